Context: an optimization exercise on an open-source flow, tuned for small area, a short achievable clock period and few clock cycles per item. The choices shown serve that exercise and are no tape-out recipe. At most, simulation tests tie the RTL to the original design; equivalence was not proved. The runs stand in the order in which they began. Some may have run side by side, so a run need not build on the results above it, and the first need not be the original design. Not every run is shown, and edits may drop behaviour that the tests do not exercise. Only the layout flow was run in run 3; the RTL was not checked for function there.

==> flow/design.v <==
package ffba_pkg;
	localparam int HEAP_BYTES   = 65536;
	localparam int MAX_BLOCKS   = 64;
	localparam int HEADER_BYTES = 17;
	localparam int MIN_CAPACITY = 24;
	localparam int IDX_W = $clog2(MAX_BLOCKS);
	localparam int CNT_W = $clog2(MAX_BLOCKS + 1);
	localparam int CAP_W = 17;
	localparam int OFS_W = 16;
	localparam logic [1:0] ST_OK       = 2'd0;
	localparam logic [1:0] ST_NO_SPACE = 2'd1;
	localparam logic [1:0] ST_BAD_FREE = 2'd2;
	localparam logic REQ_ALLOC   = 1'b0;
	localparam logic REQ_RELEASE = 1'b1;
	typedef enum logic [2:0] {
		OP_NONE  = 3'd0,
		OP_INIT  = 3'd1,   
		OP_READ  = 3'd2,   
		OP_NEXT  = 3'd3,   
		OP_MOVE  = 3'd4,   
		OP_WRCUR = 3'd5,   
		OP_WRREM = 3'd6    
	} op_t;
	typedef struct packed {
		op_t             op;
		logic [IDX_W-1:0] idx;
		logic [IDX_W-1:0] src;       
		logic            mv_wr;     
		logic            absorb;    
		logic            set_free;
		logic            clr_free;
		logic            cnt_inc;
		logic            cnt_dec;
		logic            load_req;
		logic [CAP_W-1:0] req_bytes;
		logic [OFS_W-1:0] roff;
	} dp_cmd_t;
	typedef struct packed {
		logic [CNT_W-1:0] count;
		logic            cur_free;
		logic            nxt_free;
		logic            fits;       
		logic            can_split;
		logic            match;      
		logic [OFS_W-1:0] payload;
	} dp_stat_t;
endpackage
import ffba_pkg::*;
module ffba_controller (
	input  logic            clk,
	input  logic            arst_n,
	input  logic            in_valid,
	output logic            in_ready,
	input  logic            in_type,
	input  logic [CAP_W-1:0] in_bytes,
	input  logic [OFS_W-1:0] in_roff,
	output logic            out_valid,
	input  logic            out_ready,
	output logic [1:0]      out_status,
	output logic [OFS_W-1:0] out_payload,
	output ffba_pkg::dp_cmd_t cmd,
	input  ffba_pkg::dp_stat_t stat
);
	typedef enum logic [11:0] {
		S_INIT = 12'b000000000001,
		S_IDLE = 12'b000000000010,
		S_RD   = 12'b000000000100,
		S_CHK  = 12'b000000001000,
		S_RDN  = 12'b000000010000,
		S_MCHK = 12'b000000100000,
		S_MOVE = 12'b000001000000,
		S_MNXT = 12'b000010000000,
		S_FIT  = 12'b000100000000,
		S_WRS  = 12'b001000000000,
		S_WRB  = 12'b010000000000,
		S_OUT  = 12'b100000000000
	} state_t;
	state_t           state_q;
	logic             type_q;
	logic [IDX_W-1:0] idx_q;
	logic [CNT_W-1:0] src_q;      
	logic [IDX_W-1:0] dst_q;      
	logic [CNT_W-1:0] left_q;     
	logic             up_q;       
	logic             prim_q;     
	logic [1:0]       st_q;
	logic [OFS_W-1:0] pay_q;
	logic [CNT_W-1:0] idx_n1;
	logic             has_next;
	assign idx_n1   = CNT_W'(idx_q) + CNT_W'(1);
	assign has_next = idx_n1 < stat.count;
	assign in_ready = (state_q == S_IDLE) && !out_valid;
	always_comb begin
		cmd = '0;
		cmd.op = OP_NONE;
		cmd.idx = idx_q;
		cmd.src = src_q[IDX_W-1:0];
		cmd.req_bytes = in_bytes;
		cmd.roff = in_roff;
		case (state_q)
			S_INIT: begin
				cmd.op  = OP_INIT;
				cmd.idx = '0;
			end
			S_IDLE: cmd.load_req = in_valid && in_ready;
			S_RD:   cmd.op = OP_READ;
			S_CHK:  cmd.set_free = (type_q == REQ_RELEASE) && stat.match;
			S_RDN: begin
				cmd.op  = OP_NEXT;
				cmd.idx = idx_n1[IDX_W-1:0];
			end
			S_MCHK: cmd.absorb = stat.nxt_free;
			S_MOVE: begin
				cmd.op      = OP_MOVE;
				cmd.idx     = dst_q;
				cmd.mv_wr   = prim_q;
				cmd.cnt_dec = !up_q && (left_q == '0);
			end
			S_FIT: cmd.clr_free = (type_q == REQ_ALLOC) && stat.cur_free && stat.fits;
			S_WRS: begin
				cmd.op      = OP_WRREM;
				cmd.idx     = idx_n1[IDX_W-1:0];
				cmd.cnt_inc = 1'b1;
			end
			S_WRB: cmd.op = OP_WRCUR;
			default: ;
		endcase
	end
	always_ff @(posedge clk or negedge arst_n) begin
		if (!arst_n) begin
			state_q   <= S_INIT;
			out_valid <= 1'b0;
			type_q    <= REQ_ALLOC;
			idx_q     <= '0;
			src_q     <= '0;
			dst_q     <= '0;
			left_q    <= '0;
			up_q      <= 1'b0;
			prim_q    <= 1'b0;
			st_q      <= ST_OK;
			pay_q     <= '0;
		end else begin
			if (state_q == S_OUT)
				out_valid <= 1'b1;
			else if (out_ready)
				out_valid <= 1'b0;
			case (state_q)
				S_INIT: state_q <= S_IDLE;
				S_IDLE: if (in_valid && in_ready) begin
					type_q  <= in_type;
					idx_q   <= '0;
					pay_q   <= '0;
					st_q    <= (in_type == REQ_ALLOC) ? ST_NO_SPACE : ST_BAD_FREE;
					state_q <= S_RD;
				end
				S_RD: state_q <= S_CHK;
				S_CHK: begin
					if (type_q == REQ_RELEASE) begin
						if (stat.match) begin
							st_q    <= ST_OK;
							state_q <= has_next ? S_RDN : S_WRB;
						end else if (has_next) begin
							idx_q   <= idx_n1[IDX_W-1:0];
							state_q <= S_RD;
						end else
							state_q <= S_OUT;
					end else
						state_q <= (stat.cur_free && has_next) ? S_RDN : S_FIT;
				end
				S_RDN: state_q <= S_MCHK;
				S_MCHK: begin
					if (stat.nxt_free) begin
						src_q   <= idx_n1 + CNT_W'(1);
						left_q  <= stat.count - idx_n1 - CNT_W'(1);
						up_q    <= 1'b0;
						prim_q  <= 1'b0;
						state_q <= S_MOVE;
					end else
						state_q <= (type_q == REQ_RELEASE) ? S_WRB : S_FIT;
				end
				S_MOVE: begin
					if (left_q != '0) begin
						dst_q  <= up_q ? IDX_W'(src_q + CNT_W'(1)) : IDX_W'(src_q - CNT_W'(1));
						src_q  <= up_q ? src_q - CNT_W'(1) : src_q + CNT_W'(1);
						left_q <= left_q - CNT_W'(1);
						prim_q <= 1'b1;
					end else begin
						prim_q  <= 1'b0;
						state_q <= up_q ? S_WRS : S_MNXT;
					end
				end
				S_MNXT: begin
					if (has_next)
						state_q <= S_RDN;
					else
						state_q <= (type_q == REQ_RELEASE) ? S_WRB : S_FIT;
				end
				S_FIT: begin
					if (stat.cur_free && stat.fits) begin
						st_q  <= ST_OK;
						pay_q <= stat.payload;
						if (stat.can_split) begin
							src_q   <= stat.count - CNT_W'(1);
							left_q  <= stat.count - idx_n1;
							up_q    <= 1'b1;
							prim_q  <= 1'b0;
							state_q <= S_MOVE;
						end else
							state_q <= S_WRB;
					end else
						state_q <= S_WRB;
				end
				S_WRS: state_q <= S_WRB;
				S_WRB: begin
					if (st_q == ST_OK)
						state_q <= S_OUT;
					else if (has_next) begin
						idx_q   <= idx_n1[IDX_W-1:0];
						state_q <= S_RD;
					end else
						state_q <= S_OUT;
				end
				S_OUT: state_q <= S_IDLE;
				default: state_q <= S_IDLE;
			endcase
		end
	end
	assign out_status  = st_q;
	assign out_payload = (st_q == ST_OK) ? pay_q : '0;
endmodule
import ffba_pkg::*;
module ffba_datapath (
	input  logic     clk,
	input  logic     arst_n,
	input  ffba_pkg::dp_cmd_t  cmd,
	output ffba_pkg::dp_stat_t stat
);
	logic [OFS_W-1:0] start_mem [MAX_BLOCKS];
	logic [CAP_W-1:0] cap_mem   [MAX_BLOCKS];
	logic             free_mem  [MAX_BLOCKS];
	logic [CNT_W-1:0] count_q;
	logic [OFS_W-1:0] cur_start_q, nxt_start_q;
	logic [CAP_W-1:0] cur_cap_q, nxt_cap_q, req_q;
	logic             cur_free_q, nxt_free_q;
	logic [OFS_W-1:0] roff_q;
	logic [OFS_W-1:0] sh_start_q;
	logic [CAP_W-1:0] sh_cap_q;
	logic             sh_free_q;
	logic [CAP_W-1:0] q_w;
	logic [CAP_W+1:0] split_need;
	assign q_w = (req_q < CAP_W'(MIN_CAPACITY)) ? CAP_W'(MIN_CAPACITY) : req_q;
	assign split_need = {2'b0, q_w} + (CAP_W+2)'(HEADER_BYTES + MIN_CAPACITY);
	always_ff @(posedge clk) begin
		case (cmd.op)
			OP_INIT: begin
				start_mem[cmd.idx] <= '0;
				cap_mem[cmd.idx]   <= CAP_W'(HEAP_BYTES - HEADER_BYTES);
				free_mem[cmd.idx]  <= 1'b1;
			end
			OP_MOVE: begin
				if (cmd.mv_wr) begin
					start_mem[cmd.idx] <= sh_start_q;
					cap_mem[cmd.idx]   <= sh_cap_q;
					free_mem[cmd.idx]  <= sh_free_q;
				end
			end
			OP_WRREM: begin
				start_mem[cmd.idx] <= cur_start_q + OFS_W'(HEADER_BYTES) + q_w[OFS_W-1:0];
				cap_mem[cmd.idx]   <= cur_cap_q - q_w - CAP_W'(HEADER_BYTES);
				free_mem[cmd.idx]  <= 1'b1;
			end
			OP_WRCUR: begin
				start_mem[cmd.idx] <= cur_start_q;
				cap_mem[cmd.idx]   <= cur_cap_q;
				free_mem[cmd.idx]  <= cur_free_q;
			end
			default: ;
		endcase
	end
	always_ff @(posedge clk) begin
		if (cmd.op == OP_READ) begin
			cur_start_q <= start_mem[cmd.idx];
			cur_cap_q   <= cap_mem[cmd.idx];
			cur_free_q  <= free_mem[cmd.idx];
		end else begin
			if (cmd.absorb)
				cur_cap_q <= cur_cap_q + CAP_W'(HEADER_BYTES) + nxt_cap_q;
			else if (cmd.op == OP_WRREM)
				cur_cap_q <= q_w;
			if (cmd.set_free)
				cur_free_q <= 1'b1;
			else if (cmd.clr_free)
				cur_free_q <= 1'b0;
		end
	end
	always_ff @(posedge clk) begin
		if (cmd.op == OP_NEXT) begin
			nxt_start_q <= start_mem[cmd.idx];
			nxt_cap_q   <= cap_mem[cmd.idx];
			nxt_free_q  <= free_mem[cmd.idx];
		end
		if (cmd.op == OP_MOVE) begin
			sh_start_q <= start_mem[cmd.src];
			sh_cap_q   <= cap_mem[cmd.src];
			sh_free_q  <= free_mem[cmd.src];
		end
		if (cmd.load_req) begin
			req_q  <= cmd.req_bytes;
			roff_q <= cmd.roff;
		end
	end
	always_ff @(posedge clk or negedge arst_n) begin
		if (!arst_n) begin
			count_q <= CNT_W'(1);
		end else begin
			if (cmd.cnt_inc)
				count_q <= count_q + CNT_W'(1);
			else if (cmd.cnt_dec)
				count_q <= count_q - CNT_W'(1);
		end
	end
	assign stat.count     = count_q;
	assign stat.cur_free  = cur_free_q;
	assign stat.nxt_free  = nxt_free_q;
	assign stat.fits      = cur_cap_q >= req_q;
	assign stat.can_split = (count_q < CNT_W'(MAX_BLOCKS)) &&
	                        ({2'b0, cur_cap_q} >= split_need);
	assign stat.match     = ({1'b0, cur_start_q} + 17'(HEADER_BYTES)) == {1'b0, roff_q};
	assign stat.payload   = cur_start_q + OFS_W'(HEADER_BYTES);
endmodule
import ffba_pkg::*;
module first_fit_block_allocator_top (
	input  logic        clk,
	input  logic        arst_n,
	input  logic        s_axis_tvalid,
	output logic        s_axis_tready,
	input  logic [39:0] s_axis_tdata,   
	input  logic        s_axis_tuser,   
	output logic        m_axis_tvalid,
	input  logic        m_axis_tready,
	output logic [23:0] m_axis_tdata    
);
	ffba_pkg::dp_cmd_t  cmd;
	ffba_pkg::dp_stat_t stat;
	logic [1:0]       status;
	logic [OFS_W-1:0] payload;
	ffba_controller u_ctrl (
		.clk(clk), .arst_n(arst_n),
		.in_valid(s_axis_tvalid), .in_ready(s_axis_tready),
		.in_type(s_axis_tuser),
		.in_bytes(s_axis_tdata[16:0]), .in_roff(s_axis_tdata[32:17]),
		.out_valid(m_axis_tvalid), .out_ready(m_axis_tready),
		.out_status(status), .out_payload(payload),
		.cmd(cmd), .stat(stat)
	);
	ffba_datapath u_dp (.clk(clk), .arst_n(arst_n), .cmd(cmd), .stat(stat));
	assign m_axis_tdata = {6'b0, payload, status};
endmodule
==> flow/run.sh <==
#!/bin/bash
# synth_recipe.tcl (not shown) runs the flow's synth.tcl, then flattens the netlist and writes it again
# the make line also repeats each setting of config.mk as NAME=value (left out here)
make -C /OpenROAD-flow-scripts/flow DESIGN_CONFIG=/design/flow/config.mk WORK_HOME=/design/flow/orfs CLKGATE_MAP_FILE= SYNTH_SCRIPT=/design/flow/synth_recipe.tcl finish
==> flow/config.mk <==
export PLATFORM = sky130hd
export DESIGN_NAME = first_fit_block_allocator_top
export DESIGN_NICKNAME = first_fit_block_allocator_top
export VERILOG_FILES = /design/flow/design.v
export SDC_FILE = /design/flow/constraint.sdc
export NUM_CORES = 4
export LEC_CHECK = 0
export CAP_MARGIN = 20
export CORE_MARGIN = 2
export CORE_UTILIZATION = 40
export PLACE_DENSITY = 0.6
export SLEW_MARGIN = 20
==> flow/constraint.sdc <==
create_clock -name core_clock -period 8.0 [get_ports {clk}]
set_input_delay 1.6000 -clock core_clock [delete_from_list [all_inputs] [get_ports {clk}]]
set_output_delay 1.6000 -clock core_clock [all_outputs]
set_load 0.01 [all_outputs]
==> out/results.ini, run 1 <==
[run_status]
status = complete, no violations

[synthesis]
synth_common_cells = edfxtp_1 (2295), mux4_2 (640), nand2_1 (373)
ys.flop_type = edfxtp_1
yosysSeqAreaShare = 0.632
synthArstFlopShare = 0.0280
synth_top_area_share = 0.617
yosys.cell_count.top_type = edfxtp_1
ys_seq_elements = 2361
yosysUniqueCellTypes = 92
ys_top_cells_by_area = edfxtp_1 (62%), mux4_2 (13%), mux2i_1 (2.9%)
synth_top_cell_by_area = edfxtp_1
syn_area_um2 = 112000
synth-edff-count = 2295
synth_area_per_cell_um2 = 15.7
syn_inst = 7129
yosysWarnings = 2

[cts]
cts_buffers = 236
cts.path.max_buffers = 3
postCtsSetupRepairBufs = 0
cts_max_level = 4
cts_root_buf = clkbuf_16
clk_latency_ns = 0.94
cts.repair.resized = 0
cts_tree = done
holdBufCountCts = 0
clk_pin_slew_ns = 0.06
clock_sinks = 2361

[floorplanning]
die_width_um = 532
die_h_um = 532
core_area_um2 = 277000
dieArea_um2 = 283000
rows = 193
ios = 71
start_util = 0.403

[critical_path]
crit_chain = nor4_1, o2111ai_1, nand2_1, ha_1, ha_1, fa_1, a21o_1, a21oi_1, nor2b_1, o21a_1, o22a_1, a41o_1, o41a_1, a311oi_1, xor2_1, a221oi_4, buf_8, buf_4
cpMaxStageDelayCell = xor2_1
max_stage_delay_ns = 1.02
worstPathRequired_ns = 8.65
path_common_cell = ha_1
cp-start-kind = flip-flop
worstPathArrival_ns = 7.29
reg2reg_slack_ns = 1.36
worstSetupPathType = flip-flop to flip-flop
end_kind = flip-flop
path_max_fanout = 32

[sta]
max_slew.worst_pin.slew_ns = 1.29
min_period_over_period = 0.830
rsz0062_at_grt = no
setup_viol = 0
hold_viol_final = 0
drv_slew = 0
final.setup.tns_ns = 0
fin_ws_ns = 1.36
finalCriticalPeriod_ns = 6.64
finClkSkew_ns = 0.0589
fmaxAchievable_mhz = 151
slew_headroom = 0.131

[global_route]
grt_pass1_vias = 74400
antenna_found_initial = 20
track_usage = 0.298
grt_max_degree = 110
grt_pass1_wl_um = 594000
gr-total-overflow = 0

[placed_design]
pre_cts_ws_ns = 1.42
hpwlAfterDp_um = 253000
port_buffers = 57
place_congestion = 0.907

[drt]
drc = 0
postRouteAntennaNets = 0
dr.pass1.iters = 10
drt-initial-drc-count = 14400
vias = 78400
drt-wirelength-per-cell_um = 39.3
viasPerCell = 7.07
wl_um = 435000

[final_layout]
n_fill_cell = 23700
syn2layout_area_growth_pct = 13.4
seq_area_um2 = 70600
drive_gt1_frac = 0.202
multiInputGateArea_um2 = 39300
final_nets = 7342

[min_path]
hp-class = flip-flop to flip-flop

[job]
max_cap_violations = 0

[logic make-up (layout without fill, tap and decap cells)]
family | count (synthesis) | in the layout | share of synthesized area
other | 1 | 23 | 0.0000336
adder cells (fa/ha/maj) | 131 | 131 | 0.0150
AND/OR/NAND/NOR | 1053 | 1053 | 0.0437
buffers and inverters | 697 | 929 | 0.0259
AO/OA/AOI/OAI | 1793 | 1793 | 0.114
XOR/XNOR | 117 | 117 | 0.00995
flip-flops | 2361 | 2361 | 0.632
multiplexers | 976 | 976 | 0.159
[worst max-delay path: cells and delay by family (launching register included)]
family                     cells  cell delay [ns]
AOI/OAI and AO/OA              9             2.48
xor gates and xnor gates       1             1.02
adders and majority gates      3             0.96
and+or+nand+nor                3             0.79
DFF                            1             0.60
buffers and inverters          2             0.49
[cell type report]
class	count	share of cell area
clock inverter	156	0.0140
sequential	2361	0.557
antenna	16	0.000316
tap	3705	0.0366
inverter	110	0.00332
clock buffer	283	0.0482
timing repair buffer	380	0.0295
multi-input combinational	4077	0.311
[placed cells by master, fill, tap and decap left out, types with 31 or more instances in the layout]
master | netlist | layout
inv_1 | 108 | 105
nor2_1 | 240 | 154
clkdlybuf4s50_1 | 0 | 56
nor4_1 | 31 | 31
a31oi_1 | 74 | 71
buf_4 | 16 | 264
ha_1 | 127 | 127
a221oi_1 | 240 | 238
nand2_1 | 373 | 370
mux2i_1 | 324 | 324
nor3_1 | 65 | 55
edfxtp_1 | 2295 | 2295
clkbuf_1 | 283 | 46
a22o_1 | 57 | 57
buf_12 | 0 | 59
a222oi_1 | 107 | 107
clkinv_2 | 0 | 38
o21ai_0 | 275 | 264
a22oi_1 | 268 | 268
clkinv_1 | 0 | 55
o221ai_1 | 49 | 49
dfrtp_1 | 64 | 59
xor2_1 | 33 | 32
nor2_4 | 0 | 85
clkbuf_16 | 0 | 237
nand3_1 | 179 | 171
o22ai_1 | 183 | 183
xnor2_1 | 78 | 77
a21oi_1 | 281 | 277
mux4_2 | 640 | 640
[path summary, 6_finish.rpt]
path,to,cells past startpoint,from
setup / recovery,u_dp.cap_mem[53][15],18,u_dp.req_q[8]
hold / removal,u_ctrl.pay_q[10],2,u_ctrl.pay_q[10]
setup reg to reg,u_dp.cap_mem[53][15],18,u_dp.req_q[8]
hold reg to reg,u_ctrl.pay_q[10],2,u_ctrl.pay_q[10]
max in group asynchronous,u_ctrl.src_q[0],1,arst_n
min in group asynchronous,u_ctrl.left_q[3],1,arst_n
[routing by layer]
layer  global-route usage  vias to the layer above  routed length, µm  share of wire
met2                0.444                     7064             191000           0.44
met4                0.169                        8              28000          0.064
met3               0.0984                     1425              67400           0.15
met5                    0                        -                 54        0.00012
met1                0.382                    40000             149000           0.34
li1                     -                    29900                  -              -
[through the flow]
step	util	cells	cell area (µm²)	hold WS [ns]
2_1_floorplan	-	7135	112000	0.450
3_3_place_gp	0.428	10600	119000	0.473
3_5_place_dp	0.428	10600	119000	0.479
4_1_cts	0.456	11100	126000	0.494
5_1_grt	0.457	11100	127000	0.517
6_report	0.457	11100	127000	0.493
[flip-flops by register name, indices dropped and copies added, names as in the netlist, 6 cells and up]
| signal | count |
|---|---|
| u_dp.start_mem | 1024 |
| u_dp.sh_cap_q | 17 |
| u_ctrl.idx_q | 6 |
| u_dp.nxt_cap_q | 17 |
| u_ctrl.dst_q | 6 |
| u_dp.cur_cap_q | 17 |
| u_dp.req_q | 17 |
| u_dp.roff_q | 16 |
| u_dp.cap_mem | 1088 |
| u_ctrl.pay_q | 16 |
| u_dp.sh_start_q | 16 |
| u_ctrl.state_q | 12 |
| u_ctrl.src_q | 6 |
| u_ctrl.left_q | 7 |
| u_dp.count_q | 7 |
| u_dp.cur_start_q | 16 |
| u_dp.free_mem | 64 |
Testbench counts, summed over its fixed seeds: cycles 146,103, items 4,800.
Power of run 1 is not shown: the default activity estimate is doubtful for this run.
==> run 2, diff against run 1 <==
==> flow/design.v (replaced) <==
package ffba_pkg;
	localparam int HEAP_BYTES   = 65536;
	localparam int MAX_BLOCKS   = 64;
	localparam int HEADER_BYTES = 17;
	localparam int MIN_CAPACITY = 24;
	localparam int IDX_W = $clog2(MAX_BLOCKS);
	localparam int CNT_W = $clog2(MAX_BLOCKS + 1);
	localparam int CAP_W = 17;
	localparam int OFS_W = 16;
	localparam logic [1:0] ST_OK       = 2'd0;
	localparam logic [1:0] ST_NO_SPACE = 2'd1;
	localparam logic [1:0] ST_BAD_FREE = 2'd2;
	localparam logic REQ_ALLOC   = 1'b0;
	localparam logic REQ_RELEASE = 1'b1;
	typedef enum logic [2:0] {
		OP_NONE  = 3'd0,
		OP_INIT  = 3'd1,   
		OP_READ  = 3'd2,   
		OP_NEXT  = 3'd3,   
		OP_MOVE  = 3'd4,   
		OP_WRCUR = 3'd5,   
		OP_WRREM = 3'd6    
	} op_t;
	typedef struct packed {
		op_t             op;
		logic [IDX_W-1:0] idx;
		logic [IDX_W-1:0] src;       
		logic            mv_wr;     
		logic            absorb;    
		logic            set_free;
		logic            clr_free;
		logic            cnt_inc;
		logic            cnt_dec;
		logic            load_req;
		logic [CAP_W-1:0] req_bytes;
		logic [OFS_W-1:0] roff;
	} dp_cmd_t;
	typedef struct packed {
		logic [CNT_W-1:0] count;
		logic            cur_free;
		logic            nxt_free;
		logic            fits;       
		logic            can_split;
		logic            match;      
		logic [OFS_W-1:0] payload;
	} dp_stat_t;
endpackage
import ffba_pkg::*;
module first_fit_block_allocator_top (
	input  logic        clk,
	input  logic        arst_n,
	input  logic        s_axis_tvalid,
	output logic        s_axis_tready,
	input  logic [39:0] s_axis_tdata,   
	input  logic        s_axis_tuser,   
	output logic        m_axis_tvalid,
	input  logic        m_axis_tready,
	output logic [23:0] m_axis_tdata    
);
	localparam int N = MAX_BLOCKS;
	localparam logic [1:0] M_ALLOC = 2'd0;
	localparam logic [1:0] M_REL   = 2'd1;   
	localparam logic [1:0] M_MERGE = 2'd2;   
	function automatic logic [N-1:0] above(input logic [N-1:0] v);
		logic [N-1:0] t;
		t = v;
		for (int d = 1; d < N; d = d * 2)
			t = t | (t << d);
		above = t << 1;
	endfunction
	function automatic logic [N-1:0] first1(input logic [N-1:0] v);
		first1 = v & ~above(v);
	endfunction
	logic [15:0]  s [N+2];    
	logic [N+1:0] f;          
	logic         init_q;
	logic [5:0]   icnt_q;
	logic         busy_q;
	logic [1:0]   mode_q;
	logic [N-1:0] cand_q;     
	logic [16:0]  cur_q;      
	logic [18:0]  nbb_q;      
	logic [18:0]  nqs_q;      
	logic [15:0]  q17_q;      
	logic         rq_valid_q, rq_type_q;
	logic [16:0]  rq_val_q;
	logic         out_valid_q;
	logic [1:0]   out_st_q;
	logic [15:0]  out_pay_q;
	logic alloc_m;
	assign alloc_m = (mode_q == M_ALLOC);
	logic [16:0] in_val;
	assign in_val = s_axis_tuser ? ({1'b0, s_axis_tdata[32:17]} - 17'd17) : s_axis_tdata[16:0];
	logic [N-1:0] m, pm, mr;
	logic         r_zero, fm1, fm2, many;
	assign r_zero = (cur_q[15:0] == 16'd0);
	always_comb begin
		m[0] = (cur_q == 17'd0);
		for (int i = 1; i < N; i++)
			m[i] = (s[i] == cur_q[15:0]) && !cur_q[16] && !r_zero;
	end
	assign pm = above(m);
	assign many = |m;
	always_comb begin
		fm1 = 1'b0; fm2 = 1'b0;
		for (int i = 0; i < N; i++) begin
			fm1 = fm1 | (f[i+1] & m[i]);
			fm2 = fm2 | (f[i+2] & m[i]);
		end
	end
	logic [N-1:0] pc, c2, ffm;
	logic         cany, fc1, f_below;
	logic [15:0]  sk, sn;
	assign pc   = above(cand_q);
	assign c2   = first1(f[N-1:0] & pc);
	assign cany = |cand_q;
	always_comb begin
		sk = '0; sn = '0; fc1 = 1'b0; f_below = 1'b0;
		for (int i = 0; i < N; i++) begin
			sk  = sk  | (s[i]   & {16{cand_q[i]}});
			sn  = sn  | (s[i+1] & {16{cand_q[i]}});
			fc1 = fc1 | (f[i+1] & cand_q[i]);
			f_below = f_below | (f[i] & !pc[i] & !cand_q[i]);
		end
	end
	assign mr  = alloc_m ? '0 : m;
	assign ffm = first1(f[N-1:0] | mr);
	logic [18:0] a_v, b_v, fs_v, fc_v, ss_v, sc_v, fsum, ssum;
	logic        fit, split, tbl_room;
	logic [15:0] ns, pay;
	assign a_v = {2'b0, (sn == 16'd0), sn};
	assign b_v = {3'b111, ~sk};
	assign fs_v = a_v ^ b_v ^ nbb_q;
	assign fc_v = (a_v & b_v) | (a_v & nbb_q) | (b_v & nbb_q);
	assign fsum = fs_v + {fc_v[17:0], 1'b1};
	assign ss_v = a_v ^ b_v ^ nqs_q;
	assign sc_v = (a_v & b_v) | (a_v & nqs_q) | (b_v & nqs_q);
	assign ssum = ss_v + {sc_v[17:0], 1'b1};
	assign fit = !fsum[18];
	assign tbl_room = (s[N-1] == 16'd0);
	assign split = tbl_room && !ssum[18];
	assign ns  = sk + q17_q;
	assign pay = sk + 16'd17;
	logic go, fin, del, ins, setf, clrf, to_merge;
	logic [1:0]   res_st;
	logic [15:0]  res_pay;
	logic [N-1:0] cand_d;
	assign go = busy_q && (!out_valid_q || m_axis_tready);
	always_comb begin
		fin = 1'b0; del = 1'b0; ins = 1'b0; setf = 1'b0; clrf = 1'b0;
		to_merge = 1'b0;
		res_st = ST_OK; res_pay = '0;
		cand_d = cand_q;
		if (go) begin
			case (mode_q)
				M_ALLOC: begin
					if (!cany) begin
						fin = 1'b1; res_st = ST_NO_SPACE;
						cand_d = ffm;
					end else if (fc1) begin
						del = 1'b1;
					end else if (fit) begin
						fin = 1'b1; clrf = 1'b1; ins = split; res_pay = pay;
						cand_d = f_below ? ffm : (split ? (cand_q << 1) : c2);
					end else
						cand_d = c2;
				end
				M_REL: begin
					cand_d = ffm;
					if (!many) begin
						fin = 1'b1; res_st = ST_BAD_FREE;
					end else begin
						setf = 1'b1; del = fm1;
						if (!fm1 || !fm2) fin = 1'b1;
						else to_merge = 1'b1;
					end
				end
				default: begin
					cand_d = ffm;
					del = fm1;
					if (!fm1 || !fm2) fin = 1'b1;
				end
			endcase
		end
	end
	logic [N-1:0] sel_p;
	assign sel_p = alloc_m ? pc : pm;
	assign s[N] = '0;
	assign s[N+1] = '0;
	assign f[N+1:N] = '0;
	assign s[0] = '0;
	for (genvar i = 0; i < N; i++) begin : g_ent
		logic dsel, isel, nsel;
		assign dsel = del && sel_p[i];
		if (i == 0) begin : g_z
			assign isel = 1'b0;
			assign nsel = 1'b0;
		end else begin : g_nz
			assign isel = ins && pc[i-1];
			assign nsel = ins && cand_q[i-1];
			logic sh, hsel;
			logic [15:0] s_d;
			assign sh   = init_q || dsel;
			assign hsel = !(sh || isel || nsel);
			assign s_d = (s[i+1] & {16{sh}}) | (s[i-1] & {16{isel}}) |
			             (ns & {16{nsel}}) | (s[i] & {16{hsel}});
			always_ff @(posedge clk)
				s[i] <= s_d;
		end
		always_ff @(posedge clk or negedge arst_n) begin
			if (!arst_n)
				f[i] <= (i == 0);
			else if (!init_q) begin
				if (dsel)
					f[i] <= f[i+1];
				else if (isel)
					f[i] <= f[i-1];
				else if (nsel)
					f[i] <= 1'b1;
				else if (m[i] && setf)
					f[i] <= 1'b1;
				else if (cand_q[i] && clrf)
					f[i] <= 1'b0;
			end
		end
	end
	logic take, start, st_type;
	logic [16:0] st_val, st_q;
	assign s_axis_tready = !rq_valid_q;
	assign take    = s_axis_tvalid && !rq_valid_q;
	assign start   = !init_q && (!busy_q || fin) && (rq_valid_q || take);
	assign st_type = rq_valid_q ? rq_type_q : s_axis_tuser;
	assign st_val  = rq_valid_q ? rq_val_q : in_val;
	assign st_q    = (st_val < 17'd24) ? 17'd24 : st_val;
	always_ff @(posedge clk or negedge arst_n) begin
		if (!arst_n) begin
			init_q      <= 1'b1;
			icnt_q      <= '0;
			busy_q      <= 1'b0;
			mode_q      <= M_ALLOC;
			cand_q      <= {{(N-1){1'b0}}, 1'b1};
			rq_valid_q  <= 1'b0;
			out_valid_q <= 1'b0;
		end else begin
			if (init_q) begin
				icnt_q <= icnt_q + 6'd1;
				if (icnt_q == 6'd63)
					init_q <= 1'b0;
			end
			if (take && !start)
				rq_valid_q <= 1'b1;
			else if (start)
				rq_valid_q <= 1'b0;
			cand_q <= cand_d;
			if (start) begin
				busy_q <= 1'b1;
				mode_q <= st_type ? M_REL : M_ALLOC;
			end else begin
				if (fin)
					busy_q <= 1'b0;
				if (to_merge)
					mode_q <= M_MERGE;
			end
			if (fin)
				out_valid_q <= 1'b1;
			else if (m_axis_tready)
				out_valid_q <= 1'b0;
		end
	end
	always_ff @(posedge clk) begin
		if (take && !start) begin
			rq_type_q <= s_axis_tuser;
			rq_val_q  <= in_val;
		end
		if (start) begin
			cur_q <= st_val;
			nbb_q <= -({2'b0, st_val} + 19'd17);
			nqs_q <= -({2'b0, st_q} + 19'd58);
			q17_q <= st_q[15:0] + 16'd17;
		end
		if (fin) begin
			out_st_q  <= res_st;
			out_pay_q <= res_pay;
		end
	end
	assign m_axis_tvalid = out_valid_q;
	assign m_axis_tdata  = {6'b0, out_pay_q, out_st_q};
endmodule
==> run 2 against run 1 <==
Compared with the run above:
- the flow now stops in global routing (5_1_grt)
- synthesized cell count grew 64%
- area after synthesis is 13% lower
==> out/results.ini, run 2 <==
[global_route]
grt_pass1_vias = 140000
grt_max_degree = 60
gr-total-overflow = 2092
track_usage = 0.854
grt_pass1_wl_um = 1480000

[synthesis]
synth_top_area_share = 0.207
synthArstFlopShare = 0.112
yosysWarnings = 3
yosysUniqueCellTypes = 115
ys.flop_type = dfxtp_1
syn_area_um2 = 97300
ys_seq_elements = 1252
ys_top_cells_by_area = dfxtp_1 (21%), xnor2_1 (8.5%), mux2i_1 (7.1%)
synth_common_cells = nand2_1 (1071), dfxtp_1 (1008), xnor2_1 (945)
yosys.cell_count.top_type = nand2_1
synth_area_per_cell_um2 = 8.32
synth-edff-count = 104
yosysSeqAreaShare = 0.276
synth_top_cell_by_area = dfxtp_1
syn_inst = 11700

[cts]
cts_buffers = 158
cts_max_level = 4
cts_root_buf = clkbuf_16
postCtsSetupRepairBufs = 0
clock_sinks = 1252
cts.repair.resized = 0
holdBufCountCts = 0
cts.path.max_buffers = 3

[placed_design]
pre_cts_ws_ns = 0.571
hpwlAfterDp_um = 783000
port_buffers = 57
place_congestion = 1.45

[floorplanning]
die_width_um = 497
ios = 71
rows = 181
die_h_um = 497
start_util = 0.401

[run_status]
status = did not finish
firstError = [ERROR GRT-0116] Global routing finished with congestion. Check the congestion regions in the DRC Viewer.
lastStage = global routing (5_1_grt)

run 2: cell count changes after synthesis, sizes merged, moves of 396 or more:
cell / before / now
edfxtp: 2295 / 104
xnor2: 78 / 945
clkbuf: 283 / 752
nand2: 373 / 1071
mux4: 640 / 0
nor2b: 12 / 486
a22oi: 268 / 903
dfxtp: 0 / 1008
nand4: 26 / 422
run 2: worst max path at each step:
stage          slack [ns]         end  depth (start not counted)       start
3_5_place_dp         0.57  cand_q[10]                         26  cand_q[33]
2_1_floorplan        0.99    cur_q[0]                         23  cand_q[37]
3_3_place_gp         0.59  cand_q[10]                         26  cand_q[45]
4_1_cts              0.52  cand_q[10]                         26  cand_q[33]
run 2: per-layer routing:
metal / GRT overflow / track usage
met4: 684 / 0.775
met5: 24 / 0.589
met2: 992 / 0.934
met1: 206 / 0.886
met3: 186 / 0.782
run 2: cells by family after synthesis:
kind of cell / count (synthesis) / share of synthesized area
mux: 803 / 0.0841
flops: 1252 / 0.276
fa+ha+maj: 89 / 0.0140
compound gates: 3470 / 0.269
buf+inv: 1306 / 0.0614
xor+xnor: 1101 / 0.0991
other cells: 1 / 0.0000385
simple gates: 3676 / 0.197
run 2: per-stage QoR:
step / util / instance area (µm²) / hold slack [ns] / std cells
floorplan: - / 97300 / 0.442 / 11700
global placement: 0.462 / 112000 / 0.467 / 15400
detailed placement: 0.462 / 112000 / 0.467 / 15400
CTS: 0.485 / 118000 / 0.475 / 15600
Testbench counts for the RTL of run 2, summed over its fixed seeds: cycles 8,531, items 4,800.
==> run 3, diff against run 2 <==
--- a/flow/design.v
+++ b/flow/design.v
@@ -71,6 +71,19 @@
 	function automatic logic [N-1:0] first1(input logic [N-1:0] v);
 		first1 = v & ~above(v);
 	endfunction
+	function automatic logic neg3(input logic [18:0] a, input logic [18:0] b, input logic [18:0] c);
+		logic [18:0] sm, cy, g, p;
+		sm = a ^ b ^ c;
+		cy = {((a[17:0] & b[17:0]) | (a[17:0] & c[17:0]) | (b[17:0] & c[17:0])), 1'b1};
+		g = sm & cy;
+		p = sm | cy;
+		for (int d = 1; d < 18; d = d * 2)
+			for (int i = 17; i >= d; i--) begin
+				g[i] = g[i] | (p[i] & g[i-d]);
+				p[i] = p[i] & p[i-d];
+			end
+		neg3 = sm[18] ^ cy[18] ^ g[17];
+	endfunction
 	logic [15:0]  s [N+2];    
 	logic [N+1:0] f;          
 	logic         init_q;
@@ -91,7 +104,7 @@
 	assign alloc_m = (mode_q == M_ALLOC);
 	logic [16:0] in_val;
 	assign in_val = s_axis_tuser ? ({1'b0, s_axis_tdata[32:17]} - 17'd17) : s_axis_tdata[16:0];
-	logic [N-1:0] m, pm, mr;
+	logic [N-1:0] m, mr;
 	logic         r_zero, fm1, fm2, many;
 	assign r_zero = (cur_q[15:0] == 16'd0);
 	always_comb begin
@@ -99,7 +112,6 @@
 		for (int i = 1; i < N; i++)
 			m[i] = (s[i] == cur_q[15:0]) && !cur_q[16] && !r_zero;
 	end
-	assign pm = above(m);
 	assign many = |m;
 	always_comb begin
 		fm1 = 1'b0; fm2 = 1'b0;
@@ -109,64 +121,68 @@
 		end
 	end
 	logic [N-1:0] pc, c2, ffm;
-	logic         cany, fc1, f_below;
+	logic         cany, fc1, fc2, f_below;
+	logic [N-1:0] c2m;
+	logic [N+1:0] rdn;
 	logic [15:0]  sk, sn;
-	assign pc   = above(cand_q);
-	assign c2   = first1(f[N-1:0] & pc);
+	assign pc   = above(alloc_m ? cand_q : m);
+	assign c2   = first1(f[N-1:0] & pc & ~(cand_q << 1));
+	assign c2m  = fc1 ? (c2 >> 1) : c2;
+	always_comb begin
+		rdn = '0;
+		for (int j = 1; j < N + 2; j++)
+			rdn[j] = (cand_q[j-1] & !f[j]) | ((j >= 2) ? (cand_q[j-2] & f[j-1]) : 1'b0);
+	end
 	assign cany = |cand_q;
 	always_comb begin
-		sk = '0; sn = '0; fc1 = 1'b0; f_below = 1'b0;
+		sk = '0; sn = '0; fc1 = 1'b0; fc2 = 1'b0; f_below = 1'b0;
 		for (int i = 0; i < N; i++) begin
 			sk  = sk  | (s[i]   & {16{cand_q[i]}});
-			sn  = sn  | (s[i+1] & {16{cand_q[i]}});
+			sn  = sn  | (s[i+1] & {16{rdn[i+1]}});
 			fc1 = fc1 | (f[i+1] & cand_q[i]);
+			fc2 = fc2 | (f[i+2] & cand_q[i]);
 			f_below = f_below | (f[i] & !pc[i] & !cand_q[i]);
 		end
 	end
 	assign mr  = alloc_m ? '0 : m;
 	assign ffm = first1(f[N-1:0] | mr);
-	logic [18:0] a_v, b_v, fs_v, fc_v, ss_v, sc_v, fsum, ssum;
+	logic [18:0] a_v, b_v;
 	logic        fit, split, tbl_room;
 	logic [15:0] ns, pay;
 	assign a_v = {2'b0, (sn == 16'd0), sn};
 	assign b_v = {3'b111, ~sk};
-	assign fs_v = a_v ^ b_v ^ nbb_q;
-	assign fc_v = (a_v & b_v) | (a_v & nbb_q) | (b_v & nbb_q);
-	assign fsum = fs_v + {fc_v[17:0], 1'b1};
-	assign ss_v = a_v ^ b_v ^ nqs_q;
-	assign sc_v = (a_v & b_v) | (a_v & nqs_q) | (b_v & nqs_q);
-	assign ssum = ss_v + {sc_v[17:0], 1'b1};
-	assign fit = !fsum[18];
+	assign fit = !neg3(a_v, b_v, nbb_q);
 	assign tbl_room = (s[N-1] == 16'd0);
-	assign split = tbl_room && !ssum[18];
+	assign split = (tbl_room || fc1) && !neg3(a_v, b_v, nqs_q);
 	assign ns  = sk + q17_q;
 	assign pay = sk + 16'd17;
-	logic go, fin, del, ins, setf, clrf, to_merge;
+	logic go, fin, del, ins, ovw, setf, clrf, to_merge;
 	logic [1:0]   res_st;
 	logic [15:0]  res_pay;
 	logic [N-1:0] cand_d;
 	assign go = busy_q && (!out_valid_q || m_axis_tready);
 	always_comb begin
-		fin = 1'b0; del = 1'b0; ins = 1'b0; setf = 1'b0; clrf = 1'b0;
+		fin = 1'b0; del = 1'b0; ins = 1'b0; ovw = 1'b0; setf = 1'b0; clrf = 1'b0;
 		to_merge = 1'b0;
 		res_st = ST_OK; res_pay = '0;
-		cand_d = cand_q;
 		if (go) begin
 			case (mode_q)
 				M_ALLOC: begin
 					if (!cany) begin
 						fin = 1'b1; res_st = ST_NO_SPACE;
-						cand_d = ffm;
-					end else if (fc1) begin
+					end else if (fc1 && fc2) begin
 						del = 1'b1;
-					end else if (fit) begin
-						fin = 1'b1; clrf = 1'b1; ins = split; res_pay = pay;
-						cand_d = f_below ? ffm : (split ? (cand_q << 1) : c2);
-					end else
-						cand_d = c2;
+					end else begin
+						if (fit) begin
+							fin = 1'b1; clrf = 1'b1; res_pay = pay;
+							ins = split && !fc1;
+							ovw = split && fc1;
+							del = fc1 && !split;
+						end else
+							del = fc1;
+					end
 				end
 				M_REL: begin
-					cand_d = ffm;
 					if (!many) begin
 						fin = 1'b1; res_st = ST_BAD_FREE;
 					end else begin
@@ -176,15 +192,31 @@
 					end
 				end
 				default: begin
-					cand_d = ffm;
 					del = fm1;
 					if (!fm1 || !fm2) fin = 1'b1;
 				end
 			endcase
 		end
 	end
+	logic [N-1:0] cand_sp, cand_ns, cand_e;
+	logic         early;
+	assign cand_sp = f_below ? ffm : (cand_q << 1);
+	assign cand_ns = f_below ? ffm : c2m;
+	always_comb begin
+		early  = 1'b1;
+		cand_e = ffm;
+		if (!go)
+			cand_e = cand_q;
+		else if (alloc_m && cany) begin
+			if (fc1 && fc2)
+				cand_e = cand_q;
+			else
+				early = 1'b0;
+		end
+	end
+	assign cand_d = early ? cand_e : (fit ? (split ? cand_sp : cand_ns) : c2m);
 	logic [N-1:0] sel_p;
-	assign sel_p = alloc_m ? pc : pm;
+	assign sel_p = pc;
 	assign s[N] = '0;
 	assign s[N+1] = '0;
 	assign f[N+1:N] = '0;
@@ -197,7 +229,7 @@
 			assign nsel = 1'b0;
 		end else begin : g_nz
 			assign isel = ins && pc[i-1];
-			assign nsel = ins && cand_q[i-1];
+			assign nsel = (ins || ovw) && cand_q[i-1];
 			logic sh, hsel;
 			logic [15:0] s_d;
 			assign sh   = init_q || dsel;
--- a/flow/config.mk
+++ b/flow/config.mk
@@ -7,6 +7,7 @@
 export LEC_CHECK = 0
 export CAP_MARGIN = 20
 export CORE_MARGIN = 2
-export CORE_UTILIZATION = 40
-export PLACE_DENSITY = 0.6
+export CORE_UTILIZATION = 28
+export GPL_ROUTABILITY_DRIVEN = 1
+export PLACE_DENSITY = 0.5
 export SLEW_MARGIN = 20
==> run 3 against run 2 <==
Compared with the run above:
- the run again fails in global routing (5_1_grt)
- area after synthesis is 3.4% lower
- synthesized cell count rose by 3.5%
==> out/results.ini, run 3 <==
[global_route]
grt_pass1_wl_um = 2040000
gr-total-overflow = 7724
grt_pass1_vias = 165000
grt_max_degree = 99
track_usage = 0.865

[cts]
cts_root_buf = clkbuf_16
cts_max_level = 4
holdBufCountCts = 0
cts.path.max_buffers = 4
clock_sinks = 1252
cts_buffers = 171

[floorplanning]
die_h_um = 583
die_width_um = 583
rows = 212
ios = 71
start_util = 0.282

[placed_design]
place_congestion = 1.34
hpwlAfterDp_um = 1050000
port_buffers = 57
dpl_cell_area_um2 = 124000
dpl.cell_count = 18300

[synthesis]
synth_top_cell_by_area = dfxtp_1
syn_area_um2 = 94000
yosysWarnings = 4
synth_area_per_cell_um2 = 7.76
ys.flop_type = dfxtp_1
synth_common_cells = nand2_1 (1388), nor2_1 (1132), dfxtp_1 (1008)
ys_top_cells_by_area = dfxtp_1 (21%), xnor2_1 (9.0%), a221o_1 (7.9%)
synthArstFlopShare = 0.112
ys_seq_elements = 1252
yosysSeqAreaShare = 0.285
synth-edff-count = 104
synth_top_area_share = 0.215
yosysUniqueCellTypes = 111
yosys.cell_count.top_type = nand2_1
syn_inst = 12100

[run_status]
firstError = [ERROR GRT-0116] Global routing finished with congestion. Check the congestion regions in the DRC Viewer.
lastStage = global routing (5_1_grt)
status = did not finish

run 3: worst min-delay path by stage:
stage,startpoint,end,slack [ns],cells past startpoint
floorplan,icnt_q[5],icnt_q[5],0.44,1
global placement,icnt_q[5],icnt_q[5],0.46,1
detailed placement,icnt_q[4],icnt_q[4],0.47,1
CTS,icnt_q[4],icnt_q[4],0.48,1
run 3: logic make-up after synthesis:
family	share of synthesized area
buffers and inverters	0.0608
xor gates and xnor gates	0.102
other	0.0000399
muxes	0.00579
AOI/OAI and AO/OA	0.327
adders and majority gates	0.0103
DFF	0.285
and+or+nand+nor	0.209
run 3: per-layer routing:
layer / GRT overflow / global-route usage
met1: 194 / 0.882
met2: 5217 / 0.986
met3: 241 / 0.761
met4: 2053 / 0.798
met5: 19 / 0.546
run 3: repair_timing:
| item | in CTS |
|---|---|
| setup buffers | 8 |
| setup endpoints to repair | 1195 |
| gates resized for setup | 43 |
| pin swaps | 8 |
run 3: stage by stage:
stage	setup TNS, ns	setup WS (ns)	utilization
floorplan	0	0.293	-
global placement	-220.71	-0.618	0.372
detailed placement	-427.72	-0.791	0.373
CTS	0	0.000139	0.392
==> run 4, diff against run 3 <==
--- a/flow/design.v
+++ b/flow/design.v
@@ -91,6 +91,11 @@
 	logic         busy_q;
 	logic [1:0]   mode_q;
 	logic [N-1:0] cand_q;     
+	logic [N-1:0] th_q;       
+	logic [15:0]  ck_q;       
+	logic [15:0]  cn_q;       
+	logic [15:0]  vk_q;       
+	logic [15:0]  vn_q;       
 	logic [16:0]  cur_q;      
 	logic [18:0]  nbb_q;      
 	logic [18:0]  nqs_q;      
@@ -104,7 +109,7 @@
 	assign alloc_m = (mode_q == M_ALLOC);
 	logic [16:0] in_val;
 	assign in_val = s_axis_tuser ? ({1'b0, s_axis_tdata[32:17]} - 17'd17) : s_axis_tdata[16:0];
-	logic [N-1:0] m, mr;
+	logic [N-1:0] m, mr, pm;
 	logic         r_zero, fm1, fm2, many;
 	assign r_zero = (cur_q[15:0] == 16'd0);
 	always_comb begin
@@ -113,6 +118,7 @@
 			m[i] = (s[i] == cur_q[15:0]) && !cur_q[16] && !r_zero;
 	end
 	assign many = |m;
+	assign pm   = above(m);
 	always_comb begin
 		fm1 = 1'b0; fm2 = 1'b0;
 		for (int i = 0; i < N; i++) begin
@@ -120,25 +126,15 @@
 			fm2 = fm2 | (f[i+2] & m[i]);
 		end
 	end
-	logic [N-1:0] pc, c2, ffm;
+	logic [N-1:0] pc, c2, c2m, ffm;
 	logic         cany, fc1, fc2, f_below;
-	logic [N-1:0] c2m;
-	logic [N+1:0] rdn;
-	logic [15:0]  sk, sn;
-	assign pc   = above(alloc_m ? cand_q : m);
-	assign c2   = first1(f[N-1:0] & pc & ~(cand_q << 1));
+	assign pc   = th_q | (cand_q << 1);
+	assign c2   = first1(f[N-1:0] & th_q);
 	assign c2m  = fc1 ? (c2 >> 1) : c2;
-	always_comb begin
-		rdn = '0;
-		for (int j = 1; j < N + 2; j++)
-			rdn[j] = (cand_q[j-1] & !f[j]) | ((j >= 2) ? (cand_q[j-2] & f[j-1]) : 1'b0);
-	end
 	assign cany = |cand_q;
 	always_comb begin
-		sk = '0; sn = '0; fc1 = 1'b0; fc2 = 1'b0; f_below = 1'b0;
+		fc1 = 1'b0; fc2 = 1'b0; f_below = 1'b0;
 		for (int i = 0; i < N; i++) begin
-			sk  = sk  | (s[i]   & {16{cand_q[i]}});
-			sn  = sn  | (s[i+1] & {16{rdn[i+1]}});
 			fc1 = fc1 | (f[i+1] & cand_q[i]);
 			fc2 = fc2 | (f[i+2] & cand_q[i]);
 			f_below = f_below | (f[i] & !pc[i] & !cand_q[i]);
@@ -146,20 +142,35 @@
 	end
 	assign mr  = alloc_m ? '0 : m;
 	assign ffm = first1(f[N-1:0] | mr);
+	logic [N-1:0] psel;
+	logic [N+1:0] pnx;
+	logic [15:0]  rk, rn;
+	assign psel = alloc_m ? c2 : m;
+	always_comb begin
+		pnx = '0;
+		for (int j = 1; j < N + 2; j++)
+			pnx[j] = (psel[j-1] & !f[j]) | ((j >= 2) ? (psel[j-2] & f[j-1]) : 1'b0);
+	end
+	always_comb begin
+		rk = '0; rn = '0;
+		for (int i = 0; i < N; i++) begin
+			rk = rk | (s[i]   & {16{psel[i]}});
+			rn = rn | (s[i+1] & {16{pnx[i+1]}});
+		end
+	end
 	logic [18:0] a_v, b_v;
 	logic        fit, split, tbl_room;
 	logic [15:0] ns, pay;
-	assign a_v = {2'b0, (sn == 16'd0), sn};
-	assign b_v = {3'b111, ~sk};
+	assign a_v = {2'b0, (cn_q == 16'd0), cn_q};
+	assign b_v = {3'b111, ~ck_q};
 	assign fit = !neg3(a_v, b_v, nbb_q);
 	assign tbl_room = (s[N-1] == 16'd0);
 	assign split = (tbl_room || fc1) && !neg3(a_v, b_v, nqs_q);
-	assign ns  = sk + q17_q;
-	assign pay = sk + 16'd17;
+	assign ns  = ck_q + q17_q;
+	assign pay = ck_q + 16'd17;
 	logic go, fin, del, ins, ovw, setf, clrf, to_merge;
 	logic [1:0]   res_st;
 	logic [15:0]  res_pay;
-	logic [N-1:0] cand_d;
 	assign go = busy_q && (!out_valid_q || m_axis_tready);
 	always_comb begin
 		fin = 1'b0; del = 1'b0; ins = 1'b0; ovw = 1'b0; setf = 1'b0; clrf = 1'b0;
@@ -198,25 +209,44 @@
 			endcase
 		end
 	end
-	logic [N-1:0] cand_sp, cand_ns, cand_e;
+	logic [N-1:0] cand_d, cand_sp, cand_ns, cand_e;
 	logic         early;
+	logic [15:0]  ck_d, ck_sp, ck_ns, ck_e;
+	logic [15:0]  cn_d, cn_sp, cn_ns, cn_e;
+	logic         sv_d;
 	assign cand_sp = f_below ? ffm : (cand_q << 1);
+	assign ck_sp   = f_below ? vk_q : ns;
+	assign cn_sp   = f_below ? vn_q : cn_q;
 	assign cand_ns = f_below ? ffm : c2m;
+	assign ck_ns   = f_below ? vk_q : rk;
+	assign cn_ns   = f_below ? vn_q : rn;
 	always_comb begin
 		early  = 1'b1;
-		cand_e = ffm;
-		if (!go)
-			cand_e = cand_q;
-		else if (alloc_m && cany) begin
-			if (fc1 && fc2)
-				cand_e = cand_q;
-			else
+		cand_e = cand_q;
+		ck_e   = ck_q;
+		cn_e   = cn_q;
+		if (!go) begin
+		end else if (alloc_m) begin
+			if (!cany) begin
+				cand_e = ffm; ck_e = vk_q; cn_e = vn_q;
+			end else if (fc1 && fc2) begin
+				cn_e = rn;
+			end else
 				early = 1'b0;
+		end else if (fin && many) begin
+			cand_e = ffm;
+			if ((ffm & m) != '0) begin
+				ck_e = rk; cn_e = rn;
+			end else if ((m & (cand_q << 1)) != '0)
+				cn_e = rn;
 		end
 	end
 	assign cand_d = early ? cand_e : (fit ? (split ? cand_sp : cand_ns) : c2m);
+	assign ck_d   = early ? ck_e   : (fit ? (split ? ck_sp   : ck_ns)   : rk);
+	assign cn_d   = early ? cn_e   : (fit ? (split ? cn_sp   : cn_ns)   : rn);
+	assign sv_d   = go && alloc_m && cany && !(fc1 && fc2) && !fit && !f_below;
 	logic [N-1:0] sel_p;
-	assign sel_p = pc;
+	assign sel_p = alloc_m ? pc : pm;
 	assign s[N] = '0;
 	assign s[N+1] = '0;
 	assign f[N+1:N] = '0;
@@ -271,6 +301,9 @@
 			busy_q      <= 1'b0;
 			mode_q      <= M_ALLOC;
 			cand_q      <= {{(N-1){1'b0}}, 1'b1};
+			th_q        <= {{(N-2){1'b1}}, 2'b00};
+			ck_q        <= 16'd0;
+			cn_q        <= 16'd0;
 			rq_valid_q  <= 1'b0;
 			out_valid_q <= 1'b0;
 		end else begin
@@ -284,6 +317,9 @@
 			else if (start)
 				rq_valid_q <= 1'b0;
 			cand_q <= cand_d;
+			th_q   <= above(cand_d << 1);
+			ck_q   <= ck_d;
+			cn_q   <= cn_d;
 			if (start) begin
 				busy_q <= 1'b1;
 				mode_q <= st_type ? M_REL : M_ALLOC;
@@ -310,6 +346,10 @@
 			nqs_q <= -({2'b0, st_q} + 19'd58);
 			q17_q <= st_q[15:0] + 16'd17;
 		end
+		if (sv_d) begin
+			vk_q <= ck_q;
+			vn_q <= cn_q;
+		end
 		if (fin) begin
 			out_st_q  <= res_st;
 			out_pay_q <= res_pay;
--- a/flow/config.mk
+++ b/flow/config.mk
@@ -7,7 +7,7 @@
 export LEC_CHECK = 0
 export CAP_MARGIN = 20
 export CORE_MARGIN = 2
-export CORE_UTILIZATION = 28
-export GPL_ROUTABILITY_DRIVEN = 1
-export PLACE_DENSITY = 0.5
+export CORE_UTILIZATION = 22
+export PLACE_DENSITY = 0.4
+export SETUP_SLACK_MARGIN = 1.5
 export SLEW_MARGIN = 20
==> run 4 against run 3 <==
Compared with the run above:
- the run now finishes clean
- synthesized cell count down 5.4%
- area after synthesis is essentially flat
==> out/results.ini, run 4 <==
[run_status]
status = complete, no violations

[final_layout]
n_fill_cell = 45900
reg.largest.list = s: 1008 flops, cand_q: 64 flops, f: 64 flops
drive_gt1_frac = 0.190
syn2layout_area_growth_pct = 27.2
largest_reg_flops = 1008
final_common_cell = nand2_1
mostFrequentLayoutCells = nand2_1 (1893), buf_4 (1312), a222oi_1 (1020)
regMostFlops = s
final_nets = 12200

[synthesis]
synth_common_cells = nand2_1 (1906), a222oi_1 (1020), dfxtp_1 (1008)
synth_area_per_cell_um2 = 8.20
syn_area_um2 = 93900
yosysWarnings = 4
ys.flop_type = dfxtp_1
synth_top_area_share = 0.215
ys_seq_elements = 1377
yosysUniqueCellTypes = 114
yosys.cell_count.top_type = nand2_1
ys_top_cells_by_area = dfxtp_1 (21%), a222oi_1 (11%), xnor2_1 (8.6%)
synth-edff-count = 136
yosysSeqAreaShare = 0.321
synth_top_cell_by_area = dfxtp_1
syn_inst = 11500
synthArstFlopShare = 0.169

[critical_path]
r2r-end = cn_q[11]
reg2regPathDepth = 16
crit_family = simple AND/OR/NAND/NOR gates
worstPathArrival_ns = 7.89
worstSetupPathType = flip-flop to flip-flop
max_stage_delay_ns = 0.87
end_kind = flip-flop
reg2reg_slack_ns = 0.91
reg2reg_from = cur_q[4]
path_max_fanout = 17
cpMaxStageDelayCell = nor4b_2
worstPathRequired_ns = 8.80
cp_num_buf_inv = 4
crit_chain = buf_6, or4_4, o41ai_4, buf_12, nor2_4, buf_12, o2bb2ai_1, buf_4, a22o_2, a222oi_1, a21boi_0, nand4_1, nor4b_2, nand4_1, o32ai_1, mux2i_1
cp-start-kind = flip-flop

[drt]
vias = 123000
viasPerCell = 6.80
drc = 0
drt-initial-drc-count = 27300
dr.pass1.iters = 14
postRouteAntennaNets = 0
drt-wirelength-per-cell_um = 51.2
wl_um = 925000

[placed_design]
place_congestion = 1.10
port_buffers = 57
hpwlAfterDp_um = 710000

[cts]
cts_root_buf = clkbuf_16
holdBufCountCts = 0
cts_max_level = 4
cts_tree = done
cts.path.max_buffers = 4
clk_pin_slew_ns = 0.06
clock_sinks = 1377
clk_latency_ns = 1.00
cts_buffers = 190

[sta]
min_period_over_period = 0.887
hold_viol_final = 0
drv_slew = 0
fmaxAchievable_mhz = 141
slew_headroom = 0.138
final.setup.tns_ns = 0
finClkSkew_ns = 0.0861
rsz0062_at_grt = yes
finalCriticalPeriod_ns = 7.09
setup_viol = 0
max_slew.worst_pin.slew_ns = 1.29

[global_route]
grt_pass1_wl_um = 1180000
track_usage = 0.408
antenna_found_initial = 145
gr-total-overflow = 0
grt_pass1_vias = 109000
grt_max_degree = 77

[floorplanning]
core_area_um2 = 424000
dieArea_um2 = 432000
ios = 71
start_util = 0.221
rows = 239
die_h_um = 657
die_width_um = 657

[job]
max_cap_violations = 0

[min_path]
holdPathStages = 1
hp-class = flip-flop to flip-flop
hold_start = icnt_q[5]
holdPathEnd = icnt_q[5]

==> run 4: changes by cell type after synthesis, sizes merged, moves of 255 or more <==
| cell | delta |
|---|---|
| a222oi | +902 |
| a221o | -599 |
| nor2 | -585 |
| a21oi | -536 |
| nand2 | +518 |
| a22o | -255 |
==> run 4: worst reg2reg max path: cells and delay by family, from the launching register on <==
kind	cells	cell delay, ns
compound gates	6	2.65
flops	1	0.46
mux	1	0.13
buf+inv	4	0.84
simple gates	5	2.86
==> run 4: kinds of logic after synthesis <==
| kind of cell | synth area share |
|---|---|
| AOI/OAI and AO/OA | 0.300 |
| buffers and inverters | 0.0540 |
| and+or+nand+nor | 0.196 |
| xor gates and xnor gates | 0.102 |
| muxes | 0.0159 |
| DFF | 0.321 |
| other | 0.0000399 |
| adders and majority gates | 0.0107 |
==> run 4: what timing repair did <==
action                                  4_1_cts  5_1_grt
cloned                                        1        2
endpoints found under the setup margin     1108      532
resized for setup                           111      166
setup buffers                                53       48
pin swaps                                    35       56
==> run 4: per-stage QoR <==
stage               utilization  setup slack, ns  std cells  hold WS, ns  area (µm²)
finish                    0.281            0.906      18100        0.470      119000
global route              0.281             1.16      18000        0.493      119000
CTS                       0.278             1.36      17900        0.473      118000
detailed placement        0.260            0.496      17500        0.459      110000
global placement          0.260           0.0506      17500        0.456      110000
floorplan                     -             2.01      11500        0.435       93900
==> run 4: how the worst max path moves through the flow <==
stage	start	end	slack, ns	depth (start not counted)
after detailed placement	cur_q[4]	cn_q[2]	0.50	18
after floorplan	cur_q[4]	mode_q[0]	2.01	14
after CTS	cur_q[1]	cn_q[2]	1.36	18
after global placement	cur_q[4]	ck_q[11]	0.05	19
final	cur_q[4]	cn_q[11]	0.91	16
after global routing	cur_q[4]	cn_q[12]	1.16	24
==> run 4: routing by layer <==
| layer | vias up | track usage | wire length, µm |
|---|---|---|---|
| li1 | 46300 | - | - |
| met1 | 62700 | 0.519 | 360000 |
| met2 | 11300 | 0.561 | 364000 |
| met3 | 2536 | 0.146 | 120000 |
| met4 | 66 | 0.299 | 80900 |
| met5 | - | 0 | 597 |
==> run 4: area by class of cell <==
type	instances	area, µm²	area share
multi-input cells	8791	61200	0.513
flip-flops and latches	1377	30200	0.253
repair buffers	1528	13200	0.111
well taps	5663	7090	0.0593
clock buffers	255	5460	0.0457
clock inverters	93	1030	0.00859
inverters	242	912	0.00764
diodes	132	330	0.00277
Testbench counts for the RTL of run 4, summed over its fixed seeds: cycles 8,030, items 4,800.
Power of run 4 is not shown: the default activity estimate is doubtful for this run.
==> run 5, diff against run 4 <==
--- a/flow/design.v
+++ b/flow/design.v
@@ -96,7 +96,6 @@
 	logic [15:0]  cn_q;       
 	logic [15:0]  vk_q;       
 	logic [15:0]  vn_q;       
-	logic [16:0]  cur_q;      
 	logic [18:0]  nbb_q;      
 	logic [18:0]  nqs_q;      
 	logic [15:0]  q17_q;      
@@ -107,16 +106,22 @@
 	logic [15:0]  out_pay_q;
 	logic alloc_m;
 	assign alloc_m = (mode_q == M_ALLOC);
+	logic        take, start, st_type;
+	logic [16:0] st_val, st_q;
 	logic [16:0] in_val;
 	assign in_val = s_axis_tuser ? ({1'b0, s_axis_tdata[32:17]} - 17'd17) : s_axis_tdata[16:0];
-	logic [N-1:0] m, mr, pm;
-	logic         r_zero, fm1, fm2, many;
-	assign r_zero = (cur_q[15:0] == 16'd0);
+	logic [N-1:0] m, mr, pm, meq, mq_q;
+	logic         t_zero, neq, fm1, fm2, many;
+	logic [16:0]  tgt;        
+	assign tgt    = st_val;
+	assign t_zero = (tgt[15:0] == 16'd0);
 	always_comb begin
-		m[0] = (cur_q == 17'd0);
+		meq[0] = (tgt == 17'd0);
 		for (int i = 1; i < N; i++)
-			m[i] = (s[i] == cur_q[15:0]) && !cur_q[16] && !r_zero;
+			meq[i] = (s[i] == tgt[15:0]) && !tgt[16] && !t_zero;
 	end
+	assign neq  = (ns == tgt[15:0]) && !tgt[16];
+	assign m    = mq_q;
 	assign many = |m;
 	assign pm   = above(m);
 	always_comb begin
@@ -269,6 +274,18 @@
 			always_ff @(posedge clk)
 				s[i] <= s_d;
 		end
+		logic mq_d, ms_up, ms_dn, ms_ho;
+		if (i == 0) begin : g_mz
+			assign ms_up = 1'b0;
+		end else begin : g_mnz
+			assign ms_up = start ? meq[i-1] : mq_q[i-1];
+		end
+		assign ms_dn = (i == N-1) ? 1'b0 : (start ? meq[(i == N-1) ? i : i+1] : mq_q[(i == N-1) ? i : i+1]);
+		assign ms_ho = start ? meq[i] : mq_q[i];
+		assign mq_d = ((init_q || dsel) & ms_dn) | (isel & ms_up) | (nsel & neq) |
+		              (!(init_q || dsel || isel || nsel) & ms_ho);
+		always_ff @(posedge clk)
+			mq_q[i] <= mq_d;
 		always_ff @(posedge clk or negedge arst_n) begin
 			if (!arst_n)
 				f[i] <= (i == 0);
@@ -286,8 +303,6 @@
 			end
 		end
 	end
-	logic take, start, st_type;
-	logic [16:0] st_val, st_q;
 	assign s_axis_tready = !rq_valid_q;
 	assign take    = s_axis_tvalid && !rq_valid_q;
 	assign start   = !init_q && (!busy_q || fin) && (rq_valid_q || take);
@@ -341,7 +356,6 @@
 			rq_val_q  <= in_val;
 		end
 		if (start) begin
-			cur_q <= st_val;
 			nbb_q <= -({2'b0, st_val} + 19'd17);
 			nqs_q <= -({2'b0, st_q} + 19'd58);
 			q17_q <= st_q[15:0] + 16'd17;
--- a/flow/config.mk
+++ b/flow/config.mk
@@ -5,9 +5,9 @@
 export SDC_FILE = /design/flow/constraint.sdc
 export NUM_CORES = 4
 export LEC_CHECK = 0
-export CAP_MARGIN = 20
+export CAP_MARGIN = 40
 export CORE_MARGIN = 2
 export CORE_UTILIZATION = 22
 export PLACE_DENSITY = 0.4
-export SETUP_SLACK_MARGIN = 1.5
-export SLEW_MARGIN = 20
+export SETUP_SLACK_MARGIN = 2.25
+export SLEW_MARGIN = 40
==> run 5 against run 4 <==
Compared with the run above:
- still clean
- final cell count up 2.6%
- utilization is 0.068 points higher
- flip-flop and latch count rose by 48
- wire length increased by 24%
- worst hold slack lost 0.0016 ns
- first-iteration DRC count is 1.2% higher
- synthesized cell count increased by 2.0%
- highest routed layer unchanged
==> out/results.ini, run 5 <==
[drt]
wl_um = 1150000
drt-initial-drc-count = 27600
vias = 135000
route.met2.wl_um = 438000
drc = 0
postRouteAntennaNets = 0
drt-wirelength-per-cell_um = 61.9
dr.pass1.iters = 17
wl_met3_um = 156000
wl_met1_um = 425000
top_layer_used = met5
viasPerCell = 7.25

[placed_design]
port_buffers = 57
hpwlAfterDp_um = 892000
place_congestion = 1.14

[sta]
finClkSkew_ns = 0.0994
drv_slew = 0
setup_viol = 0
worst_hold_slack_ns = 0.469
rsz0062_at_grt = yes
hold_viol_final = 0
max_slew.worst_pin.slew_ns = 1.11
slew_headroom = 0.261
fmaxAchievable_mhz = 161
min_period_over_period = 0.778
final.setup.tns_ns = 0
finalCriticalPeriod_ns = 6.22

[synthesis]
yosysUniqueCellTypes = 97
synth_common_cells = nand2_1 (1177), dfxtp_1 (1071), clkbuf_1 (1041)
ys.flop_type = dfxtp_1
synth_top_area_share = 0.219
yosysSeqAreaShare = 0.317
syn_inst = 11700
syn_area_um2 = 97700
ys_top_cells_by_area = dfxtp_1 (22%), a221o_1 (7.9%), a22o_1 (5.3%)
yosys.cell_count.top_type = nand2_1
ys_seq_elements = 1425
synthArstFlopShare = 0.164
synth_top_cell_by_area = dfxtp_1
synth-edff-count = 121
synth_area_per_cell_um2 = 8.36
yosysWarnings = 4

[floorplanning]
start_util = 0.221
die_h_um = 670
dieArea_um2 = 449000
ios = 71
die_width_um = 670
core_area_um2 = 442000
rows = 244

[cts]
clock_sinks = 1425
clk_latency_ns = 1.06
cts_max_level = 4
cts_tree = done
clk_pin_slew_ns = 0.06
cts_buffers = 201
cts_root_buf = clkbuf_16
holdBufCountCts = 0
cts.path.max_buffers = 4

[job]
max_cap_violations = 0

[final_layout]
final_nets = 12400
largest_reg_flops = 1008
drive_gt1_frac = 0.209
final_common_cell = buf_4
regMostFlops = s
seq_area_um2 = 31100
multiInputGateArea_um2 = 64500
mostFrequentLayoutCells = buf_4 (1395), nand2_1 (1155), dfxtp_1 (1033)
syn2layout_area_growth_pct = 27.7
reg.largest.list = s: 1008 flops, cand_q: 64 flops, f: 64 flops
n_fill_cell = 48000

[critical_path]
cpMaxStageDelayCell = a222oi_1
worstPathArrival_ns = 7.16
cp-start-kind = flip-flop
path_common_cell = buf_4
end_kind = flip-flop
worstSetupPathType = flip-flop to flip-flop
max_stage_delay_ns = 0.92
worstPathRequired_ns = 8.94
cp_num_buf_inv = 5
crit_family = simple AND/OR/NAND/NOR gates
crit_chain = a222oi_1, nand4_1, nor4_2, buf_4, nand4_1, buf_4, buf_4, o21ai_2, buf_4, nand2_1, nand4_1, nor2_1, nand4_1, nor4_2, buf_4, o22a_1, a31oi_1
path_depth = 17
reg2regPathDepth = 17
path_max_fanout = 9

[global_route]
track_usage = 0.486
gr-total-overflow = 0
grt_pass1_vias = 118000
grt_max_degree = 122
grt_pass1_wl_um = 1420000
antenna_found_initial = 282

[run_status]
status = complete, no violations

[min_path]
hp-class = primary input to async pin

-- run 5: cell count changes after synthesis, moves of 223 or more --
cell and delta:
a221o_1 +624, a222oi_1 -512, a22o_1 +368, nand2_1 -729
o21ai_0 +395, xnor2_1 -333, xor2_1 +223
-- run 5: kinds of logic after synthesis --
group / share of synthesized area
buf+inv: 0.0568
simple gates: 0.147
fa+ha+maj: 0.0104
xor+xnor: 0.0878
compound gates: 0.369
mux: 0.0113
other cells: 0.0000384
flops: 0.317
-- run 5: through the flow --
stage          cell area (µm²)  instances  utilization  setup WS [ns]
5_1_grt                 124000      18400        0.281           2.12
2_1_floorplan            97700      11700            -           2.29
4_1_cts                 123000      18300        0.278           2.25
6_report                125000      18600        0.282           1.78
3_3_place_gp            114000      17800        0.258          0.803
3_5_place_dp            115000      17900        0.260          0.773
-- run 5: final timing paths --
path                            from        end  slack, ns
setup / recovery            th_q[33]   ck_q[12]       1.78
setup reg to reg            th_q[33]   ck_q[12]       1.78
hold reg to reg            icnt_q[5]  icnt_q[5]       0.47
hold / removal                arst_n       f[1]       0.47
max in group asynchronous     arst_n   cn_q[10]       6.20
min in group core_clock    icnt_q[5]  icnt_q[5]       0.47
-- run 5: layout make-up --
type                       instances  share of cell area
clock inverter                    92             0.00926
inverter                         240             0.00753
antenna                          199             0.00399
multi-input combinational       8803               0.517
timing repair buffer            1614               0.107
sequential                      1425               0.249
clock buffer                     279              0.0466
tap                             5904              0.0592
-- run 5: layer usage --
metal,up-vias,GRT usage
li1,47800,-
met1,69100,0.565
met5,-,0.0108
met4,92,0.422
met3,4124,0.237
met2,13300,0.658
-- run 5: timing repair --
action / CTS / global route
cloned: 3 / 2
gates resized for setup: 136 / 144
endpoints found under the setup margin: 1296 / 230
setup buffers: 37 / 44
pin swaps: 33 / 47
Testbench counts for the RTL of run 5, summed over its fixed seeds: cycles 8,030, items 4,800.
Power of run 5 is not shown: the default activity estimate is doubtful for this run.
==> run 6, diff against run 5 <==
--- a/flow/config.mk
+++ b/flow/config.mk
@@ -9,5 +9,5 @@
 export CORE_MARGIN = 2
 export CORE_UTILIZATION = 22
 export PLACE_DENSITY = 0.4
-export SETUP_SLACK_MARGIN = 2.25
+export SETUP_SLACK_MARGIN = 2.75
 export SLEW_MARGIN = 40
==> run 6 against run 5 <==
Compared with the run above:
- still clean
- sequential share of layout area decreased by 1.2 points
- area after synthesis unchanged
- global-route usage increased by 0.29 points
- first-iteration DRC count increased by 9.7%
- maximum frequency increased by 8.1%
- critical path depth increased by 1
- synthesized cell count unchanged
- clock skew increased by 0.029 ns
- utilization increased by 1.5 points
==> out/results.ini, run 6 <==
[final_layout]
reg.largest.list = s: 1008 flops, cand_q: 64 flops, f: 64 flops
syn2layout_area_growth_pct = 34.6
mostFrequentLayoutCells = buf_4 (1477), nand2_1 (1097), dfxtp_1 (1031)
drive_gt1_frac = 0.257
instances_no_fill = 18900
final_nets = 12700
largest_reg_flops = 1008
final_common_cell = buf_4
regMostFlops = s

[critical_path]
worstPathRequired_ns = 8.92
reg2reg_slack_ns = 2.25
worstSetupPathType = flip-flop to flip-flop
cp-start-kind = flip-flop
end_kind = flip-flop
worstPathArrival_ns = 6.67
path_max_fanout = 15

[floorplanning]
core_area_um2 = 442000
start_util = 0.221
ios = 71
rows = 244
die_width_um = 670
die_h_um = 670
dieArea_um2 = 449000

[drt]
drt-initial-drc-count = 30300
wl_met1_um = 419000
postRouteAntennaNets = 0
viasPerCell = 7.36
top_layer_used = met5
dr.pass1.iters = 15
vias = 139000
route.met2.wl_um = 439000
drt-wirelength-per-cell_um = 62.1
wl_um = 1170000
wl_met3_um = 175000
drc = 0

[global_route]
gr-total-overflow = 0
grt_max_degree = 125
grt_pass1_vias = 119000
track_usage = 0.489
antenna_found_initial = 247
grt_pass1_wl_um = 1430000

[cts]
cts_max_level = 4
cts.path.max_buffers = 4
clk_pin_slew_ns = 0.06
cts_buffers = 196
cts_tree = done
holdBufCountCts = 0
cts_root_buf = clkbuf_16
clock_sinks = 1425
clk_latency_ns = 1.09

[synthesis]
yosysWarnings = 4
synth-edff-count = 121
yosys.cell_count.top_type = nand2_1
yosysUniqueCellTypes = 97
synth_area_per_cell_um2 = 8.36
synth_top_area_share = 0.219
synth_top_cell_by_area = dfxtp_1
ys_seq_elements = 1425
synthArstFlopShare = 0.164
yosysSeqAreaShare = 0.317
ys.flop_type = dfxtp_1
ys_top_cells_by_area = dfxtp_1 (22%), a221o_1 (7.9%), a22o_1 (5.3%)
synth_common_cells = nand2_1 (1177), dfxtp_1 (1071), clkbuf_1 (1041)
syn_inst = 11700
syn_area_um2 = 97700

[placed_design]
place_congestion = 1.17
pre_cts_ws_ns = 1.04
dpl.cell_count = 17800
port_buffers = 57
hpwlAfterDp_um = 868000

[sta]
finClkSkew_ns = 0.128
rsz0062_at_grt = yes
worst_hold_slack_ns = 0.428
min_period_over_period = 0.719
max_slew.worst_pin.slew_ns = 1.10
finalCriticalPeriod_ns = 5.75
hold_viol_final = 0
setup_viol = 0
fmaxAchievable_mhz = 174
fin_ws_ns = 2.25
drv_slew = 0
slew_headroom = 0.265
final.setup.tns_ns = 0

[run_status]
status = complete, no violations

[job]
max_cap_violations = 0

[min_path]
hp-class = primary input to async pin

[run 6: worst max-delay path, stage by stage, from the launching register on]
cell and delay, ns:
dfrtp_1 0.72, nor4b_4 0.23, a31oi_2 0.57, nand4_1 0.39
nor4_4 0.33, buf_4 0.27, nand2_1 0.11, buf_4 0.28
nand3_1 0.15, buf_4 0.28, nor2_1 0.07, buf_4 0.29
a221oi_1 0.41, o211a_1 0.30, nor4b_1 0.32, buf_4 0.24
and3b_2 0.25, and4_1 0.28, nand3b_1 0.09
[run 6: layout make-up]
| class | count | area [µm²] |
|---|---|---|
| clock buffers | 285 | 5810 |
| repair buffers | 1932 | 17900 |
| diodes | 259 | 648 |
| flip-flops and latches | 1425 | 31200 |
| multi-input cells | 8807 | 66800 |
| fillers | 47200 | 311000 |
| clock inverters | 77 | 832 |
| inverters | 240 | 947 |
| repair inverters | 1 | 5.00 |
| well taps | 5904 | 7390 |
[run 6: stage by stage]
stage	cell area [µm²]	util
2_1_floorplan	97800	-
3_3_place_gp	114000	0.257
3_5_place_dp	115000	0.259
4_1_cts	126000	0.285
5_1_grt	131000	0.296
6_report	132000	0.297
[run 6: cell families (layout without fill, tap and decap cells)]
| kind of cell | Yosys count | after routing | share of synthesized area |
|---|---|---|---|
| and+or+nand+nor | 2975 | 2977 | 0.147 |
| DFF | 1425 | 1425 | 0.317 |
| other | 1 | 265 | 0.0000384 |
| buffers and inverters | 1461 | 2535 | 0.0568 |
| xor gates and xnor gates | 980 | 980 | 0.0878 |
| adders and majority gates | 63 | 63 | 0.0104 |
| AOI/OAI and AO/OA | 4671 | 4671 | 0.369 |
| muxes | 106 | 110 | 0.0113 |
[run 6: per-layer routing]
layer  vias up  global-route usage
met5         -              0.0303
met4        82               0.451
met3      5028               0.262
met2     15200               0.653
met1     70500               0.549
li1      48600                   -
[run 6: repair_timing]
action                     in CTS  in global routing
setup buffers                 222                189
gates resized for setup       546                551
setup endpoints to repair    1262               1015
pin swaps                     116                175
cloned                         21                 23
[run 6: path summary, 6_finish.rpt]
kind | endpoint | cells after the start | startpoint
min in group core_clock | icnt_q[5] | 1 | icnt_q[5]
worst max register to register | th_q[63] | 18 | cand_q[21]
max in group asynchronous | cn_q[8] | 3 | arst_n
worst min register to register | icnt_q[5] | 1 | icnt_q[5]
worst min-delay path | out_valid_q | 1 | arst_n
worst max-delay path | th_q[63] | 18 | cand_q[21]
Power of run 6 is not shown: the default activity estimate is doubtful for this run.

-- separate check: timing with driven ports --
Ports are ideal in the flow. The routed layouts listed here were re-timed in OpenROAD. Step 1: set_driving_cell puts a clkbuf_16 on clk and a buf_2 on each other input, an assumption about the parent block. Step 2 adds t to the input delays and takes it off the output delays; t is the mean of the earliest and latest rising clock arrival at the registers after step 1. Input paths then give back, and output paths get back, about the clock's delay inside the block. Three values: ideal ports, drivers, drivers and shift; two values: the first two.
| run | t, ns | setup slack, ns | worst register clock-pin slew, ns |
|---|---|---|---|
| run 1 | 1.007 | 1.360 / 1.360 / 1.360 | 0.07 / 0.07 |
| run 4 | 1.084 | 0.906 / 0.906 / 0.790 | 0.09 / 0.09 |
| run 5 | 1.141 | 1.779 / 1.779 / 1.214 | 0.10 / 0.10 |
| run 6 | 1.155 | 2.245 / 2.245 / 1.582 | 0.07 / 0.07 |
After both steps every run listed still meets setup and hold. The setup slack of run 6, which loses most, moves by 0.000 ns with the drivers and by -0.663 ns with both steps.
